Context: an optimization exercise on an open-source flow, tuned for small area and a short achievable clock period. The choices shown serve that exercise and are no tape-out recipe.
Function was checked by simulation only, so behaviour that the tests miss may differ from the original.
The runs stand in the order in which they began. Some may have run side by side, so a run need not build on the results above it, and the first need not be the original design.
Some runs may be left out. An edit can pass the tests and still lose a function that they never use.
No activity file was given, so power comes from the tool's default toggle rates.

**design/flow/run.sh**
```bash
#!/bin/bash
# synth_recipe.tcl (not shown) runs the flow's synth.tcl, then flattens the netlist and writes it again
# the make line also repeats each setting of config.mk as NAME=value (left out here)
make -C /OpenROAD-flow-scripts/flow DESIGN_CONFIG=/design/flow/config.mk WORK_HOME=/design/flow/orfs CLKGATE_MAP_FILE= SYNTH_SCRIPT=/design/flow/synth_recipe.tcl finish
```
**design/flow/config.mk**
```make
export PLATFORM = sky130hd
export DESIGN_NAME = cpu6_mmu
export DESIGN_NICKNAME = cpu6_mmu
export VERILOG_FILES = /design/flow/design.v
export SDC_FILE = /design/flow/constraint.sdc
export NUM_CORES = 4
export LEC_CHECK = 0
export CAP_MARGIN = 20
export CORE_MARGIN = 2
export CORE_UTILIZATION = 40
export SETUP_SLACK_MARGIN = 1.5
export SLEW_MARGIN = 20
```
**design/flow/constraint.sdc**
```tcl
create_clock -name core_clock -period 8.0 [get_ports {clock}]
set_input_delay 1.6000 -clock core_clock [delete_from_list [all_inputs] [get_ports {clock}]]
set_output_delay 1.6000 -clock core_clock [all_outputs]
set_load 0.01 [all_outputs]
```
**design/flow/design.v**
```verilog
package cpu6_pkg;
    typedef logic [7:0]  byte_t;         
    typedef logic [15:0] word_addr_t;    
    typedef logic [18:0] phys_addr_t;    
    typedef logic [55:0] micro_word_t;
    typedef logic [2:0]  page_base_t;
    typedef logic [3:0]  dp_sel_t;       
    typedef logic [2:0]  strobe3_t;      
    typedef logic [1:0]  strobe2_t;      
    localparam micro_word_t micro_nop = '0;
    localparam int d2d3_lsb           = 0;
    localparam int e6_lsb             = 4;
    localparam int k11_lsb            = 7;
    localparam int h11_lsb            = 10;
    localparam int e7_lsb             = 13;
    localparam int constant_lsb       = 16;   
    localparam int reg_low_select_bit = 53;
    localparam strobe3_t e6_load_result    = 3'd1;
    localparam strobe3_t e6_load_index     = 3'd2;
    localparam strobe3_t e6_load_page_base = 3'd4;
    localparam strobe3_t e6_mar_from_war   = 3'd5;
    localparam strobe3_t h11_war_high = 3'd3;
    localparam strobe3_t h11_war_inc  = 3'd4;
    localparam strobe3_t h11_mar_inc  = 3'd5;
    localparam strobe3_t h11_swap     = 3'd7;
    localparam strobe3_t k11_reg_write  = 3'd4;
    localparam strobe3_t k11_page_write = 3'd5;
    localparam strobe3_t k11_war_low    = 3'd6;
    localparam strobe3_t k11_bus_write  = 3'd7;
    localparam strobe2_t e7_bus_read = 2'd3;
endpackage
module micro_word_register
(
    input  logic        clock,
    input  logic        reset,
    input  cpu6_pkg::micro_word_t micro_in,
    output cpu6_pkg::dp_sel_t     dp_sel,
    output cpu6_pkg::strobe3_t    e6,
    output cpu6_pkg::strobe3_t    h11,
    output cpu6_pkg::strobe3_t    k11,
    output cpu6_pkg::strobe2_t    e7,
    output cpu6_pkg::byte_t       constant,
    output logic        reg_low_select
);
    cpu6_pkg::micro_word_t pipeline_word;
    always_ff @(posedge clock or posedge reset) begin
        if (reset) begin
            pipeline_word <= cpu6_pkg::micro_nop;
        end else begin
            pipeline_word <= micro_in;
        end
    end
    assign dp_sel = pipeline_word[cpu6_pkg::d2d3_lsb +: 4];
    assign e6  = pipeline_word[cpu6_pkg::e6_lsb +: 3];
    assign h11 = pipeline_word[cpu6_pkg::h11_lsb +: 3];
    assign k11 = pipeline_word[cpu6_pkg::k11_lsb +: 3];
    assign e7  = pipeline_word[cpu6_pkg::e7_lsb +: 2];
    assign constant = ~pipeline_word[cpu6_pkg::constant_lsb +: 8];
    assign reg_low_select = pipeline_word[cpu6_pkg::reg_low_select_bit];
endmodule
module data_path
(
    input  logic       clock,
    input  logic       reset,
    input  cpu6_pkg::dp_sel_t    dp_sel,
    input  cpu6_pkg::strobe3_t   e6,
    input  cpu6_pkg::strobe3_t   h11,
    input  cpu6_pkg::strobe3_t   k11,
    input  cpu6_pkg::byte_t      constant,
    input  logic       reg_low_select,
    input  cpu6_pkg::word_addr_t memory_address,
    input  cpu6_pkg::byte_t      bus_read_value,
    output cpu6_pkg::byte_t      f_bus,
    output cpu6_pkg::byte_t      result_value,
    output cpu6_pkg::page_base_t page_base
);
    cpu6_pkg::byte_t d_bus;
    cpu6_pkg::byte_t swap_value;
    cpu6_pkg::byte_t index_value;
    cpu6_pkg::byte_t reg_addr;
    cpu6_pkg::byte_t reg_read_value;
    cpu6_pkg::byte_t reg_file [0:255];
    assign reg_addr = {index_value[7:1], ~(reg_low_select | index_value[0])};
    assign reg_read_value = reg_file[reg_addr];
    always_comb begin
        case (dp_sel)
            4'd0, 4'd4: d_bus = swap_value;
            4'd1, 4'd5: d_bus = reg_read_value;
            4'd2, 4'd6: d_bus = {~memory_address[15:12], memory_address[11:8]};   
            4'd3, 4'd7: d_bus = memory_address[7:0];
            4'd10:      d_bus = bus_read_value;    
            4'd13:      d_bus = constant;          
            default:    d_bus = '0;
        endcase
    end
    assign f_bus = d_bus;
    always_ff @(posedge clock or posedge reset) begin
        if (reset) begin
            result_value <= '0;
            index_value  <= '0;
            page_base    <= '0;
        end else begin
            case (e6)
                cpu6_pkg::e6_load_result:    result_value <= f_bus;
                cpu6_pkg::e6_load_index:     index_value  <= f_bus;
                cpu6_pkg::e6_load_page_base: page_base    <= f_bus[3-1:0];
                default: ;
            endcase
        end
    end
    always_ff @(posedge clock or posedge reset) begin
        if (reset) begin
            swap_value <= '0;
        end else if (h11 == cpu6_pkg::h11_swap) begin
            swap_value <= {d_bus[3:0], d_bus[7:4]};
        end
    end
    always_ff @(posedge clock) begin
        if (k11 == cpu6_pkg::k11_reg_write) begin
            reg_file[reg_addr] <= result_value;
        end
    end
endmodule
module address_unit
(
    input  logic       clock,
    input  logic       reset,
    input  cpu6_pkg::strobe3_t   e6,
    input  cpu6_pkg::strobe3_t   h11,
    input  cpu6_pkg::strobe3_t   k11,
    input  cpu6_pkg::byte_t      result_value,
    input  cpu6_pkg::page_base_t page_base,
    output cpu6_pkg::word_addr_t memory_address,
    output cpu6_pkg::phys_addr_t address
);
    cpu6_pkg::word_addr_t work_address;
    cpu6_pkg::word_addr_t war_next;
    cpu6_pkg::word_addr_t mar_next;
    cpu6_pkg::byte_t      war_high_src;
    cpu6_pkg::byte_t      war_low_src;
    cpu6_pkg::byte_t      page_index;
    cpu6_pkg::byte_t      page_entry;
    cpu6_pkg::byte_t page_table [0:255];
    assign war_high_src = (e6 == cpu6_pkg::e6_mar_from_war) ? memory_address[15:8] : result_value;
    assign war_low_src  = (e6 == cpu6_pkg::e6_mar_from_war) ? memory_address[7:0] : result_value;
    always_comb begin
        war_next = work_address;
        case (h11)
            cpu6_pkg::h11_war_inc:  war_next = work_address + 16'd1;
            cpu6_pkg::h11_war_high: war_next[15:8] = war_high_src;
            default: ;
        endcase
        if (k11 == cpu6_pkg::k11_war_low) begin
            war_next[7:0] = war_low_src;
        end
    end
    always_comb begin
        if (h11 == cpu6_pkg::h11_mar_inc) begin
            mar_next = memory_address + 16'd1;   
        end else if (e6 == cpu6_pkg::e6_mar_from_war) begin
            mar_next = work_address;
        end else begin
            mar_next = memory_address;
        end
    end
    always_ff @(posedge clock or posedge reset) begin
        if (reset) begin
            work_address   <= '0;
            memory_address <= '0;
        end else begin
            work_address   <= war_next;
            memory_address <= mar_next;
        end
    end
    assign page_index = {memory_address[15:11], page_base};
    always_ff @(posedge clock or posedge reset) begin
        if (reset) begin
            for (int i = 0; i < 256; i++) begin
                page_table[i] <= '0;
            end
        end else if (k11 == cpu6_pkg::k11_page_write) begin
            page_table[page_index] <= result_value;
        end
    end
    assign page_entry = page_table[page_index];
    assign address = {page_entry, memory_address[10:0]};
endmodule
module bus_interface
(
    input  logic     clock,
    input  logic     reset,
    input  cpu6_pkg::strobe2_t e7,
    input  cpu6_pkg::strobe3_t k11,
    input  cpu6_pkg::byte_t    data_in,
    input  cpu6_pkg::byte_t    f_bus,
    output cpu6_pkg::byte_t    bus_read_value,
    output cpu6_pkg::byte_t    data_out,
    output logic     write_en
);
    logic write_delayed;   
    always_ff @(posedge clock or posedge reset) begin
        if (reset) begin
            bus_read_value <= '0;
        end else if (e7 == cpu6_pkg::e7_bus_read) begin
            bus_read_value <= data_in;
        end
    end
    always_ff @(posedge clock or posedge reset) begin
        if (reset) begin
            data_out      <= '0;
            write_delayed <= 1'b0;
            write_en      <= 1'b0;
        end else begin
            write_en      <= write_delayed;   
            write_delayed <= (k11 == cpu6_pkg::k11_bus_write);
            if (k11 == cpu6_pkg::k11_bus_write) begin
                data_out <= f_bus;
            end
        end
    end
endmodule
module cpu6_mmu
(
    input  logic        clock,
    input  logic        reset,
    input  cpu6_pkg::micro_word_t micro_in,
    input  cpu6_pkg::byte_t       data_in,
    output cpu6_pkg::phys_addr_t  address,
    output logic        write_en,
    output cpu6_pkg::byte_t       data_out
);
    cpu6_pkg::dp_sel_t  dp_sel;
    cpu6_pkg::strobe3_t e6;
    cpu6_pkg::strobe3_t h11;
    cpu6_pkg::strobe3_t k11;
    cpu6_pkg::strobe2_t e7;
    cpu6_pkg::byte_t    constant;
    logic     reg_low_select;
    cpu6_pkg::byte_t      f_bus;
    cpu6_pkg::byte_t      result_value;
    cpu6_pkg::page_base_t page_base;
    cpu6_pkg::word_addr_t memory_address;
    cpu6_pkg::byte_t      bus_read_value;
    micro_word_register u_micro_word_register (
        .clock          (clock),
        .reset          (reset),
        .micro_in       (micro_in),
        .dp_sel         (dp_sel),
        .e6             (e6),
        .h11            (h11),
        .k11            (k11),
        .e7             (e7),
        .constant       (constant),
        .reg_low_select (reg_low_select)
    );
    data_path u_data_path (
        .clock          (clock),
        .reset          (reset),
        .dp_sel         (dp_sel),
        .e6             (e6),
        .h11            (h11),
        .k11            (k11),
        .constant       (constant),
        .reg_low_select (reg_low_select),
        .memory_address (memory_address),
        .bus_read_value (bus_read_value),
        .f_bus          (f_bus),
        .result_value   (result_value),
        .page_base      (page_base)
    );
    address_unit u_address_unit (
        .clock          (clock),
        .reset          (reset),
        .e6             (e6),
        .h11            (h11),
        .k11            (k11),
        .result_value   (result_value),
        .page_base      (page_base),
        .memory_address (memory_address),
        .address        (address)
    );
    bus_interface u_bus_interface (
        .clock          (clock),
        .reset          (reset),
        .e7             (e7),
        .k11            (k11),
        .data_in        (data_in),
        .f_bus          (f_bus),
        .bus_read_value (bus_read_value),
        .data_out       (data_out),
        .write_en       (write_en)
    );
endmodule
```
==> key figures, run 1 <==
Yosys
  – Syn_nets: 12500
  – Yosys reg bits: ~4200
  – Post-Synthesis Cells: between 10000 and 15000
  – Yosys cell types: 90
  – Synth top area share: 35.0%
  – Most frequent cell after synthesis: dfrtp_1
  – Number of flops mapped to enable cells by yosys: 2048
  – Post-synthesis sequential area ratio: 65.5%
  – Syn avg cell area: 14.1 sq um
  – Top_reg_cell synth: dfrtp_1
  – Post-synth top area cell: edfxtp_1
  – Async SR Flop Fraction: 51.2%
  – Commonest cells post-synth: 2149 x dfrtp_1, 2072 x mux2_2, 2048 x edfxtp_1, 1337 x nand2_1, 639 x nor2_1
  – Warning count from the yosys run: 5
  – Post-Syn Area: 176000 sq um
  – Main area contributors after synthesis: edfxtp_1 35%, dfrtp_1 31%, mux2_2 13%

Drt
  – Vias: 130000
  – Wire per inst: 43.7 um
  – Initial DRC count: approximately 23000
  – Vias per cell: 6.81
  – Post-route ant nets: 0
  – Drt pass-1 iters: 10
  – Post-Route WL: about 840000 um
  – DRC Markers: 0

Setup path
  – Crit. path cell count: 13
  – Crit path buffers/inverters: 5
  – WS Path Type: flip-flop to output port
  – Critical path data arrival time: 5.19 ns
  – Delay-heaviest family, CP: simple AND/OR/NAND/NOR gates
  – Cell at the slowest stage of the critical path: dfrtp_4
  – Crit-path max FO: 10
  – Crit path capture type: output port
  – Critical Path RT: 6.40 ns
  – Largest stage delay, worst path: 0.58 ns
  – CP cell instances: buf_4 > buf_12 > and4b_4 > buf_12 > buf_4 > a22o_1 > a21oi_4 > o22ai_1 > nor3_4 > nand3_2 > nor3_2 > a31oi_4 > clkdlybuf4s15_2
  – Reg-to-Reg Start: u_micro_word_register.pipeline_word[53]$_DFF_PP0_
  – Reg2Reg Setup Slack: 2.19 ns
  – Crit path launch type: flip-flop
  – Reg2Reg Depth: 11
  – Worst r2r dst: u_data_path.page_base[1]$_DFFE_PP0N_

Power
  – Worst ir drop on vdd: 0.270 mV
  – Pwr Density: 278 nW/um^2
  – Logic pwr share: approximately 20%
  – Sw Ratio: 32.2%
  – Switching power: 18400 uW
  – P_leak: 0.0829 uW
  – Int Pwr: 38800 uW
  – Sequential Power Share: 44.1%
  – Clock power share: 36.4%

GRT
  – Total gr overflow: 0
  – Initial antenna violation count: between 80 and 90
  – First-pass GRT wire length: 1090000 um
  – Largest net degree at the start of global routing: 192
  – GRT Resource Usage Total: 36.4%
  – Number of global-route vias before repair: between 100k and 150k

Timing
  – Worst slew pin tran: 1.43 ns
  – Final-report hold violation count: 0
  – WHS: 0.355 ns
  – Max Slew Vio Count: 0
  – Minimum clock period: between 6 and 7 ns
  – Max Clock Freq: 147 MHz
  – Final Cycle Share: 84.9%
  – Setup-failing EPs final: 0
  – Slew HR: 4.47%
  – Worst-case clock skew: 0.0887 ns
  – RSZ-0062 raised after global routing: true
  – Fin Setup TNS: 0 ns

CTS
  – Worst-Skew Late Latency: 1.07 ns
  – Clock buffer depth: 4
  – Clock sinks: 4197
  – Depth of the CTS H-tree: 5
  – Clock Tree Root: clkbuf_16
  – Worst-path clk slew: roughly 0.06 ns
  – TritonCTS clock tree: done
  – TritonCTS Buffers: 438

Floorplan
  – Die H: approximately 670 um
  – FP Rows: 243
  – Core Area: 438000 sq um
  – Chip Width: 667 um
  – IO Count: 94
  – Initial core utilization: between 40% and 50%
  – Die ar.: 445000 sq um

Hold path
  – Hold endpoint: u_bus_interface.write_en$_DFF_PP0_
  – Worst Hold Class: flip-flop to flip-flop
  – HP Start: u_bus_interface.write_delayed$_DFF_PP0_
  – Worst hold stages: 0

Place
  – GPL Wtd Cong: 1.12
  – Port Buf Inserts: around 60
  – Placed Cells incl. Taps: roughly 18000
  – Hpwl dp: between 500000 and 600000 um

Layout
  – Fillers: 38300
  – Final nets: around 13000
  – Post-Layout Cell Count: 19100
  – Share of cells above drive strength 1: between 30% and 40%
  – Layout area overhead: 17.0%

Flow run
  – Max_cap viols: 0

Status
  – Outcome: finished clean
==> layer usage <==
metal / vias to the layer above / wire [um] / track usage (%)
li1: 48700 / - / -
met4: 60 / 64600 / 22.1
met5: - / 2490 / 2.43
met1: 67900 / 308000 / 46.4
met3: 2711 / 135000 / 19.3
met2: 10900 / 325000 / 48.1
==> how the worst max path moves through the flow <==
| stage | from | endpoint | slack, ns |
|---|---|---|---|
| after detailed placement | u_data_path.page_base[0]$_DFFE_PP0N_ | address[17] | 0.94 |
| after global placement | u_data_path.page_base[0]$_DFFE_PP0N_ | address[17] | 0.90 |
| after CTS | u_address_unit.memory_address[14]$_DFFE_PP0P_ | address[18] | 1.41 |
| after global routing | u_address_unit.memory_address[11]$_DFFE_PP0P_ | address[13] | 1.48 |
| final | u_address_unit.memory_address[11]$_DFFE_PP0P_ | address[17] | 1.21 |
| after floorplan | reset | u_address_unit.memory_address[0]$_DFFE_PP0P_ | -23.45 |
==> registers in the layout, indices dropped and copies added, names as in the netlist <==
name / count
u_address_unit.page_table: 2048
u_address_unit.memory_address: 16
u_data_path.page_base: 3
u_data_path.index_value: 8
u_bus_interface.bus_read_value: 8
u_address_unit.work_address: 16
u_data_path.result_value: 8
u_micro_word_register.pipeline_word: 24
u_bus_interface.data_out: 8
u_data_path.swap_value: 8
u_bus_interface.write_delayed: 1
u_bus_interface.write_en: 1
u_data_path.reg_file: 2048
==> cell families after synthesis <==
| family | synth area share (%) |
|---|---|
| buffers and inverters | 2.38 |
| adder cells (fa/ha/maj) | 0.0142 |
| multiplexers | 15.8 |
| flip-flops | 65.5 |
| XOR/XNOR | 0.0448 |
| AO/OA/AOI/OAI | 8.71 |
| AND/OR/NAND/NOR | 7.47 |
==> worst register-to-register path: stages, from the launching register on <==
cell	delay (ns)
dfrtp_4	0.75
or2_4	0.89
buf_4	0.53
buf_12	0.37
mux4_2	0.40
mux2i_1	0.14
a2111oi_0	0.88
a311oi_1	0.30
nor4_1	0.56
buf_4	0.26
nand2_1	0.11
o21ai_0	0.41
==> through the flow <==
stage | instance area, sq um | total power (uW) | utilization, % | setup WS (ns)
floorplan | 176000 | 30200 | - | -23.45
global placement | 186000 | 35200 | 42.6 | 0.896
detailed placement | 186000 | 35300 | 42.6 | 0.941
CTS | 204000 | 56300 | 46.7 | 1.41
global route | 206000 | 57900 | 46.9 | 1.48
finish | 206000 | 57200 | 47.0 | 1.21
==> layout make-up <==
| type | instances | area (sq um) | share of cell area [%] |
|---|---|---|---|
| flip-flops and latches | 4197 | 115000 | 56.1 |
| clock buffers | 628 | 12300 | 5.99 |
| repair buffers | 910 | 9080 | 4.41 |
| inverters | 14 | 56.3 | 0.0274 |
| multi-input cells | 7341 | 59500 | 28.9 |
| diodes | 91 | 228 | 0.111 |
| well taps | 5757 | 7200 | 3.50 |
| clock inverters | 180 | 2000 | 0.970 |
==> placed cells by master, fill, tap and decap left out, drive strengths merged, types with 111 or more instances in the layout <==
cell	synthesis	final
a21oi	119	119
a211oi	135	135
buf	349	838
nand2	1337	1337
clkinv	2	134
o22ai	171	171
a31oi	155	155
a22oi	615	615
a32oi	239	239
nand3	404	404
dfrtp	2149	2149
nor2	644	644
clkbuf	565	635
edfxtp	2048	2048
mux2i	241	241
mux2	2072	2072
a22o	115	115
a221oi	111	111
==> repair_timing <==
action / 4_1_cts / 5_1_grt
resized for setup: 368 / 116
cloned: 14 / 6
endpoints found under the setup margin: 8 / 8
pin swaps: 82 / 59
hold buffers: 0 / 0
setup buffers: 135 / 50
==> power by group through the flow <==
stage	sequential [uW]	clock, uW	combinational (uW)
6_report	25200	20800	11100
5_1_grt	25200	21600	11100
4_1_cts	25100	20800	10400
3_3_place_gp	25600	0	9620
2_1_floorplan	25600	0	4580
3_5_place_dp	25600	0	9690
==> run 2, diff against run 1 <==
==> design/flow/design.v (replaced) <==
package cpu6_pkg;
    typedef logic [7:0]  byte_t;         
    typedef logic [15:0] word_addr_t;    
    typedef logic [18:0] phys_addr_t;    
    typedef logic [55:0] micro_word_t;
    typedef logic [2:0]  page_base_t;
    typedef logic [3:0]  dp_sel_t;       
    typedef logic [2:0]  strobe3_t;      
    typedef logic [1:0]  strobe2_t;      
    localparam micro_word_t micro_nop = '0;
    localparam int d2d3_lsb           = 0;
    localparam int e6_lsb             = 4;
    localparam int k11_lsb            = 7;
    localparam int h11_lsb            = 10;
    localparam int e7_lsb             = 13;
    localparam int constant_lsb       = 16;   
    localparam int reg_low_select_bit = 53;
    localparam strobe3_t e6_load_result    = 3'd1;
    localparam strobe3_t e6_load_index     = 3'd2;
    localparam strobe3_t e6_load_page_base = 3'd4;
    localparam strobe3_t e6_mar_from_war   = 3'd5;
    localparam strobe3_t h11_war_high = 3'd3;
    localparam strobe3_t h11_war_inc  = 3'd4;
    localparam strobe3_t h11_mar_inc  = 3'd5;
    localparam strobe3_t h11_swap     = 3'd7;
    localparam strobe3_t k11_reg_write  = 3'd4;
    localparam strobe3_t k11_page_write = 3'd5;
    localparam strobe3_t k11_war_low    = 3'd6;
    localparam strobe3_t k11_bus_write  = 3'd7;
    localparam strobe2_t e7_bus_read = 2'd3;
endpackage
module cpu6_mmu
(
    input  logic        clock,
    input  logic        reset,
    input  logic [55:0] micro_in,
    input  logic [7:0]  data_in,
    output logic [18:0] address,
    output logic        write_en,
    output logic [7:0]  data_out
);
    logic       sel_swap, sel_rf, sel_mhi, sel_mlo, sel_bus;
    logic [7:0] const_q;                            
    logic       ld_res, ld_idx, ld_pb, mar_cp;      
    logic       rf_we, pt_we, war_lo, bus_wr;       
    logic       war_hi, war_inc, mar_inc, swap_ld;  
    logic       bus_rd;                             
    wire [3:0] m_dp  = micro_in[3:0];
    wire [2:0] m_e6  = micro_in[6:4];
    wire [2:0] m_k11 = micro_in[9:7];
    wire [2:0] m_h11 = micro_in[12:10];
    wire [1:0] m_e7  = micro_in[14:13];
    always_ff @(posedge clock or posedge reset) begin
        if (reset) begin
            sel_swap <= 1'b1;    
            sel_rf   <= 1'b0;
            sel_mhi  <= 1'b0;
            sel_mlo  <= 1'b0;
            sel_bus  <= 1'b0;
            const_q  <= '0;
            ld_res   <= 1'b0;
            ld_idx   <= 1'b0;
            ld_pb    <= 1'b0;
            mar_cp   <= 1'b0;
            rf_we    <= 1'b0;
            pt_we    <= 1'b0;
            war_lo   <= 1'b0;
            bus_wr   <= 1'b0;
            war_hi   <= 1'b0;
            war_inc  <= 1'b0;
            mar_inc  <= 1'b0;
            swap_ld  <= 1'b0;
            bus_rd   <= 1'b0;
        end else begin
            sel_swap <= (m_dp[3] == 1'b0) && (m_dp[1:0] == 2'd0);
            sel_rf   <= (m_dp[3] == 1'b0) && (m_dp[1:0] == 2'd1);
            sel_mhi  <= (m_dp[3] == 1'b0) && (m_dp[1:0] == 2'd2);
            sel_mlo  <= (m_dp[3] == 1'b0) && (m_dp[1:0] == 2'd3);
            sel_bus  <= (m_dp == 4'd10);
            const_q  <= (m_dp == 4'd13) ? ~micro_in[23:16] : 8'd0;
            ld_res   <= (m_e6 == 3'd1);
            ld_idx   <= (m_e6 == 3'd2);
            ld_pb    <= (m_e6 == 3'd4);
            mar_cp   <= (m_e6 == 3'd5);
            rf_we    <= (m_k11 == 3'd4);
            pt_we    <= (m_k11 == 3'd5);
            war_lo   <= (m_k11 == 3'd6);
            bus_wr   <= (m_k11 == 3'd7);
            war_hi   <= (m_h11 == 3'd3);
            war_inc  <= (m_h11 == 3'd4);
            mar_inc  <= (m_h11 == 3'd5);
            swap_ld  <= (m_h11 == 3'd7);
            bus_rd   <= (m_e7 == 2'd3);
        end
    end
    logic [7:0]  result_q, swap_q, bus_q;
    logic [3:0]  idx_lo;        
    logic [15:0] ra_lo;         
    logic [15:0] ra_hi;         
    logic [7:0]  pb_oh;         
    logic [7:0]  pb_next;
    logic [15:0] war, mar;
    logic [7:0]  d_bus;
    logic [7:0] rf [0:255];
    logic [7:0] rf_rd;
    logic [7:0] rf_grp [0:15];
    always_comb begin
        rf_rd = '0;
        for (int g = 0; g < 16; g++) begin
            rf_grp[g] = '0;
            for (int j = 0; j < 16; j++) begin
                if (ra_lo[j]) rf_grp[g] = rf_grp[g] | rf[g*16+j];
            end
            if (ra_hi[g] && sel_rf) rf_rd = rf_rd | rf_grp[g];
        end
    end
    always_ff @(posedge clock) begin
        for (int g = 0; g < 16; g++) begin
            for (int j = 0; j < 16; j++) begin
                if (rf_we && ra_hi[g] && ra_lo[j]) rf[g*16+j] <= result_q;
            end
        end
    end
    always_comb begin
        d_bus = rf_rd | const_q;
        if (sel_swap) d_bus = d_bus | swap_q;
        if (sel_mhi)  d_bus = d_bus | {~mar[15:12], mar[11:8]};
        if (sel_mlo)  d_bus = d_bus | mar[7:0];
        if (sel_bus)  d_bus = d_bus | bus_q;
    end
    wire [7:0] idx_next = ld_idx ? d_bus : {4'd0, idx_lo};
    wire [3:0] ra_lo_next = {idx_next[3:1], ~(micro_in[53] | idx_next[0])};
    always_ff @(posedge clock or posedge reset) begin
        if (reset) begin
            result_q <= '0;
            idx_lo   <= '0;
            ra_lo    <= 16'd2;
            ra_hi    <= 16'd1;
            pb_oh    <= 8'd1;
            swap_q   <= '0;
        end else begin
            if (ld_res)  result_q <= d_bus;
            idx_lo   <= idx_next[3:0];
            ra_lo    <= 16'd1 << ra_lo_next;
            if (ld_idx)  ra_hi    <= 16'd1 << d_bus[7:4];
            pb_oh    <= pb_next;
            if (swap_ld) swap_q   <= {d_bus[3:0], d_bus[7:4]};
        end
    end
    logic [15:0] war_next, mar_next;
    always_comb begin
        war_next = war_inc ? war + 16'd1 : war;
        if (war_hi) war_next[15:8] = mar_cp ? mar[15:8] : result_q;
        if (war_lo) war_next[7:0]  = mar_cp ? mar[7:0]  : result_q;
        if (mar_inc)     mar_next = mar + 16'd1;
        else if (mar_cp) mar_next = war;
        else             mar_next = mar;
    end
    always_ff @(posedge clock or posedge reset) begin
        if (reset) begin
            war <= '0;
            mar <= '0;
        end else begin
            war <= war_next;
            mar <= mar_next;
        end
    end
    logic [7:0]   pt_d [0:255];
    logic [255:0] pt_v;
    wire  [4:0]   mh = mar[15:11];
    wire  [31:0]  mh_oh = 32'd1 << mh;
    always_ff @(posedge clock) begin
        for (int m = 0; m < 32; m++) begin
            for (int k = 0; k < 8; k++) begin
                if (pt_we && mh_oh[m] && pb_oh[k]) pt_d[m*8+k] <= result_q;
            end
        end
    end
    always_ff @(posedge clock or posedge reset) begin
        if (reset) begin
            pt_v <= '0;
        end else begin
            for (int m = 0; m < 32; m++) begin
                for (int k = 0; k < 8; k++) begin
                    if (pt_we && mh_oh[m] && pb_oh[k]) pt_v[m*8+k] <= 1'b1;
                end
            end
        end
    end
    wire        mh_carry = mar_inc && (&mar[10:0]);
    wire        mh_copy  = mar_cp && !mar_inc;
    wire [31:0] war_oh   = 32'd1 << war[15:11];
    wire [31:0] mhn_oh   = mh_carry ? {mh_oh[30:0], mh_oh[31]} :
                           mh_copy  ? war_oh : mh_oh;
    wire        mh_same  = !mh_carry && !(mh_copy && war[15:11] != mh);
    logic [7:0] frame_next [0:7];
    logic [7:0] frame_sel, frame_q;
    always_comb begin
        for (int k = 0; k < 8; k++) begin
            frame_next[k] = '0;
            for (int m = 0; m < 32; m++) begin
                if (mhn_oh[m] && pt_v[m*8+k]) frame_next[k] = frame_next[k] | pt_d[m*8+k];
            end
            if (pt_we && pb_oh[k] && mh_same) frame_next[k] = result_q;
        end
        pb_next = ld_pb ? (8'd1 << d_bus[2:0]) : pb_oh;
        frame_sel = '0;
        for (int k = 0; k < 8; k++) begin
            if (pb_next[k]) frame_sel = frame_sel | frame_next[k];
        end
    end
    always_ff @(posedge clock or posedge reset) begin
        if (reset) frame_q <= '0;
        else       frame_q <= frame_sel;
    end
    assign address = {frame_q, mar[10:0]};
    logic write_delayed;
    always_ff @(posedge clock or posedge reset) begin
        if (reset) begin
            bus_q         <= '0;
            data_out      <= '0;
            write_delayed <= 1'b0;
            write_en      <= 1'b0;
        end else begin
            if (bus_rd) bus_q <= data_in;
            if (bus_wr) data_out <= d_bus;
            write_delayed <= bus_wr;
            write_en      <= write_delayed;
        end
    end
endmodule
==> design/flow/flow/run.sh (new file) <==
#!/bin/bash
# Standard layout, with slow stacked-OR/NOR cells (4-input OR/NOR, 3-input OR/NOR and the
# wide AOI/OAI cells) added to the platform's don't-use list, so that synthesis builds the
# wide register-file and page-table read trees from faster cells. Flip-flop mapping is
# unaffected (no sequential cell is excluded). Each step's output is logged in this folder.
set -euo pipefail
PLATFORM_DONT_USE="sky130_fd_sc_hd__probe_p_8 sky130_fd_sc_hd__probec_p_8 sky130_fd_sc_hd__lpflow_bleeder_1 sky130_fd_sc_hd__lpflow_clkbufkapwr_1 sky130_fd_sc_hd__lpflow_clkbufkapwr_16 sky130_fd_sc_hd__lpflow_clkbufkapwr_2 sky130_fd_sc_hd__lpflow_clkbufkapwr_4 sky130_fd_sc_hd__lpflow_clkbufkapwr_8 sky130_fd_sc_hd__lpflow_clkinvkapwr_1 sky130_fd_sc_hd__lpflow_clkinvkapwr_16 sky130_fd_sc_hd__lpflow_clkinvkapwr_2 sky130_fd_sc_hd__lpflow_clkinvkapwr_4 sky130_fd_sc_hd__lpflow_clkinvkapwr_8 sky130_fd_sc_hd__lpflow_decapkapwr_12 sky130_fd_sc_hd__lpflow_decapkapwr_3 sky130_fd_sc_hd__lpflow_decapkapwr_4 sky130_fd_sc_hd__lpflow_decapkapwr_6 sky130_fd_sc_hd__lpflow_decapkapwr_8 sky130_fd_sc_hd__lpflow_inputiso0n_1 sky130_fd_sc_hd__lpflow_inputiso0p_1 sky130_fd_sc_hd__lpflow_inputiso1n_1 sky130_fd_sc_hd__lpflow_inputiso1p_1 sky130_fd_sc_hd__lpflow_inputisolatch_1 sky130_fd_sc_hd__lpflow_isobufsrc_1 sky130_fd_sc_hd__lpflow_isobufsrc_16 sky130_fd_sc_hd__lpflow_isobufsrc_2 sky130_fd_sc_hd__lpflow_isobufsrc_4 sky130_fd_sc_hd__lpflow_isobufsrc_8 sky130_fd_sc_hd__lpflow_isobufsrckapwr_16 sky130_fd_sc_hd__lpflow_lsbuf_lh_hl_isowell_tap_1 sky130_fd_sc_hd__lpflow_lsbuf_lh_hl_isowell_tap_2 sky130_fd_sc_hd__lpflow_lsbuf_lh_hl_isowell_tap_4 sky130_fd_sc_hd__lpflow_lsbuf_lh_isowell_4 sky130_fd_sc_hd__lpflow_lsbuf_lh_isowell_tap_1 sky130_fd_sc_hd__lpflow_lsbuf_lh_isowell_tap_2 sky130_fd_sc_hd__lpflow_lsbuf_lh_isowell_tap_4 sky130_fd_sc_hd__fill_1 sky130_fd_sc_hd__fill_2 sky130_fd_sc_hd__fill_4 sky130_fd_sc_hd__fill_8 "
SLOW_CELLS="sky130_fd_sc_hd__or4_1 sky130_fd_sc_hd__or4_2 sky130_fd_sc_hd__or4_4 sky130_fd_sc_hd__nor4_1 sky130_fd_sc_hd__nor4_2 sky130_fd_sc_hd__nor4_4 sky130_fd_sc_hd__or4b_1 sky130_fd_sc_hd__or4b_2 sky130_fd_sc_hd__or4b_4 sky130_fd_sc_hd__or4bb_1 sky130_fd_sc_hd__or4bb_2 sky130_fd_sc_hd__or4bb_4 sky130_fd_sc_hd__nor4b_1 sky130_fd_sc_hd__nor4b_2 sky130_fd_sc_hd__nor4b_4 sky130_fd_sc_hd__nor4bb_1 sky130_fd_sc_hd__nor4bb_2 sky130_fd_sc_hd__nor4bb_4 sky130_fd_sc_hd__a2111o_1 sky130_fd_sc_hd__a2111o_2 sky130_fd_sc_hd__a2111o_4 sky130_fd_sc_hd__a2111oi_0 sky130_fd_sc_hd__a2111oi_1 sky130_fd_sc_hd__a2111oi_2 sky130_fd_sc_hd__a2111oi_4 sky130_fd_sc_hd__o2111a_1 sky130_fd_sc_hd__o2111a_2 sky130_fd_sc_hd__o2111a_4 sky130_fd_sc_hd__o2111ai_1 sky130_fd_sc_hd__o2111ai_2 sky130_fd_sc_hd__o2111ai_4 sky130_fd_sc_hd__or3_1 sky130_fd_sc_hd__or3_2 sky130_fd_sc_hd__or3_4 sky130_fd_sc_hd__nor3_1 sky130_fd_sc_hd__nor3_2 sky130_fd_sc_hd__nor3_4 sky130_fd_sc_hd__o311a_1 sky130_fd_sc_hd__o311ai_0 sky130_fd_sc_hd__o41a_1 sky130_fd_sc_hd__o41ai_1 sky130_fd_sc_hd__a41o_1 sky130_fd_sc_hd__a41oi_1"
bash standard.sh DONT_USE_CELLS="$PLATFORM_DONT_USE $SLOW_CELLS" finish > layout.log 2>&1
==> design/flow/standard.sh (new file) <==
#!/bin/bash
# synth_recipe.tcl (not shown) runs the flow's synth.tcl, then flattens the netlist and writes it again
# the make line also repeats each setting of config.mk as NAME=value (left out here)
make -C /OpenROAD-flow-scripts/flow DESIGN_CONFIG=/design/flow/config.mk WORK_HOME=/design/flow/orfs CLKGATE_MAP_FILE= SYNTH_SCRIPT=/design/flow/synth_recipe.tcl "${@:-finish}"
--- a/design/flow/config.mk
+++ b/design/flow/config.mk
@@ -9,4 +9,5 @@
 export CORE_MARGIN = 2
-export CORE_UTILIZATION = 40
-export SETUP_SLACK_MARGIN = 1.5
+export CORE_UTILIZATION = 50
+export SETUP_SLACK_MARGIN = 4.2
 export SLEW_MARGIN = 20
+export TNS_END_PERCENT = 5
removed: design/flow/run.sh
==> run 2 against run 1 <==
Compared with the run above: hold slack got worse by 0.00081 ns; count of clock-buffer cells in the layout is 34 lower; power shrank 1.4%.
==> key figures, run 2 <==
CTS
  – Clock sinks: 4496 (+7.1%)
  – TritonCTS clock tree: done
  – Clock Tree Root: clkbuf_16
  – Clock buffer depth: 4 (unchanged)
  – Depth of the CTS H-tree: 5 (unchanged)
  – TritonCTS Buffers: 444 (+1.4%)
  – Worst-Skew Late Latency: 1.00 ns (-0.07 ns)
  – Worst-path clk slew: 0.06 ns (about the same)

Layout
  – Commonest cells after routing, fill and taps aside: 4096 x edfxtp_1, 1149 x nand4_1, 1104 x a22oi_1, 452 x clkbuf_16, 413 x and3_1
  – Share of cells above drive strength 1: 16.9% (-15 points)
  – Post-layout util: 57.9% (+11 points)
  – Most common cell after layout, fill and taps aside: edfxtp_1
  – Layout area overhead: 15.0%
  – Post-Layout Cell Count: 15600 (-18%)
  – Biggest regs: pt_d: 2048 flops, rf: 2048 flops, pt_v: 256 flops
  – Final nets: 10700 (-18%)

Setup path
  – Crit path capture type: flip-flop
  – Worst Setup SP: mar[0]$_DFFE_PP0P_
  – Crit-path max FO: 8 (-2)
  – Crit path buffers/inverters: 5 (unchanged)
  – WS Path Type: flip-flop to flip-flop
  – CP cell instances: ha_4 > and4_4 > and4_4 > buf_12 > buf_16 > buf_16 > nand2_8 > buf_12 > and2_4 > buf_4 > a32oi_2 > and3_1 > nand4b_1 > a32oi_2 > nand4_1
  – Critical Path RT: 8.83 ns (+2.43 ns)
  – Cell at the slowest stage of the critical path: nand4b_1
  – Crit path launch type: flip-flop
  – Reg-to-Reg Start: mar[0]$_DFFE_PP0P_
  – Critical path data arrival time: 5.00 ns (-0.19 ns)
  – Delay-heaviest family, CP: simple AND/OR/NAND/NOR gates
  – Largest stage delay, worst path: 0.56 ns (-0.02 ns)

Yosys
  – Commonest cells post-synth: 4096 x edfxtp_1, 1149 x nand4_1, 1114 x a22oi_1, 474 x clkbuf_1, 457 x and3_1
  – Post-Syn Area: 171000 sq um (-2.8%)
  – Post-synthesis sequential area ratio: 77.8% (+12 points)
  – Post-synth top area cell: edfxtp_1
  – Syn avg cell area: 16.5 sq um (+17%)
  – Synth top area share: 71.9% (+37 points)
  – Main area contributors after synthesis: edfxtp_1 72%, dfrtp_1 5.8%, a22oi_1 4.9%
  – Top_reg_cell synth: edfxtp_1
  – Syn_nets: 10400 (-17%)
  – Warning count from the yosys run: 5 (unchanged)
  – Async SR Flop Fraction: 8.90% (-42 points)
  – Most frequent cell after synthesis: edfxtp_1
  – Yosys cell types: 65 (-28%)
  – Post-Synthesis Cells: 10400 (-17%)
  – Number of flops mapped to enable cells by yosys: 4096 (+100%)
  – Yosys reg bits: 4496 (+7.1%)

Timing
  – WHS: 0.354 ns (-0.000806 ns)
  – Worst slew pin tran: 1.21 ns (-0.220 ns)
  – Max Slew Vio Count: 0 (unchanged)
  – Final Cycle Share: 52.0% (-33 points)
  – Fin Setup TNS: 0 ns (unchanged)
  – Minimum clock period: 4.16 ns (-2.63 ns)
  – Max Clock Freq: 240 MHz (+63%)
  – Worst-case clock skew: 0.0600 ns (-0.0287 ns)
  – Final-report hold violation count: 0 (unchanged)
  – Setup-failing EPs final: 0 (unchanged)
  – Slew HR: 18.8% (+14 points)
  – RSZ-0062 raised after global routing: true

Place
  – GPL Wtd Cong: 0.972 (-13%)
  – Port Buf Inserts: 61 (unchanged)
  – Placed Cells incl. Taps: 14500 (-19%)
  – Hpwl dp: 386000 um (-29%)

Floorplan
  – Die ar.: 347000 sq um (-22%)
  – Chip Width: 589 um (-12%)
  – Die H: 589 um (-12%)
  – IO Count: 94 (unchanged)
  – FP Rows: 214 (-12%)
  – Initial core utilization: 50.3% (+10 points)
  – Core Area: 340000 sq um (-22%)

Hold path
  – Worst Hold Class: flip-flop to flip-flop
  – HP Start: write_delayed$_DFF_PP0_

Drt
  – Post-Route WL: 642000 um (-23%)
  – Top Layer Used: met5
  – Wire per inst: 41.1 um (-5.9%)
  – Initial DRC count: 20900 (-7.3%)
  – Vias: 113000 (-13%)
  – Vias per cell: 7.25 (+6.5%)
  – Post-route ant nets: 0 (unchanged)
  – DRC Markers: 0 (unchanged)
  – Metal3 WL: 98200 um (-27%)
  – Met1 wire length: 237000 um (-23%)
  – Drt pass-1 iters: 8 (-2)
  – Routed wire length on met2: 274000 um (-16%)

GRT
  – GRT Resource Usage Total: 36.1% (-0.31 points)
  – Largest net degree at the start of global routing: 210 (+9.4%)
  – Total gr overflow: 0 (unchanged)
  – First-pass GRT wire length: 870000 um (-21%)
  – Number of global-route vias before repair: 105000 (-12%)
  – Initial antenna violation count: 69 (-22%)

Power
  – Worst ir drop on vdd: 0.226 mV (-17%)
  – P_leak: 0.0636 uW (-23%)
  – Pwr Density: 287 nW/um^2 (+3.1%)

Status
  – Outcome: finished clean

Flow run
  – Max_cap viols: 0 (unchanged)
-- run 2: per-stage QoR --
| step | power, uW | cell area [sq um] | setup slack [ns] |
|---|---|---|---|
| 3_5_place_dp | 34800 | 177000 | 2.07 |
| 5_1_grt | 57400 | 197000 | 3.93 |
| 2_1_floorplan | 31500 | 171000 | 0.565 |
| 6_report | 56400 | 197000 | 3.84 |
| 4_1_cts | 56000 | 196000 | 4.11 |
| 3_3_place_gp | 34700 | 177000 | 2.14 |
-- run 2: metal layers --
metal,global-route usage [%],vias to the layer above
met3,12.4,1579
met5,0.246,-
met1,50.5,58000
li1,-,43800
met2,51.2,9752
met4,16.3,28
-- run 2: area by class of cell --
type	count	area [sq um]
diodes	54	135
clock buffers	594	12200
clock inverters	234	2310
fillers	25500	143000
inverters	36	140
multi-input cells	5042	36400
flip-flops and latches	4496	133000
well taps	4536	5680
repair buffers	612	6730
-- run 2: cells by family after synthesis --
logic type      after synthesis  share of synthesized area, %
flops                      4496                          77.8
simple gates               3066                          11.1
compound gates             1951                          8.76
buf+inv                     828                          2.20
mux                          12                        0.0761
xor+xnor                     10                        0.0512
fa+ha+maj                     2                        0.0146
-- run 2: worst paths after layout --
kind | end | slack (ns) | cells after the start
setup / recovery | frame_q[3]$_DFF_PP0_ | 3.84 | 15
setup reg to reg | frame_q[3]$_DFF_PP0_ | 3.84 | 15
max in group asynchronous | pt_v[117]$_DFFE_PP0P_ | 5.24 | 4
hold / removal | write_en$_DFF_PP0_ | 0.35 | 0
hold reg to reg | write_en$_DFF_PP0_ | 0.35 | 0
min in group asynchronous | mar[3]$_DFFE_PP0P_ | 1.23 | 2
-- run 2: what timing repair did --
action / CTS / global route
cloned: 11 / 0
setup buffers: 186 / 26
pin swaps: 93 / 35
hold buffers: 0 / 0
gates resized for setup: 509 / 36
endpoints found under the setup margin: 76 / 46
-- run 2: where the power goes --
part | total [uW] | internal, uW | leakage, uW | switching, uW
Clock | 21100 | 12000 | 0.00714 | 9090
Sequential | 28200 | 27400 | 0.0420 | 782
Combinational | 7080 | 1590 | 0.0145 | 5490
==> run 3, diff against run 2 <==
--- a/design/flow/design.v
+++ b/design/flow/design.v
@@ -158,9 +158,15 @@
     end
-    always_ff @(posedge clock or posedge reset) begin
-        if (reset) begin
-            war <= '0;
-            mar <= '0;
-        end else begin
-            war <= war_next;
-            mar <= mar_next;
+    logic        mar_lo_ones;
+    logic [31:0] mh_oh;
+    always_ff @(posedge clock or posedge reset) begin
+        if (reset) begin
+            war         <= '0;
+            mar         <= '0;
+            mar_lo_ones <= 1'b0;
+            mh_oh       <= 32'd1;
+        end else begin
+            war         <= war_next;
+            mar         <= mar_next;
+            mar_lo_ones <= &mar_next[10:0];
+            mh_oh       <= 32'd1 << mar_next[15:11];
         end
@@ -170,3 +176,2 @@
     wire  [4:0]   mh = mar[15:11];
-    wire  [31:0]  mh_oh = 32'd1 << mh;
     always_ff @(posedge clock) begin
@@ -189,3 +194,3 @@
     end
-    wire        mh_carry = mar_inc && (&mar[10:0]);
+    wire        mh_carry = mar_inc && mar_lo_ones;
     wire        mh_copy  = mar_cp && !mar_inc;
==> design/flow/flow/run.sh (replaced) <==
#!/bin/bash
# Standard layout, with slow stacked-OR/NOR cells (4-input OR/NOR, 3-input OR/NOR and the
# wide AOI/OAI cells) added to the platform's don't-use list, so that synthesis builds the
# wide register-file and page-table read trees from faster cells. Flip-flop mapping is
# unaffected (no sequential cell is excluded). The delay cells are excluded too, so the port
# buffers are ordinary buffers that timing repair can resize. Output is logged in this folder.
set -euo pipefail
PLATFORM_DONT_USE="sky130_fd_sc_hd__probe_p_8 sky130_fd_sc_hd__probec_p_8 sky130_fd_sc_hd__lpflow_bleeder_1 sky130_fd_sc_hd__lpflow_clkbufkapwr_1 sky130_fd_sc_hd__lpflow_clkbufkapwr_16 sky130_fd_sc_hd__lpflow_clkbufkapwr_2 sky130_fd_sc_hd__lpflow_clkbufkapwr_4 sky130_fd_sc_hd__lpflow_clkbufkapwr_8 sky130_fd_sc_hd__lpflow_clkinvkapwr_1 sky130_fd_sc_hd__lpflow_clkinvkapwr_16 sky130_fd_sc_hd__lpflow_clkinvkapwr_2 sky130_fd_sc_hd__lpflow_clkinvkapwr_4 sky130_fd_sc_hd__lpflow_clkinvkapwr_8 sky130_fd_sc_hd__lpflow_decapkapwr_12 sky130_fd_sc_hd__lpflow_decapkapwr_3 sky130_fd_sc_hd__lpflow_decapkapwr_4 sky130_fd_sc_hd__lpflow_decapkapwr_6 sky130_fd_sc_hd__lpflow_decapkapwr_8 sky130_fd_sc_hd__lpflow_inputiso0n_1 sky130_fd_sc_hd__lpflow_inputiso0p_1 sky130_fd_sc_hd__lpflow_inputiso1n_1 sky130_fd_sc_hd__lpflow_inputiso1p_1 sky130_fd_sc_hd__lpflow_inputisolatch_1 sky130_fd_sc_hd__lpflow_isobufsrc_1 sky130_fd_sc_hd__lpflow_isobufsrc_16 sky130_fd_sc_hd__lpflow_isobufsrc_2 sky130_fd_sc_hd__lpflow_isobufsrc_4 sky130_fd_sc_hd__lpflow_isobufsrc_8 sky130_fd_sc_hd__lpflow_isobufsrckapwr_16 sky130_fd_sc_hd__lpflow_lsbuf_lh_hl_isowell_tap_1 sky130_fd_sc_hd__lpflow_lsbuf_lh_hl_isowell_tap_2 sky130_fd_sc_hd__lpflow_lsbuf_lh_hl_isowell_tap_4 sky130_fd_sc_hd__lpflow_lsbuf_lh_isowell_4 sky130_fd_sc_hd__lpflow_lsbuf_lh_isowell_tap_1 sky130_fd_sc_hd__lpflow_lsbuf_lh_isowell_tap_2 sky130_fd_sc_hd__lpflow_lsbuf_lh_isowell_tap_4"
SLOW_CELLS="sky130_fd_sc_hd__or4_1 sky130_fd_sc_hd__or4_2 sky130_fd_sc_hd__or4_4 sky130_fd_sc_hd__nor4_1 sky130_fd_sc_hd__nor4_2 sky130_fd_sc_hd__nor4_4 sky130_fd_sc_hd__or4b_1 sky130_fd_sc_hd__or4b_2 sky130_fd_sc_hd__or4b_4 sky130_fd_sc_hd__or4bb_1 sky130_fd_sc_hd__or4bb_2 sky130_fd_sc_hd__or4bb_4 sky130_fd_sc_hd__nor4b_1 sky130_fd_sc_hd__nor4b_2 sky130_fd_sc_hd__nor4b_4 sky130_fd_sc_hd__nor4bb_1 sky130_fd_sc_hd__nor4bb_2 sky130_fd_sc_hd__nor4bb_4 sky130_fd_sc_hd__a2111o_1 sky130_fd_sc_hd__a2111o_2 sky130_fd_sc_hd__a2111o_4 sky130_fd_sc_hd__a2111oi_0 sky130_fd_sc_hd__a2111oi_1 sky130_fd_sc_hd__a2111oi_2 sky130_fd_sc_hd__a2111oi_4 sky130_fd_sc_hd__o2111a_1 sky130_fd_sc_hd__o2111a_2 sky130_fd_sc_hd__o2111a_4 sky130_fd_sc_hd__o2111ai_1 sky130_fd_sc_hd__o2111ai_2 sky130_fd_sc_hd__o2111ai_4 sky130_fd_sc_hd__or3_1 sky130_fd_sc_hd__or3_2 sky130_fd_sc_hd__or3_4 sky130_fd_sc_hd__nor3_1 sky130_fd_sc_hd__nor3_2 sky130_fd_sc_hd__nor3_4 sky130_fd_sc_hd__o311a_1 sky130_fd_sc_hd__o311ai_0 sky130_fd_sc_hd__o41a_1 sky130_fd_sc_hd__o41ai_1 sky130_fd_sc_hd__a41o_1 sky130_fd_sc_hd__a41oi_1 sky130_fd_sc_hd__clkdlybuf4s15_1 sky130_fd_sc_hd__clkdlybuf4s15_2 sky130_fd_sc_hd__clkdlybuf4s18_1 sky130_fd_sc_hd__clkdlybuf4s18_2 sky130_fd_sc_hd__clkdlybuf4s25_1 sky130_fd_sc_hd__clkdlybuf4s25_2 sky130_fd_sc_hd__clkdlybuf4s50_1 sky130_fd_sc_hd__clkdlybuf4s50_2 sky130_fd_sc_hd__dlygate4sd1_1 sky130_fd_sc_hd__dlygate4sd2_1 sky130_fd_sc_hd__dlygate4sd3_1 sky130_fd_sc_hd__dlymetal6s2s_1 sky130_fd_sc_hd__dlymetal6s4s_1 sky130_fd_sc_hd__dlymetal6s6s_1 "
bash standard.sh DONT_USE_CELLS="$PLATFORM_DONT_USE $SLOW_CELLS" finish > layout.log 2>&1
--- a/design/flow/config.mk
+++ b/design/flow/config.mk
@@ -9,4 +9,6 @@
 export CORE_MARGIN = 2
-export CORE_UTILIZATION = 50
-export SETUP_SLACK_MARGIN = 4.2
+export CORE_UTILIZATION = 55
+export CTS_CLUSTER_DIAMETER = 100
+export CTS_CLUSTER_SIZE = 25
+export SETUP_SLACK_MARGIN = 4.5
 export SLEW_MARGIN = 20
==> run 3 against run 2 <==
Compared with the run above: cell count decreased by 8.4%; sequential cell count increased by 33; synthesized cell count decreased by 4.3%; largest cell class unchanged; fmax increased by 8.9%; still clean; sequential share of layout area increased by 5.3 points; power decreased by 17%.
==> key figures, run 3 <==
Layout
  – Register area: 134000 sq um (+0.66%)
  – Most common cell after layout, fill and taps aside: edfxtp_1
  – Biggest regs: pt_d: 2048 flops, rf: 2048 flops, pt_v: 256 flops
  – Layout area overhead: 8.84%
  – Post-Layout Cell Count: 14300 (-8.4%)
  – Final nets: 10100 (-6.0%)
  – Fillers: 22400 (-12%)
  – Commonest cells after routing, fill and taps aside: 4096 x edfxtp_1, 1254 x a22oi_1, 628 x and3_1, 424 x nand4_1, 377 x dfrtp_1
  – Area of the multi-input gates: 34100 sq um (-6.3%)
  – Share of cells above drive strength 1: 13.3% (-3.6 points)
  – Post-layout util: 60.1% (+2.3 points)

GRT
  – Total gr overflow: 0 (unchanged)
  – Initial antenna violation count: 61 (-12%)
  – First-pass GRT wire length: 771000 um (-11%)
  – Number of global-route vias before repair: 95800 (-8.3%)
  – Largest net degree at the start of global routing: 166 (-21%)
  – GRT Resource Usage Total: 35.6% (-0.56 points)

Flow run
  – Max_cap viols: 0 (unchanged)

Floorplan
  – FP Rows: 203 (-5.1%)
  – Die ar.: 311000 sq um (-10%)
  – Initial core utilization: 55.3% (+5.0 points)
  – Die H: 558 um (-5.2%)
  – Chip Width: 558 um (-5.2%)
  – Core Area: 306000 sq um (-10%)
  – IO Count: 94 (unchanged)

Yosys
  – Syn avg cell area: 17.0 sq um (+3.1%)
  – Yosys reg bits: 4529 (+0.73%)
  – Most frequent cell after synthesis: edfxtp_1
  – Number of flops mapped to enable cells by yosys: 4096 (unchanged)
  – Post-synth top area cell: edfxtp_1
  – Post-Syn Area: 169000 sq um (-1.3%)
  – Async SR Flop Fraction: 9.56% (+0.66 points)
  – Top_reg_cell synth: edfxtp_1
  – Warning count from the yosys run: 5 (unchanged)
  – Post-Synthesis Cells: 9923 (-4.3%)
  – Post-synthesis sequential area ratio: 79.3% (+1.5 points)
  – Syn_nets: 9991 (-4.2%)
  – Yosys cell types: 73 (+12%)
  – Synth top area share: 72.8% (+0.93 points)
  – Commonest cells post-synth: 4096 x edfxtp_1, 1289 x a22oi_1, 695 x and3_1, 451 x clkbuf_1, 428 x dfrtp_1
  – Main area contributors after synthesis: edfxtp_1 73%, dfrtp_1 6.3%, a22oi_1 5.7%

Setup path
  – Reg-to-Reg Start: mar_cp$_DFF_PP0_
  – Reg2Reg Setup Slack: 4.18 ns (+0.34 ns)
  – Reg2Reg Depth: 12 (-3)
  – Crit path launch type: flip-flop
  – Crit path capture type: flip-flop
  – Crit-path max FO: 8 (unchanged)
  – WS Path Type: flip-flop to flip-flop
  – Worst r2r dst: frame_q[3]$_DFF_PP0_
  – Critical path data arrival time: 4.63 ns (-0.37 ns)
  – Critical Path RT: 8.81 ns (-0.02 ns)

Status
  – Outcome: finished clean

CTS
  – Clock sinks: 4529 (+0.73%)
  – TritonCTS clock tree: done
  – Clock buffer depth: 4 (unchanged)
  – Worst-path clk slew: 0.10 ns (+0.04 ns)
  – Worst-Skew Late Latency: 0.96 ns (-0.04 ns)
  – Clock Tree Root: clkbuf_16
  – TritonCTS Buffers: 203 (-54%)
  – Depth of the CTS H-tree: 4 (-1)

Timing
  – PnR worst setup slack: 4.18 ns (+0.339 ns)
  – Worst-case clock skew: 0.0515 ns (-0.00852 ns)
  – Slew HR: 20.2% (+1.4 points)
  – WHS: 0.367 ns (+0.0126 ns)
  – Max Clock Freq: 262 MHz (+8.9%)
  – Final Cycle Share: 47.8% (-4.2 points)
  – Setup-failing EPs final: 0 (unchanged)
  – RSZ-0062 raised after global routing: true
  – Final-report hold violation count: 0 (unchanged)
  – Worst slew pin tran: 1.20 ns (-0.0159 ns)
  – Max Slew Vio Count: 0 (unchanged)
  – Minimum clock period: 3.82 ns (-0.339 ns)
  – Fin Setup TNS: 0 ns (unchanged)

Power
  – P_leak: 0.0600 uW (-5.7%)
  – Pwr Density: 253 nW/um^2 (-12%)
  – Worst ir drop on vdd: 0.228 mV (+1.2%)

Drt
  – Post-Route WL: 564000 um (-12%)
  – Post-route ant nets: 0 (unchanged)
  – Vias per cell: 7.14 (-1.5%)
  – Drt pass-1 iters: 8 (unchanged)
  – Wire per inst: 39.4 um (-4.1%)
  – DRC Markers: 0 (unchanged)
  – Initial DRC count: 16400 (-22%)
  – Vias: 102000 (-9.8%)

Hold path
  – Hold endpoint: write_en$_DFF_PP0_
  – Worst hold stages: 0 (unchanged)
  – Worst Hold Class: flip-flop to flip-flop
  – HP Start: write_delayed$_DFF_PP0_

Place
  – Placed Cells incl. Taps: 13700 (-5.8%)
  – Port Buf Inserts: 61 (unchanged)
  – Pre-CTS WS: 2.36 ns (+0.286 ns)
  – Hpwl dp: 339000 um (-12%)
  – GPL Wtd Cong: 0.969 (-0.37%)
[run 3: metal layers]
metal | global-route usage (%) | vias up | part of all wire, %
met5 | 0 | - | 0.035
met2 | 55.9 | 6810 | 47
met1 | 48.4 | 53300 | 37
li1 | - | 40900 | -
met3 | 5.88 | 1147 | 9.9
met4 | 18.2 | 28 | 5.9
[run 3: worst max-delay path, stage by stage, from the launching register on]
cell	delay, ns
dfrtp_4	0.54
buf_1	0.18
nor2b_4	0.19
buf_8	0.14
buf_1	0.11
a22oi_2	0.11
buf_2	0.25
and3_2	0.34
a221oi_2	0.33
nand4_1	0.26
nand4b_1	0.61
a32oi_2	0.47
nand4_1	0.13
[run 3: worst max-delay path by stage]
stage	slack, ns	to	depth (start not counted)	startpoint
2_1_floorplan	0.42	pt_d[0][6]$_DFFE_PP_	0	result_q[6]$_DFFE_PP0P_
3_3_place_gp	2.41	frame_q[6]$_DFF_PP0_	10	ra_lo[9]$_DFF_PP0_
3_5_place_dp	2.36	frame_q[6]$_DFF_PP0_	10	ra_lo[9]$_DFF_PP0_
4_1_cts	4.34	frame_q[1]$_DFF_PP0_	11	mar_cp$_DFF_PP0_
5_1_grt	4.28	frame_q[3]$_DFF_PP0_	12	ra_lo[12]$_DFF_PP0_
6_report	4.18	frame_q[3]$_DFF_PP0_	12	mar_cp$_DFF_PP0_
[run 3: layout make-up]
cell class                      instances  share of cell area [%]
Inverter                               52                   0.110
Antenna cell                           80                   0.109
Tap cell                             4100                    2.79
Multi-Input combinational cell       4609                    18.6
Sequential cell                      4529                    72.9
Clock inverter                          7                  0.0395
Timing Repair Buffer                  590                    2.39
Clock buffer                          329                    3.08
[run 3: cells by family (layout without fill, tap and decap cells)]
| group | after synthesis | after routing | share of synthesized area, % |
|---|---|---|---|
| flip-flops | 4529 | 4529 | 79.3 |
| AO/OA/AOI/OAI | 2408 | 2410 | 11.0 |
| AND/OR/NAND/NOR | 2152 | 2153 | 7.53 |
| buffers and inverters | 788 | 978 | 1.90 |
| multiplexers | 32 | 32 | 0.202 |
| XOR/XNOR | 12 | 12 | 0.0623 |
| adder cells (fa/ha/maj) | 2 | 2 | 0.0148 |
| other | 0 | 80 | 0 |
[run 3: power breakdown]
part | switching [uW] | internal [uW] | total (uW)
Sequential | 929 | 27500 | 28400
Combinational | 4590 | 1360 | 5960
Clock | 7210 | 4900 | 12100
Total | 12700 | 33800 | 46500
[run 3: what timing repair did]
item / 4_1_cts / 5_1_grt
setup buffers: 199 / 19
resized for setup: 679 / 118
cloned: 7 / 2
hold buffers: 0 / 0
setup endpoints to repair: 78 / 66
pin swaps: 126 / 63
[run 3: stage by stage]
step	instance area, sq um	power [uW]
2_1_floorplan	169000	31800
3_3_place_gp	173000	34000
3_5_place_dp	173000	34100
4_1_cts	183000	46200
5_1_grt	184000	47400
6_report	184000	46500
==> run 4, diff against run 3 <==
==> design/flow/run.sh (new file) <==
#!/bin/bash
# synth_recipe.tcl (not shown) runs the flow's synth.tcl, then flattens the netlist and writes it again
# the make line also repeats each setting of config.mk as NAME=value (left out here)
make -C /OpenROAD-flow-scripts/flow DESIGN_CONFIG=/design/flow/config.mk WORK_HOME=/design/flow/orfs CLKGATE_MAP_FILE= SYNTH_SCRIPT=/design/flow/synth_recipe.tcl finish
removed: design/flow/flow/run.sh
removed: design/flow/standard.sh
==> run 4 against run 3 <==
Compared with the run above: still clean; design area grew 1.5%; clock skew up 0.0048 ns; count of clock-buffer cells in the layout rose by 19.
==> key figures, run 4 <==
CTS
  – # hold bufs at CTS: 0 (unchanged)
  – Clock buffer depth: 4 (unchanged)
  – Worst-path clk slew: 0.10 ns (about the same)
  – TritonCTS clock tree: done
  – Depth of the CTS H-tree: 4 (unchanged)
  – Clock Tree Root: clkbuf_16
  – Clock sinks: 4529 (unchanged)
  – Worst-Skew Late Latency: 0.97 ns (about the same)
  – TritonCTS Buffers: 204 (+0.49%)

Timing
  – Max Clock Freq: 239 MHz (-8.5%)
  – Worst slew pin tran: 1.34 ns (+0.145 ns)
  – Minimum clock period: 4.18 ns (+0.357 ns)
  – Fin Setup TNS: 0 ns (unchanged)
  – RSZ-0062 raised after global routing: true
  – Slew HR: 10.1% (-10 points)
  – Max Slew Vio Count: 0 (unchanged)
  – Final-report hold violation count: 0 (unchanged)
  – Final Cycle Share: 52.2% (+4.5 points)
  – Setup-failing EPs final: 0 (unchanged)
  – Worst-case clock skew: 0.0564 ns (+0.00483 ns)

Yosys
  – Post-Syn Area: 170000 sq um (+0.60%)
  – Post-synth top area cell: edfxtp_1
  – Synth top area share: 72.4% (-0.43 points)
  – Most frequent cell after synthesis: edfxtp_1
  – Top_reg_cell synth: edfxtp_1
  – Yosys cell types: 85 (+16%)
  – Warning count from the yosys run: 5 (unchanged)
  – Number of flops mapped to enable cells by yosys: 4096 (unchanged)
  – Post-Synthesis Cells: 9896 (-0.27%)
  – Commonest cells post-synth: 4096 x edfxtp_1, 680 x and3_1, 638 x a22oi_1, 466 x a22o_1, 442 x clkbuf_1
  – Yosys reg bits: 4529 (unchanged)
  – Syn_nets: 9964 (-0.27%)
  – Main area contributors after synthesis: edfxtp_1 72%, dfrtp_1 6.3%, a22oi_1 2.8%
  – Async SR Flop Fraction: 9.56% (unchanged)
  – Post-synthesis sequential area ratio: 78.8% (-0.47 points)
  – Syn avg cell area: 17.2 sq um (+0.87%)

Layout
  – Commonest cells after routing, fill and taps aside: 4096 x edfxtp_1, 669 x and3_1, 623 x a22oi_1, 466 x a22o_1, 386 x dfrtp_1
  – Layout area overhead: 9.80%
  – Most common cell after layout, fill and taps aside: edfxtp_1
  – Post-layout util: 60.5% (+0.39 points)
  – Biggest regs: pt_d: 2048 flops, rf: 2048 flops, pt_v: 256 flops
  – Share of cells above drive strength 1: 13.3% (-0.057 points)
  – Final nets: 10000 (-0.43%)

Status
  – Outcome: finished clean

Flow run
  – Max_cap viols: 0 (unchanged)

Place
  – Hpwl dp: 336000 um (-0.84%)
  – Port Buf Inserts: 61 (unchanged)
  – GPL Wtd Cong: 0.932 (-3.8%)

GRT
  – Initial antenna violation count: 56 (-8.2%)
  – Total gr overflow: 0 (unchanged)
  – Largest net degree at the start of global routing: 197 (+19%)
  – GRT Resource Usage Total: 35.6% (about the same)
  – Number of global-route vias before repair: 96800 (+0.96%)
  – First-pass GRT wire length: 781000 um (+1.4%)

Power
  – P_leak: 0.0627 uW (+4.6%)
  – Worst ir drop on vdd: 0.266 mV (+17%)
  – Pwr Density: 260 nW/um^2 (+2.8%)

Drt
  – Post-route ant nets: 0 (unchanged)
  – Drt pass-1 iters: 8 (unchanged)
  – Vias: 103000 (+1.1%)
  – Post-Route WL: 575000 um (+2.1%)
  – Initial DRC count: 16600 (+1.0%)
  – Vias per cell: 7.22 (+1.1%)
  – Wire per inst: 40.2 um (+2.0%)
  – DRC Markers: 0 (unchanged)

Floorplan
  – Die H: 560 um (+0.30%)
  – FP Rows: 204 (+0.49%)
  – Die ar.: 313000 sq um (+0.60%)
  – IO Count: 94 (unchanged)
  – Chip Width: 560 um (+0.30%)
  – Initial core utilization: 55.1% (-0.12 points)
  – Core Area: 308000 sq um (+0.83%)

Setup path
  – Crit-path max FO: 31 (+23)
  – Crit path launch type: flip-flop
  – WS Path Type: flip-flop to flip-flop
  – Critical path data arrival time: 5.06 ns (+0.43 ns)
  – Critical Path RT: 8.88 ns (+0.07 ns)
  – Crit path capture type: flip-flop

Hold path
  – Worst Hold Class: flip-flop to flip-flop
## run 4: changes by cell type in the layout (fill, tap and decap cells not counted), moves of 87 or more
cell / before / now
nand2_1: 198 / 285
a22o_1: 133 / 466
a22oi_1: 1254 / 623
a221oi_1: 117 / 373
buf_1: 181 / 0
nand4_1: 424 / 273
buf_2: 133 / 0
buf_4: 113 / 324
## run 4: per-layer routing
| metal | up-vias | wire, um | track usage (%) |
|---|---|---|---|
| met4 | 28 | 37500 | 20.4 |
| met2 | 7162 | 268000 | 55.1 |
| met3 | 1285 | 59700 | 6.20 |
| met1 | 53800 | 210000 | 48.0 |
| met5 | - | 265 | 0 |
| li1 | 41100 | - | - |
## run 4: metrics by stage
step                setup slack, ns  hold slack [ns]  area (sq um)  total power, uW  instances
global route                   3.94            0.374        186000            49500      14200
finish                         3.82            0.361        186000            48500      14300
floorplan                     0.522            0.331        170000            32900       9896
detailed placement             2.60            0.343        175000            35700      13600
global placement               2.56            0.340        175000            35500      13600
CTS                            3.98            0.365        185000            48100      14200
## run 4: final timing paths
check / start / endpoint / slack, ns / cells after the start
worst max-delay path: mh_oh[0]$_DFF_PP1_ / frame_q[1]$_DFF_PP0_ / 3.82 / 11
worst min-delay path: write_delayed$_DFF_PP0_ / write_en$_DFF_PP0_ / 0.36 / 0
worst max register to register: mh_oh[0]$_DFF_PP1_ / frame_q[1]$_DFF_PP0_ / 3.82 / 11
worst min register to register: write_delayed$_DFF_PP0_ / write_en$_DFF_PP0_ / 0.36 / 0
max in group asynchronous: reset / mh_oh[6]$_DFF_PP0_ / 5.26 / 4
min in group asynchronous: reset / pt_v[90]$_DFFE_PP0P_ / 1.10 / 2
## run 4: cells by family after synthesis
| family | count (synthesis) | share of synthesized area [%] |
|---|---|---|
| AOI/OAI and AO/OA | 2363 | 11.5 |
| xor gates and xnor gates | 12 | 0.0619 |
| adders and majority gates | 2 | 0.0147 |
| buffers and inverters | 748 | 1.85 |
| DFF | 4529 | 78.8 |
| muxes | 42 | 0.264 |
| and+or+nand+nor | 2200 | 7.47 |
## run 4: area by class of cell
type	count	area [sq um]
Sequential cell	4529	134000
Fill cell	22500	122000
Multi-Input combinational cell	4621	34600
Timing Repair Buffer	563	6590
Clock buffer	348	5760
Tap cell	4120	5150
Antenna cell	96	240
Inverter	23	101
Clock inverter	8	73.8
## run 4: critical path, cell delays in order (launching register included)
cell and delay (ns):
dfstp_2 1.13, nor2_1 0.08, nor3_1 0.48, buf_4 0.28, o21a_4 0.34, buf_8 0.34, a311oi_1 0.22, and4_1 0.31
nand4_1 0.09, o32a_1 0.45, a22oi_1 0.16, nand4_1 0.10
## run 4: report_power, final
| group | switching (uW) | internal [uW] |
|---|---|---|
| logic | 5570 | 1990 |
| clock network | 7250 | 4970 |
| registers | 791 | 28000 |
## run 4: timing repair
item	4_1_cts	5_1_grt
setup buffers	170	37
endpoints found under the setup margin	101	97
gates resized for setup	314	147
cloned	21	12
pin swaps	63	60
==> run 5, diff against run 4 <==
==> design/flow/flow/run.sh: back to that of run 3 <==
==> design/flow/standard.sh (new file) <==
#!/bin/bash
# synth_recipe.tcl (not shown) runs the flow's synth.tcl, then flattens the netlist and writes it again
# the make line also repeats each setting of config.mk as NAME=value (left out here)
make -C /OpenROAD-flow-scripts/flow DESIGN_CONFIG=/design/flow/config.mk WORK_HOME=/design/flow/orfs CLKGATE_MAP_FILE= SYNTH_SCRIPT=/design/flow/synth_recipe.tcl "${@:-finish}"
--- a/design/flow/config.mk
+++ b/design/flow/config.mk
@@ -9,6 +9,6 @@
 export CORE_MARGIN = 2
-export CORE_UTILIZATION = 55
-export CTS_CLUSTER_DIAMETER = 100
+export CORE_UTILIZATION = 60
+export CTS_CLUSTER_DIAMETER = 90
 export CTS_CLUSTER_SIZE = 25
-export SETUP_SLACK_MARGIN = 4.5
+export SETUP_SLACK_MARGIN = 4.7
 export SLEW_MARGIN = 20
removed: design/flow/run.sh
==> run 5 against run 4 <==
Compared with the run above: synthesized cell count is 0.27% higher; register-to-register slack better by 0.20 ns; core utilization is 5.1 points higher; non-clock buffer count is 51 higher; fmax is 4.9% higher; via count is 0.93% lower; sequential share of layout area is 1.2 points higher; cell count is 2.5% lower; critical endpoint is now frame_q[3]$_DFF_PP0_.
==> key figures, run 5 <==
Status
  – Outcome: finished clean

Floorplan
  – IO Count: 94 (unchanged)
  – Die H: 534 um (-4.5%)
  – Initial core utilization: 60.4% (+5.2 points)
  – Die ar.: 286000 sq um (-8.8%)
  – FP Rows: 194 (-4.9%)
  – Core Area: 280000 sq um (-9.2%)
  – Chip Width: 534 um (-4.5%)

Setup path
  – CP dominant cell by count: nand4_1
  – Critical Path RT: 8.81 ns (-0.07 ns)
  – Crit path launch type: flip-flop
  – CP cell instances: nand2b_4 > buf_1 > nor2_1 > a21oi_4 > buf_4 > a32o_1 > a221oi_2 > nand4_1 > nand4b_1 > a32oi_4 > nand4_1
  – Cell at the slowest stage of the critical path: nand4b_1
  – Crit-path max FO: 16 (-48%)
  – Crit path buffers/inverters: 2 (unchanged)
  – Reg2Reg Setup Slack: 4.02 ns (+0.20 ns)
  – Crit path capture type: flip-flop
  – Largest stage delay, worst path: 0.62 ns (-0.51 ns)
  – WS Path Type: flip-flop to flip-flop
  – Critical path data arrival time: 4.79 ns (-0.27 ns)
  – Delay-heaviest family, CP: simple AND/OR/NAND/NOR gates

Place
  – Hpwl dp: 331000 um (-1.3%)
  – Port Buf Inserts: 61 (unchanged)
  – GPL Wtd Cong: 0.995 (+6.8%)

Drt
  – Post-route ant nets: 0 (unchanged)
  – DRC Markers: 0 (unchanged)
  – Post-Route WL: 561000 um (-2.5%)
  – Wire per inst: 40.2 um (about the same)
  – Initial DRC count: 15700 (-5.1%)
  – Vias: 102000 (-0.93%)
  – Vias per cell: 7.34 (+1.6%)
  – Drt pass-1 iters: 10 (+2)

Power
  – Int Pwr: 33800 uW (-3.1%)
  – P_leak: 0.0600 uW (-4.4%)
  – Pwr Density: 253 nW/um^2 (-2.7%)
  – Logic pwr share: 12.8% (-2.8 points)
  – Sequential Power Share: 61.1% (+1.9 points)
  – Worst ir drop on vdd: 0.261 mV (-2.1%)
  – Sw Ratio: 27.2% (-0.88 points)
  – Switching power: 12600 uW (-7.3%)
  – Clock power share: 26.0% (+0.8 points)

Timing
  – Slew HR: 17.0% (+6.9 points)
  – Worst slew pin tran: 1.24 ns (-0.0976 ns)
  – WHS: 0.371 ns (+0.0103 ns)
  – Fin Setup TNS: 0 ns (unchanged)
  – RSZ-0062 raised after global routing: true
  – Max Clock Freq: 251 MHz (+4.9%)
  – Final-report hold violation count: 0 (unchanged)
  – Worst-case clock skew: 0.0452 ns (-0.0111 ns)
  – Minimum clock period: 3.98 ns (-0.196 ns)
  – Max Slew Vio Count: 0 (unchanged)
  – Final Cycle Share: 49.8% (-2.4 points)
  – Setup-failing EPs final: 0 (unchanged)

Yosys
  – Syn avg cell area: 17.0 sq um (-0.87%)
  – XOR/XNOR share of the synthesized area: 0.0622% (+0.00037 points)
  – Post-Synthesis Cells: 9923 (+0.27%)
  – Most frequent cell after synthesis: edfxtp_1
  – Main area contributors after synthesis: edfxtp_1 73%, dfrtp_1 6.3%, a22oi_1 5.7%
  – Number of flops mapped to enable cells by yosys: 4096 (unchanged)
  – Adder-cell share of the synthesized area: 0.0148% (+0.000088 points)
  – Post-Syn Area: 169000 sq um (-0.60%)
  – Post-synthesis sequential area ratio: 79.3% (+0.47 points)
  – Yosys cell types: 73 (-14%)
  – Commonest cells post-synth: 4096 x edfxtp_1, 1289 x a22oi_1, 695 x and3_1, 451 x clkbuf_1, 428 x dfrtp_1
  – Simple-Gate Fraction of Synth Area: 7.53% (+0.063 points)
  – Async SR Flop Fraction: 9.56% (unchanged)
  – Synth top area share: 72.8% (+0.43 points)
  – Post-synthesis compound-gate area fraction: 11.0% (-0.52 points)
  – Post-synth top area cell: edfxtp_1
  – Post-synthesis mux area share: 0.202% (-0.063 points)
  – Yosys reg bits: 4529 (unchanged)
  – Syn_nets: 9991 (+0.27%)
  – Main combinational cell family by area after synthesis: compound AO/OA/AOI/OAI gates
  – Top_reg_cell synth: edfxtp_1
  – Warning count from the yosys run: 5 (unchanged)

Layout
  – Final nets: 10100 (+0.65%)
  – Share of cells above drive strength 1: 12.8% (-0.45 points)
  – Layout area overhead: 8.67%
  – Most common cell after layout, fill and taps aside: edfxtp_1
  – Fillers: 19400 (-14%)
  – Biggest regs: pt_d: 2048 flops, rf: 2048 flops, pt_v: 256 flops
  – Commonest cells after routing, fill and taps aside: 4096 x edfxtp_1, 1247 x a22oi_1, 626 x and3_1, 424 x nand4_1, 379 x dfrtp_1

CTS
  – TritonCTS clock tree: done
  – Worst-Skew Late Latency: 0.96 ns (about the same)
  – Clock Tree Root: clkbuf_16
  – Depth of the CTS H-tree: 4 (unchanged)
  – Clock sinks: 4529 (unchanged)
  – TritonCTS Buffers: 203 (-0.49%)
  – Clock buffer depth: 4 (unchanged)
  – Worst-path clk slew: 0.10 ns (about the same)

GRT
  – Routing usage on met3: 6.97% (+0.77 points)
  – Total gr overflow: 0 (unchanged)
  – Number of global-route vias before repair: 95800 (-1.0%)
  – GRT Resource Usage Total: 38.8% (+3.2 points)
  – M2 GR Usage: 59.4% (+4.2 points)
  – Largest net degree at the start of global routing: 209 (+6.1%)
  – Initial antenna violation count: 48 (-14%)
  – Busiest grt layer: met2
  – Met1 Resource Use GR: 52.8% (+4.9 points)
  – First-pass GRT wire length: 771000 um (-1.4%)

Hold path
  – Worst Hold Class: flip-flop to flip-flop

Flow run
  – Max_cap viols: 0 (unchanged)
run 5: cell types whose count changed in the layout (fill, tap and decap cells not counted), sizes merged, moves of 36 or more:
cell / change
a22oi: +652
a22o: -333
a221oi: -269
nand4: +151
buf: +121
o21ai: +97
nand2: -83
a32oi: +72
clkdlybuf4s50: -61
a32o: -52
nor3: -51
a2111oi: -41
a31oi: -39
a21oi: +36
run 5: final cells by class:
cell class | instances | area (sq um) | area share [%]
clock buffer | 337 | 5720 | 3.12
sequential | 4529 | 134000 | 73.0
antenna | 78 | 195 | 0.106
tap | 3724 | 4660 | 2.54
timing repair buffer | 614 | 4760 | 2.60
inverter | 52 | 199 | 0.108
multi-input combinational | 4607 | 33900 | 18.5
clock inverter | 5 | 42.5 | 0.0232
run 5: path summary, 6_finish.rpt:
kind,startpoint,endpoint,depth (start not counted)
setup reg to reg,mar_inc$_DFF_PP0_,frame_q[3]$_DFF_PP0_,11
min in group asynchronous,reset,pt_v[94]$_DFFE_PP0P_,2
hold / removal,write_delayed$_DFF_PP0_,write_en$_DFF_PP0_,0
setup / recovery,mar_inc$_DFF_PP0_,frame_q[3]$_DFF_PP0_,11
max in group asynchronous,reset,pt_v[116]$_DFFE_PP0P_,4
hold reg to reg,write_delayed$_DFF_PP0_,write_en$_DFF_PP0_,0
run 5: logic make-up (layout without fill, tap and decap cells):
group | count (synthesis) | after routing
multiplexers | 32 | 32
buffers and inverters | 788 | 1008
XOR/XNOR | 12 | 12
AO/OA/AOI/OAI | 2408 | 2408
AND/OR/NAND/NOR | 2152 | 2153
flip-flops | 4529 | 4529
adder cells (fa/ha/maj) | 2 | 2
other | 0 | 78
run 5: metal layers:
metal | vias to the layer above | part of all wire (%)
met4 | 22 | 6.8
met2 | 7051 | 46
met5 | - | 0.032
met3 | 1283 | 10
met1 | 53100 | 37
li1 | 40900 | -
run 5: timing repair:
| action | 4_1_cts | 5_1_grt |
|---|---|---|
| gates cloned | 13 | 1 |
| endpoints found under the setup margin | 91 | 75 |
| hold buffers | 0 | 0 |
| gates resized for setup | 678 | 83 |
| setup buffers | 226 | 42 |
| pin swaps | 152 | 45 |
run 5: power by group through the flow:
stage	registers, uW	clock network, uW	logic, uW
after floorplan	29800	0	2060
after global placement	29000	0	4890
after detailed placement	29000	0	5010
after CTS	28300	12100	5730
after global routing	28400	12800	6120
final	28400	12100	5960
run 5: per-stage QoR:
stage | instance area [sq um] | setup slack [ns] | util (%) | total power, uW | std cells
floorplan | 169000 | 0.424 | - | 31800 | 9923
global placement | 173000 | 2.46 | 61.8 | 33900 | 13200
detailed placement | 173000 | 2.57 | 61.8 | 34000 | 13200
CTS | 183000 | 4.35 | 65.3 | 46200 | 13800
global route | 183000 | 4.18 | 65.6 | 47400 | 13900
finish | 183000 | 4.02 | 65.6 | 46500 | 13900
==> run 6, diff against run 5 <==
--- a/design/flow/config.mk
+++ b/design/flow/config.mk
@@ -9,6 +9,6 @@
 export CORE_MARGIN = 2
-export CORE_UTILIZATION = 60
+export CORE_UTILIZATION = 58
 export CTS_CLUSTER_DIAMETER = 90
 export CTS_CLUSTER_SIZE = 25
-export SETUP_SLACK_MARGIN = 4.7
+export SETUP_SLACK_MARGIN = 4.5
 export SLEW_MARGIN = 20
==> run 6 against run 5 <==
Compared with the run above: highest routed layer unchanged; sequential cell count stayed put; clock skew up 0.012 ns; power grew 0.15%; die area rose by 3.4%; hold slack better by 0.0079 ns; critical path type unchanged; non-clock buffer count shrank 21; clock power hardly changed; sequential share of layout area is 0.13 points higher; design area shrank 0.19%; critical path depth did not move; first-iteration DRC count shrank 2.2%.
==> key figures, run 6 <==
Status
  – Outcome: finished clean

Setup path
  – Reg2Reg Depth: 11 (unchanged)
  – WS Path Type: flip-flop to flip-flop
  – CP endpoint: frame_q[0]$_DFF_PP0_
  – Critical Path RT: 8.82 ns (about the same)
  – Crit path launch type: flip-flop
  – Worst Setup SP: mh_oh[6]$_DFF_PP0_
  – Crit-path max FO: 8 (-8)
  – Reg2Reg Setup Slack: 4.06 ns (+0.05 ns)
  – Reg-to-Reg Start: mh_oh[6]$_DFF_PP0_
  – Critical path data arrival time: 4.75 ns (-0.04 ns)
  – Crit path capture type: flip-flop
  – Worst r2r dst: frame_q[0]$_DFF_PP0_

GRT
  – Total gr overflow: 0 (unchanged)
  – Largest net degree at the start of global routing: 217 (+3.8%)
  – Initial antenna violation count: 41 (-15%)
  – First-pass GRT wire length: 763000 um (-0.97%)
  – GRT Resource Usage Total: 37.1% (-1.7 points)
  – Number of global-route vias before repair: 95600 (-0.14%)

Floorplan
  – Initial core utilization: 58.2% (-2.2 points)
  – IO Count: 94 (unchanged)
  – FP Rows: 198 (+2.1%)
  – Die ar.: 295000 sq um (+3.4%)
  – Core Area: 290000 sq um (+3.8%)
  – Die H: 544 um (+1.7%)
  – Chip Width: 544 um (+1.7%)

Yosys
  – Syn_nets: 9991 (unchanged)
  – Async SR Flop Fraction: 9.56% (unchanged)
  – Yosys cell types: 73 (unchanged)
  – Synth top area share: 72.8% (unchanged)
  – Post-synth top area cell: edfxtp_1
  – Yosys reg bits: 4529 (unchanged)
  – Warning count from the yosys run: 5 (unchanged)
  – Main area contributors after synthesis: edfxtp_1 73%, dfrtp_1 6.3%, a22oi_1 5.7%
  – Commonest cells post-synth: 4096 x edfxtp_1, 1289 x a22oi_1, 695 x and3_1, 451 x clkbuf_1, 428 x dfrtp_1
  – Syn avg cell area: 17.0 sq um (unchanged)
  – Most frequent cell after synthesis: edfxtp_1
  – Post-Syn Area: 169000 sq um (unchanged)
  – Number of flops mapped to enable cells by yosys: 4096 (unchanged)
  – Top_reg_cell synth: edfxtp_1
  – Post-Synthesis Cells: 9923 (unchanged)
  – Post-synthesis sequential area ratio: 79.3% (unchanged)

Place
  – Placed cell area: 173000 sq um (+0.20%)
  – Port Buf Inserts: 61 (unchanged)
  – GPL Wtd Cong: 0.956 (-4.0%)
  – Pre-CTS WS: 2.17 ns (-0.397 ns)
  – Hpwl dp: 341000 um (+2.8%)
  – Placed Cells incl. Taps: 13400 (+1.5%)

Drt
  – Vias per cell: 7.22 (-1.7%)
  – Vias: 102000 (-0.74%)
  – Post-route ant nets: 0 (unchanged)
  – Post-Route WL: 555000 um (-1.1%)
  – Initial DRC count: 15400 (-2.2%)
  – DRC Markers: 0 (unchanged)
  – Wire per inst: 39.4 um (-2.0%)
  – Drt pass-1 iters: 8 (-2)

Layout
  – Biggest regs: pt_d: 2048 flops, rf: 2048 flops, pt_v: 256 flops
  – Final Cell Area: 183000 sq um (-0.19%)
  – Area of the multi-input gates: 33700 sq um (-0.70%)
  – Post-Layout Cell Count: 14100 (+0.95%)
  – Final nets: 10100 (-0.17%)
  – Most common cell after layout, fill and taps aside: edfxtp_1
  – Register area: 134000 sq um (about the same)
  – Fillers: 20800 (+7.1%)
  – Commonest cells after routing, fill and taps aside: 4096 x edfxtp_1, 1267 x a22oi_1, 631 x and3_1, 424 x nand4_1, 378 x dfrtp_1
  – Share of cells above drive strength 1: 12.7% (-0.14 points)
  – Layout area overhead: 8.46%

CTS
  – TritonCTS Buffers: 205 (+0.99%)
  – TritonCTS clock tree: done
  – Clock Tree Root: clkbuf_16
  – Worst-path clk slew: 0.10 ns (about the same)
  – Depth of the CTS H-tree: 4 (unchanged)
  – # hold bufs at CTS: 0 (unchanged)
  – Worst-Skew Late Latency: 0.97 ns (about the same)
  – Clock buffer depth: 4 (unchanged)
  – Clock sinks: 4529 (unchanged)

Timing
  – Max Clock Freq: 254 MHz (+1.2%)
  – Minimum clock period: 3.94 ns (-0.0490 ns)
  – Fin Setup TNS: 0 ns (unchanged)
  – Slew HR: 20.1% (+3.1 points)
  – Final Cycle Share: 49.2% (-0.61 points)
  – Worst-case clock skew: 0.0569 ns (+0.0117 ns)
  – Final-report hold violation count: 0 (unchanged)
  – Setup-failing EPs final: 0 (unchanged)
  – PnR worst setup slack: 4.06 ns (+0.0490 ns)
  – RSZ-0062 raised after global routing: true
  – Worst slew pin tran: 1.20 ns (-0.0463 ns)
  – Max Slew Vio Count: 0 (unchanged)

Power
  – P_leak: 0.0598 uW (-0.28%)
  – Pwr Density: 254 nW/um^2 (+0.33%)
  – Worst ir drop on vdd: 0.232 mV (-11%)

Flow run
  – Max_cap viols: 0 (unchanged)

Hold path
  – Worst Hold Class: flip-flop to flip-flop
run 6: changes by cell type in the layout (fill, tap and decap cells not counted), sizes merged:
cell | previous run | this run
nand2b | 21 | 22
clkbuf | 347 | 338
clkinv | 3 | 7
inv | 53 | 55
bufbuf | 12 | 3
buf | 592 | 578
a41o | 1 | 2
diode | 78 | 59
run 6: cell families (layout without fill, tap and decap cells):
family          count (synthesis)  count (layout)  synth area share [%]
flops                        4529            4529                  79.3
simple gates                 2152            2154                  7.53
buf+inv                       788             982                  1.90
xor+xnor                       12              12                0.0623
other cells                     0              59                     0
compound gates               2408            2409                  11.0
mux                            32              32                 0.202
fa+ha+maj                       2               2                0.0148
run 6: repair_timing:
action / 4_1_cts / 5_1_grt
endpoints found under the setup margin: 76 / 59
gates resized for setup: 614 / 73
pin swaps: 95 / 52
setup buffers: 207 / 29
gates cloned: 6 / 0
run 6: where the power goes:
part           switching (uW)  leakage [uW]  total, uW  internal, uW
Combinational            4500        0.0146       5860          1360
Sequential                866        0.0424      28400         27500
Clock                    7250       0.00283      12300          5030
run 6: final cells by class:
class / count / area share [%]
sequential: 4529 / 73.2
multi-input combinational: 4609 / 18.4
clock buffer: 326 / 3.16
tap: 3900 / 2.66
timing repair buffer: 593 / 2.38
inverter: 52 / 0.109
antenna: 59 / 0.0806
clock inverter: 11 / 0.0560
run 6: metal layers:
metal  vias to the layer above  part of all wire [%]  routed length (um)  GRT usage, %
li1                      40900                     -                   -             -
met1                     53000                    37              204000          49.8
met2                      6537                    47              262000          58.7
met3                      1115                   9.6               53500          6.08
met4                        16                   6.3               35000          19.8
met5                         -                 0.033                 184             0
run 6: critical path, cell delays in order (launching register included):
cell      delay [ns]
dfrtp_2         0.56
buf_2           0.32
mux2_1          0.37
nand2_2         0.35
a21oi_1         0.12
buf_2           0.25
a22o_1          0.23
a221oi_1        0.31
nand4_1         0.23
o32a_1          0.52
a22oi_2         0.38
nand4_1         0.15
run 6: worst min path at each step:
stage | cells after the start | startpoint | end | slack (ns)
global route | 0 | write_delayed$_DFF_PP0_ | write_en$_DFF_PP0_ | 0.39
floorplan | 0 | write_delayed$_DFF_PP0_ | write_en$_DFF_PP0_ | 0.33
CTS | 0 | write_delayed$_DFF_PP0_ | write_en$_DFF_PP0_ | 0.39
global placement | 0 | write_delayed$_DFF_PP0_ | write_en$_DFF_PP0_ | 0.34
finish | 0 | write_delayed$_DFF_PP0_ | write_en$_DFF_PP0_ | 0.38
detailed placement | 0 | write_delayed$_DFF_PP0_ | write_en$_DFF_PP0_ | 0.36
run 6: stage by stage:
step	hold slack [ns]	util [%]	power (uW)
floorplan	0.331	-	31800
global placement	0.338	59.6	33900
detailed placement	0.364	59.6	34100
CTS	0.391	62.9	46300
global route	0.387	63.0	47500
finish	0.379	63.1	46500

-- port drivers added, routing unchanged --
Ports are ideal in the flow. The routed layouts listed here were re-timed in OpenROAD.
Step 1 (the two cells are an assumption about what drives the block):
set clk [get_ports {clock}]
set_driving_cell -lib_cell sky130_fd_sc_hd__clkbuf_16 $clk
set_driving_cell -lib_cell sky130_fd_sc_hd__buf_2 [delete_from_list [all_inputs] $clk]
Step 2 times the ports against the registers' clock, not the clock port: input delays grow and output delays shrink by t, the midpoint of the rising clock arrivals with the driver on.
a / b / c = ideal ports / drivers / drivers and shift; a / b = the first two.
| run | shift t [ns] | setup slack, ns | hold slack, ns | worst register clock-pin slew, ns |
|---|---|---|---|---|
| run 1 | 1.123 | 1.211 / 1.101 / 2.195 | 0.355 / 0.355 / 0.355 | 0.07 / 0.07 |
| run 2 | 1.077 | 3.838 / 3.838 / 3.838 | 0.354 / 0.354 / 0.354 | 0.07 / 0.07 |
| run 3 | 1.037 | 4.177 / 4.177 / 4.177 | 0.367 / 0.367 / 0.367 | 0.11 / 0.11 |
| run 4 | 1.071 | 3.820 / 3.820 / 3.820 | 0.361 / 0.361 / 0.361 | 0.11 / 0.11 |
| run 5 | 1.046 | 4.016 / 4.016 / 4.016 | 0.371 / 0.371 / 0.371 | 0.11 / 0.11 |
| run 6 | 1.051 | 4.065 / 4.065 / 4.065 | 0.379 / 0.379 / 0.379 | 0.11 / 0.11 |
After both steps setup and hold are still met in every run listed.
